Background: an optimization exercise with open tools, aiming at small area and a short achievable clock period. Do not read the settings as production practice. Where RTL was checked, it was by simulation tests only, not by an equivalence proof against the original. Runs are listed by start time; runs that overlapped did not see each other's results, and the first one shown may already differ from the original design. The series may have gaps, and a smaller design here may also do less where the tests do not look. The RTL of runs 2 to 4 and 6 was laid out without a check of its function.

File: flow/constraint.sdc
create_clock -name core_clock -period 6.0 [get_ports {clock}]
set_input_delay 1.2000 -clock core_clock [delete_from_list [all_inputs] [get_ports {clock}]]
set_output_delay 1.2000 -clock core_clock [all_outputs]
set_load 0.01 [all_outputs]
File: flow/config.mk
export PLATFORM = sky130hd
export DESIGN_NAME = instruction_queue
export DESIGN_NICKNAME = instruction_queue
export VERILOG_FILES = /design/flow/design.v
export SDC_FILE = /design/flow/constraint.sdc
export NUM_CORES = 4
export LEC_CHECK = 0
export CAP_MARGIN = 20
export CORE_MARGIN = 2
export CORE_UTILIZATION = 40
export SLEW_MARGIN = 20
File: flow/design.v
package instruction_queue_pkg;
  localparam int QUEUE_DEPTH  = 32;
  localparam int WINDOW_BYTES = 16;
  localparam int FILL_BYTES   = 4;
  localparam int PTR_W  = 5;
  localparam int CNT_W  = 6;
  localparam int LEN_W  = 5;
  localparam int FCNT_W = 3;
  localparam int PERF_W = 16;
  function automatic logic [PERF_W-1:0] sat_inc(
    input logic [PERF_W-1:0] v
  );
    sat_inc = (&v) ? v : v + 1'b1;
  endfunction
endpackage
import instruction_queue_pkg::*;
module instruction_queue_window
(
  input  logic [QUEUE_DEPTH*8-1:0]  buffer,
  input  logic [PTR_W-1:0]   head,
  input  logic [CNT_W-1:0]   count,
  output logic [WINDOW_BYTES*8-1:0] window
);
  always_comb begin
    window = '0;
    for (int i = 0; i < WINDOW_BYTES; i++) begin
      if (CNT_W'(i) < count)
        window[8*(WINDOW_BYTES-1-i) +: 8] = buffer[8*PTR_W'(head + PTR_W'(i)) +: 8];
    end
  end
endmodule
import instruction_queue_pkg::*;
module instruction_queue
(
  input  logic                clock,
  input  logic                reset,
  input  logic                flush,
  input  logic                fill_valid,
  output logic                fill_ready,
  input  logic [31:0]         fill_data,
  input  logic [FCNT_W-1:0]   fill_count,
  output logic [WINDOW_BYTES*8-1:0] instruction,
  output logic [CNT_W-1:0]    bytes_available,
  input  logic                consume_valid,
  input  logic [LEN_W-1:0]    consume_length,
  output logic                consume_error
);
  logic [QUEUE_DEPTH*8-1:0] mem_q;
  logic [PTR_W-1:0]  head_q, head_d;
  logic [PTR_W-1:0]  tail_q, tail_d;
  logic [CNT_W-1:0]  count_q, count_d;
  logic              cerr_q, cerr_d;
  logic              fill_ok;
  logic              cons_ok;
  logic              wr_en;
  logic [CNT_W-1:0]  fill_amt;
  logic [CNT_W-1:0]  cons_amt;
  logic [CNT_W-1:0]  len_ext;
  assign len_ext    = {1'b0, consume_length};
  assign fill_ready = count_q <= CNT_W'(QUEUE_DEPTH - FILL_BYTES);
  always_comb begin
    fill_ok = fill_valid & fill_ready & ~flush
            & (fill_count != '0)
            & (fill_count <= FCNT_W'(FILL_BYTES));
    cons_ok = consume_valid & ~flush
            & (consume_length != '0)
            & (len_ext <= count_q);
  end
  assign wr_en    = fill_ok & ~reset;
  assign fill_amt = fill_ok ? CNT_W'(fill_count) : '0;
  assign cons_amt = cons_ok ? len_ext : '0;
  always_comb begin
    head_d  = head_q;
    tail_d  = tail_q;
    count_d = count_q;
    cerr_d  = consume_valid & ~flush & ~cons_ok;
    if (flush) begin
      head_d  = '0;
      tail_d  = '0;
      count_d = '0;
    end else begin
      head_d  = head_q + PTR_W'(cons_amt);
      tail_d  = tail_q + PTR_W'(fill_amt);
      count_d = count_q + fill_amt - cons_amt;
    end
  end
  always_ff @(posedge clock) begin
    if (reset) begin
      head_q  <= '0;
      tail_q  <= '0;
      count_q <= '0;
      cerr_q  <= 1'b0;
    end else begin
      head_q  <= head_d;
      tail_q  <= tail_d;
      count_q <= count_d;
      cerr_q  <= cerr_d;
    end
  end
  always_ff @(posedge clock) begin
    if (wr_en) begin
      for (int j = 0; j < FILL_BYTES; j++) begin
        if (FCNT_W'(j) < fill_count)
          mem_q[8*PTR_W'(tail_q + PTR_W'(j)) +: 8] <= fill_data[8*j +: 8];
      end
    end
  end
  instruction_queue_window u_window (
    .buffer (mem_q),
    .head   (head_q),
    .count  (count_q),
    .window (instruction)
  );
  assign bytes_available = count_q;
  assign consume_error   = cerr_q;
endmodule
File: flow/run.sh
#!/bin/bash
# synth_recipe.tcl (not shown) runs the flow's synth.tcl, then flattens the netlist and writes it again
# the make line also repeats each setting of config.mk as NAME=value (left out here)
make -C /OpenROAD-flow-scripts/flow DESIGN_CONFIG=/design/flow/config.mk WORK_HOME=/design/flow/orfs CLKGATE_MAP_FILE= SYNTH_SCRIPT=/design/flow/synth_recipe.tcl finish
==> results of run 1 <==
-- cells in the final DEF (no fill, tap or decap), types with 62 or more instances in the layout --
master | synthesis | routed
a221o_1 | 121 | 121
o22ai_1 | 130 | 130
a21oi_1 | 78 | 78
mux2i_1 | 289 | 289
clkdlybuf4s50_1 | 0 | 180
inv_1 | 65 | 65
a32oi_1 | 102 | 102
a22oi_1 | 85 | 85
nand3_1 | 64 | 64
mux4_2 | 376 | 376
buf_4 | 10 | 209
nand2_1 | 200 | 199
nor3_1 | 102 | 96
edfxtp_1 | 256 | 256
a31oi_1 | 63 | 62
nor2_1 | 402 | 394
-- per-stage QoR --
step,utilization [%],instance area (sq um)
3_5_place_dp,44.8,38800
5_1_grt,46.2,40000
4_1_cts,46.2,40000
3_3_place_gp,44.8,38800
6_report,46.3,40000
2_1_floorplan,-,34900
-- final timing paths --
check / end / slack [ps] / depth (start not counted)
max: instruction[10] / 350 / 10
min: head_q[0]$_SDFF_PP0_ / 750 / 2
max reg2reg: mem_q[245]$_DFFE_PP_ / 870 / 10
min reg2reg: head_q[0]$_SDFF_PP0_ / 750 / 2
-- layout make-up --
type	instances	area, sq um
tap	1155	1450
sequential	273	8040
inverter	69	259
timing repair buffer	401	3610
clock inverter	16	125
fill	8254	46500
antenna	9	22.5
clock buffer	52	1070
multi-input combinational	2758	25400
-- routing by layer --
metal  track usage, %  up-vias
met5                0        -
met2             70.0     3616
li1                 -    14437
met1             58.9    18932
met4             42.1       14
met3             22.2      886
-- state kept, by name (all words and copies together), names as in the netlist --
name / flops
cerr_q: 1
count_q: 6
head_q: 5
mem_q: 256
tail_q: 5
-- cell families (layout without fill, tap and decap cells) --
kind of cell,count (synthesis),count (layout),synth area share [%]
compound gates,946,946,21.0
xor+xnor,53,53,1.76
fa+ha+maj,52,52,1.98
buf+inv,385,538,4.72
flops,273,273,23.1
mux,692,692,33.5
other cells,0,9,0
simple gates,1015,1015,14.0
-- critical path, delay by kind of cell, from the launching register on --
family | cells | cell delay (ps)
buf+inv | 5 | 1440
compound gates | 1 | 760
flops | 1 | 540
mux | 1 | 540
fa+ha+maj | 1 | 230
xor+xnor | 1 | 230
simple gates | 1 | 120
==> flow_metrics.tcl, run 1 <==
set metrics [dict create \
    yosys_warnings 2 \
    finalClockSkew_ps 32.7 \
    antenna_found_initial 16 \
    fin_ws_ps 345 \
    async_flop_share_pct 0 \
    grt_pass1_vias 34517 \
    critPathLaunch "head_q[2]$_SDFF_PP0_" \
    grtUsageTotal_pct 50.1 \
    vias 37885 \
    io_buffers 180 \
    cts_tree "built" \
    drcViolationCount 0 \
    drt_iter0_markers 6553 \
    yosysSeqAreaShare_pct 23.1 \
    ys.flop_type "edfxtp_1" \
    root_buffer "clkbuf_16" \
    fp.dieH_um 299 \
    cts_made_buffers 38 \
    worstPathCellList "inv_2 > buf_4 > ha_1 > inv_1 > o21ai_0 > xor2_1 > buf_4 > mux4_2 > nor2_1 > clkdlybuf4s50_1" \
    tightest_slew_ps 1330 \
    pre_cts_ws_ps 1020 \
    crit_top_cell "buf_4" \
    clock_sinks 273 \
    synth-seq-cells 273 \
    fin_crit_ps 5650 \
    postCtsResizedCells 0 \
    layout-area-overhead-vs-synth_pct 14.9 \
    critPathMaxFanout 17 \
    grt.overflow.total 0 \
    place.gp.congestion 1.12 \
    fin_crit_sh_pct 94.2 \
    status "finished clean" \
    htree_levels 2 \
    pin_count 181 \
    hold-worst-slack_ps 751 \
    syn_area_sq_um 34800 \
    post_drt_wl_per_cell_um 48.8 \
    crit_arrival_ps 4450 \
    placementRows 108 \
    path_clk_slew_ps 60 \
    crit_type "reg2out" \
    viasPerCell 8.00 \
    place_inst 4655 \
    dp_hpwl_um 178000 \
    min-delay-start "head_q[0]$_SDFF_PP0_" \
    cap_violations 0 \
    fp.coreArea_sq_um 86500 \
    rsz0062_at_grt "false" \
    cts_setup_buffers 0 \
    yosysMostFrequentCell "nor2_1" \
    grt_first_pass_wirelength_um 305000 \
    synth.avg_cell_area_sq_um 10.2 \
    synth_top_area_share_pct 24.3 \
    wl_met3_um 35800 \
    nets 3638 \
    crit_path_max_incr_delay_ps 760 \
    yosysTopAreaCell "mux4_2" \
    cp_slowest_cell "o21ai_0" \
    drive_gt1_share_pct 22.5 \
    endpoint_kind "output port" \
    max_freq_mhz 177 \
    hold_violations 0 \
    slew_headroom_pct 11.2 \
    routed-wl-met2_um 92900 \
    synth_fp_nets 3513 \
    synth_area_leaders "mux4_2 (24%), edfxtp_1 (22%), mux2i_1 (8.3%), nor2_1 (4.3%), a221o_1 (3.5%)" \
    synthCells 3416 \
    setup_tns_ps 0 \
    die_x_um 299 \
    start_util_pct 40.3 \
    clk-insertion-delay-late_ps 600 \
    wl_um 231000 \
    dr.pass1.iters 9 \
    detail-route-antenna-nets 0 \
    maxSlewViolCount 0 \
    synth_edf_count 256 \
    cp.required_ps 4800 \
    synthDistinctLibCells 109 \
    cts.path.max_buffers 3 \
    grt_max_degree 136 \
    die_area_sq_um 89400 \
    cts_hold_buf 0 \
    r2r-start "tail_q[1]$_SDFF_PP0_" \
    start_kind "flop" \
    stdcell_count 4733 \
    wl_met1_um 77200 \
    topRoutingLayerUsed "met5" \
    hp-class "reg2reg" \
    synth.top_cells.by_count "nor2_1 (402), mux4_2 (376), mux2i_1 (289)" \
    finalSetupViolations 0 \
]
Power of run 1 is not shown: the default activity estimate is doubtful for this run.
==> inputs of run 2 (changes only) <==
==> flow/design.v (replaced) <==
package instruction_queue_pkg;
  localparam int QUEUE_DEPTH  = 32;
  localparam int WINDOW_BYTES = 16;
  localparam int FILL_BYTES   = 4;
  localparam int PTR_W  = 5;
  localparam int CNT_W  = 6;
  localparam int LEN_W  = 5;
  localparam int FCNT_W = 3;
  localparam int PERF_W = 16;
  function automatic logic [PERF_W-1:0] sat_inc(
    input logic [PERF_W-1:0] v
  );
    sat_inc = (&v) ? v : v + 1'b1;
  endfunction
endpackage
import instruction_queue_pkg::*;
module instruction_queue_window
(
  input  logic [QUEUE_DEPTH*8-1:0]  buffer,
  input  logic [PTR_W-1:0]   head,
  input  logic [CNT_W-1:0]   count,
  output logic [WINDOW_BYTES*8-1:0] window
);
  logic [23*8-1:0] s1;
  logic [19*8-1:0] s2;
  always_comb begin
    for (int j = 0; j < 23; j++)
      s1[8*j +: 8] = buffer[8*PTR_W'(PTR_W'(j) + {head[4:3], 3'b000}) +: 8];
    for (int j = 0; j < 19; j++)
      s2[8*j +: 8] = head[2] ? s1[8*(j+4) +: 8] : s1[8*j +: 8];
    for (int i = 0; i < WINDOW_BYTES; i++) begin
      window[8*(WINDOW_BYTES-1-i) +: 8] =
          ({8{(head[1:0] == 2'd0) && (CNT_W'(i) < count)}} & s2[8*(i+0) +: 8])
        | ({8{(head[1:0] == 2'd1) && (CNT_W'(i) < count)}} & s2[8*(i+1) +: 8])
        | ({8{(head[1:0] == 2'd2) && (CNT_W'(i) < count)}} & s2[8*(i+2) +: 8])
        | ({8{(head[1:0] == 2'd3) && (CNT_W'(i) < count)}} & s2[8*(i+3) +: 8]);
    end
  end
endmodule
import instruction_queue_pkg::*;
module instruction_queue
(
  input  logic                clock,
  input  logic                reset,
  input  logic                flush,
  input  logic                fill_valid,
  output logic                fill_ready,
  input  logic [31:0]         fill_data,
  input  logic [FCNT_W-1:0]   fill_count,
  output logic [WINDOW_BYTES*8-1:0] instruction,
  output logic [CNT_W-1:0]    bytes_available,
  input  logic                consume_valid,
  input  logic [LEN_W-1:0]    consume_length,
  output logic                consume_error
);
  logic [QUEUE_DEPTH*8-1:0] mem_q;
  logic [PTR_W-1:0]  head_q;
  logic [CNT_W-1:0]  count_q;
  logic              cerr_q;
  logic [PTR_W-1:0]  tail;
  logic              fill_ok;
  logic              cons_ok;
  logic [31:0]       fill_rot;
  logic [QUEUE_DEPTH-1:0] we;
  assign tail       = head_q + count_q[PTR_W-1:0];
  assign fill_ready = count_q <= CNT_W'(QUEUE_DEPTH - FILL_BYTES);
  assign fill_ok = fill_valid & fill_ready
                 & (fill_count != '0) & (fill_count <= 3'd4);
  assign cons_ok = consume_valid & (consume_length != '0)
                 & ({1'b0, consume_length} <= count_q);
  always_ff @(posedge clock) begin
    if (reset | flush) begin
      head_q  <= '0;
      count_q <= '0;
      cerr_q  <= 1'b0;
    end else begin
      head_q  <= head_q + (cons_ok ? consume_length : 5'd0);
      count_q <= count_q + (fill_ok ? {3'b000, fill_count} : 6'd0)
                         - (cons_ok ? {1'b0, consume_length} : 6'd0);
      cerr_q  <= consume_valid & ~cons_ok;
    end
  end
  always_comb begin
    for (int r = 0; r < 4; r++)
      fill_rot[8*r +: 8] = fill_data[8*2'(2'(r) - tail[1:0]) +: 8];
    for (int k = 0; k < QUEUE_DEPTH; k++)
      we[k] = fill_ok & (PTR_W'(PTR_W'(k) - tail) < {2'b00, fill_count});
  end
  always_ff @(posedge clock) begin
    for (int k = 0; k < QUEUE_DEPTH; k++)
      if (we[k]) mem_q[8*k +: 8] <= fill_rot[8*(k%4) +: 8];
  end
  instruction_queue_window u_window (
    .buffer (mem_q),
    .head   (head_q),
    .count  (count_q),
    .window (instruction)
  );
  assign bytes_available = count_q;
  assign consume_error   = cerr_q;
endmodule
==> flow_metrics.tcl, run 2 <==
set metrics [dict create \
    ys.flop_type "edfxtp_1" \
    fp.coreArea_sq_um 52800 \
    viasPerCell 6.96 \
    start_kind "flop" \
    nFillCells 4794 \
    nets 2283 \
    worstHoldPathCells 2 \
    cts_tree "built" \
    detail-route-antenna-nets 0 \
    status "finished clean" \
    placementRows 84 \
    yosysSeqAreaShare_pct 37.0 \
    fp.dieH_um 235 \
    tightest_slew_ps 1110 \
    stdcell_area_sq_um 25400 \
    drive_gt1_share_pct 19.5 \
    max_freq_mhz 184 \
    synthCells 1977 \
    yosysTopAreaCell "edfxtp_1" \
    critPathMaxFanout 20 \
    fin_crit_ps 5430 \
    postPlaceCellArea_sq_um 24300 \
    yosys_warnings 2 \
    cts.path.max_buffers 3 \
    dr.pass1.iters 6 \
    cp_slowest_cell "dfxtp_2" \
    maxSlewViolCount 0 \
    die_area_sq_um 55400 \
    min-delay-start "head_q[0]$_SDFF_PP0_" \
    top_register "mem_q" \
    cp.required_ps 4800 \
    drt_iter0_markers 2948 \
    rsz0062_at_grt "false" \
    synth-seq-cells 268 \
    cts_made_buffers 31 \
    place.gp.congestion 1.07 \
    async_flop_share_pct 0 \
    hold_violations 0 \
    multiInputGateArea_sq_um 12600 \
    vias 20169 \
    r2r-start "head_q[2]$_SDFF_PP0_" \
    mostFrequentLayoutCells "edfxtp_1 (256), nand2_1 (225), mux2i_1 (189)" \
    clk-insertion-delay-late_ps 580 \
    wl_um 103000 \
    synth.top_cells.by_count "edfxtp_1 (256), nand2_1 (225), mux2i_1 (189)" \
    crit_path_max_incr_delay_ps 630 \
    synth_area_leaders "edfxtp_1 (36%), mux2i_1 (8.8%), mux2_2 (7.7%), mux4_2 (6.2%), a22oi_1 (5.1%)" \
    rr_worst_depth 8 \
    synthDistinctLibCells 79 \
    fin_ws_ps 567 \
    synth_top_area_share_pct 35.9 \
    hp-class "reg2reg" \
    finalClockSkew_ps 19.4 \
    antenna_found_initial 1 \
    rr_endpoint "mem_q[207]$_DFFE_PP_" \
    clock_sinks 268 \
    crit_arrival_ps 4230 \
    grt.overflow.total 0 \
    seqCellArea_sq_um 7940 \
    place_inst 2843 \
    antenna_cells 0 \
    cts_setup_buffers 0 \
    grt_pass1_vias 18945 \
    path_clk_slew_ps 70 \
    cts_hold_buf 0 \
    cap_violations 0 \
    grt_first_pass_wirelength_um 144000 \
    dp_hpwl_um 81000 \
    stdcell_count 2899 \
    finalSetupViolations 0 \
    post_drt_wl_per_cell_um 35.6 \
    top_regs "mem_q x256, count_q x6, head_q x5" \
    htree_levels 1 \
    grtUsageTotal_pct 36.0 \
    postCtsResizedCells 0 \
    drcViolationCount 0 \
    synth.avg_cell_area_sq_um 10.8 \
    synth_edf_count 256 \
    endpoint_kind "output port" \
    synth_fp_nets 2072 \
    grt_max_degree 90 \
    pre_cts_ws_ps 1190 \
    setup_tns_ps 0 \
    root_buffer "clkbuf_16" \
    layout-area-overhead-vs-synth_pct 18.3 \
    slew_headroom_pct 26.0 \
    worstPathCellList "buf_4 > or2_2 > buf_4 > o22ai_1 > a221oi_1 > buf_4 > a22oi_1 > o211ai_1 > clkdlybuf4s50_1" \
    io_buffers 180 \
    ff2ff_setup_slack_ps 1220 \
    die_x_um 235 \
    fin_crit_sh_pct 90.5 \
    pin_count 181 \
    yosysMostFrequentCell "edfxtp_1" \
    start_util_pct 40.6 \
    largest_reg_flops 256 \
    final_common_cell "edfxtp_1" \
    crit_type "reg2out" \
    worstHoldEndpoint "head_q[0]$_SDFF_PP0_" \
    crit_top_cell "buf_4" \
    syn_area_sq_um 21400 \
]
## run 2: area by class of cell
cell class	instances	share of cell area (%)
multi-input combinational	1545	49.6
clock inverter	23	0.952
tap	688	3.40
sequential	268	31.3
timing repair buffer	310	11.2
clock buffer	33	3.09
inverter	32	0.474
## run 2: worst max-delay path, delay by kind of cell (launching register included)
family	cells	cell delay, ps
buffers and inverters	4	1620
AO/OA/AOI/OAI	4	890
flip-flops	1	630
AND/OR/NAND/NOR	1	480
## run 2: logic make-up after synthesis
kind of cell               Yosys count  synth area share [%]
xor gates and xnor gates            32                  1.75
buffers and inverters              164                  4.65
and+or+nand+nor                    510                  10.7
DFF                                268                  37.0
adders and majority gates           50                  3.09
muxes                              397                  22.9
AOI/OAI and AO/OA                  556                  20.0
## run 2: stage by stage
step	util, %	hold WS [ps]
after floorplan	-	673
after global placement	46.1	975
after detailed placement	46.1	1020
after CTS	48.1	1020
after global routing	48.1	1050
final	48.1	1040
## run 2: how the worst max path moves through the flow
stage,start,end,slack [ps]
final,head_q[4]$_SDFF_PP0_,instruction[12],570
after global routing,head_q[2]$_SDFF_PP0_,instruction[106],540
after CTS,head_q[4]$_SDFF_PP0_,instruction[12],640
after detailed placement,consume_length[3],count_q[4]$_SDFF_PP0_,1190
after global placement,consume_length[3],count_q[4]$_SDFF_PP0_,1210
after floorplan,count_q[0]$_SDFF_PP0_,mem_q[144]$_DFFE_PP_,1770
## run 2: routing by layer
metal / routed length [um] / track usage (%)
met5: 13 / 0
met4: 6080 / 18.3
met3: 12200 / 8.92
met2: 44000 / 53.7
met1: 40800 / 48.7
Power of run 2 is not shown: the default activity estimate is doubtful for this run.
==> inputs of run 3 (changes only) <==
==> flow/design.v (replaced) <==
package instruction_queue_pkg;
  localparam int QUEUE_DEPTH  = 32;
  localparam int WINDOW_BYTES = 16;
  localparam int FILL_BYTES   = 4;
  localparam int PTR_W  = 5;
  localparam int CNT_W  = 6;
  localparam int LEN_W  = 5;
  localparam int FCNT_W = 3;
  localparam int PERF_W = 16;
  function automatic logic [PERF_W-1:0] sat_inc(
    input logic [PERF_W-1:0] v
  );
    sat_inc = (&v) ? v : v + 1'b1;
  endfunction
endpackage
import instruction_queue_pkg::*;
module instruction_queue_window
(
  input  logic [QUEUE_DEPTH*8-1:0] din,
  input  logic [LEN_W-1:0]         shift,
  input  logic                     hold,
  input  logic                     clear,
  output logic [QUEUE_DEPTH*8-1:0] dout
);
  logic [QUEUE_DEPTH*8-1:0] s1, s2;
  always_comb begin
    s1 = '0;
    s2 = '0;
    for (int k = 0; k < QUEUE_DEPTH; k++)
      for (int j = 0; j < 4; j++)
        if (k + j < QUEUE_DEPTH)
          s1[8*k +: 8] = s1[8*k +: 8] | ({8{shift[1:0] == 2'(j)}} & din[8*(k+j) +: 8]);
    for (int k = 0; k < QUEUE_DEPTH; k++)
      for (int j = 0; j < 4; j++)
        if (k + 4*j < QUEUE_DEPTH)
          s2[8*k +: 8] = s2[8*k +: 8] | ({8{shift[3:2] == 2'(j)}} & s1[8*(k+4*j) +: 8]);
    for (int k = 0; k < QUEUE_DEPTH; k++) begin
      dout[8*k +: 8] = ({8{~clear & hold}} & din[8*k +: 8])
                     | ({8{~clear & ~hold & ~shift[4]}} & s2[8*k +: 8]);
      if (k + 16 < QUEUE_DEPTH)
        dout[8*k +: 8] = dout[8*k +: 8]
                       | ({8{~clear & ~hold & shift[4]}} & s2[8*(k+16) +: 8]);
    end
  end
endmodule
import instruction_queue_pkg::*;
module instruction_queue
(
  input  logic                clock,
  input  logic                reset,
  input  logic                flush,
  input  logic                fill_valid,
  output logic                fill_ready,
  input  logic [31:0]         fill_data,
  input  logic [FCNT_W-1:0]   fill_count,
  output logic [WINDOW_BYTES*8-1:0] instruction,
  output logic [CNT_W-1:0]    bytes_available,
  input  logic                consume_valid,
  input  logic [LEN_W-1:0]    consume_length,
  output logic                consume_error
);
  logic [QUEUE_DEPTH*8-1:0] q_q, q_fill, q_d;
  logic [CNT_W-1:0]  count_q;
  logic              ready_q;
  logic              cerr_q;
  logic              fill_ok;
  logic              cons_ok;
  logic [31:0]       fill_rot;
  logic [QUEUE_DEPTH-1:0] fsel;
  logic [CNT_W-1:0]  count_d;
  assign fill_ok = fill_valid & ready_q
                 & (fill_count != '0) & (fill_count <= 3'd4);
  assign cons_ok = consume_valid & (consume_length != '0)
                 & ({1'b0, consume_length} <= count_q);
  always_comb begin
    for (int r = 0; r < 4; r++)
      fill_rot[8*r +: 8] = fill_data[8*2'(2'(r) - count_q[1:0]) +: 8];
    for (int k = 0; k < QUEUE_DEPTH; k++)
      fsel[k] = fill_ok & (CNT_W'(k) >= count_q)
              & (CNT_W'(CNT_W'(k) - count_q) < {3'b000, fill_count});
    for (int k = 0; k < QUEUE_DEPTH; k++)
      q_fill[8*k +: 8] = q_q[8*k +: 8] | ({8{fsel[k]}} & fill_rot[8*(k%4) +: 8]);
  end
  instruction_queue_window u_shift (
    .din   (q_fill),
    .shift (consume_length),
    .hold  (~cons_ok),
    .clear (reset | flush),
    .dout  (q_d)
  );
  assign count_d = count_q + (fill_ok ? {3'b000, fill_count} : 6'd0)
                           - (cons_ok ? {1'b0, consume_length} : 6'd0);
  always_ff @(posedge clock) begin
    q_q <= q_d;
    if (reset | flush) begin
      count_q <= '0;
      ready_q <= 1'b1;
      cerr_q  <= 1'b0;
    end else begin
      count_q <= count_d;
      ready_q <= count_d <= CNT_W'(QUEUE_DEPTH - FILL_BYTES);
      cerr_q  <= consume_valid & ~cons_ok;
    end
  end
  always_comb
    for (int i = 0; i < WINDOW_BYTES; i++)
      instruction[8*(WINDOW_BYTES-1-i) +: 8] = q_q[8*i +: 8];
  assign fill_ready      = ready_q;
  assign bytes_available = count_q;
  assign consume_error   = cerr_q;
endmodule
==> flow_metrics.tcl, run 3 <==
set metrics [dict create \
    status "finished clean" \
    drive_gt1_share_pct 16.3 \
    fp.dieH_um 257 \
    cap_violations 0 \
    crit_path_max_incr_delay_ps 870 \
    endpoint_kind "flop" \
    synth.avg_cell_area_sq_um 8.12 \
    cp.required_ps 6490 \
    max_freq_mhz 198 \
    synth_edf_count 0 \
    wl_um 170000 \
    syn_area_sq_um 25700 \
    slew_headroom_pct 11.9 \
    synthCells 3165 \
    grt_max_degree 159 \
    ys.flop_type "dfxtp_1" \
    multiInputGateArea_sq_um 18100 \
    hold_violations 0 \
    yosysTopAreaCell "dfxtp_1" \
    fp.coreArea_sq_um 63300 \
    root_buffer "clkbuf_16" \
    post_drt_wl_per_cell_um 42.4 \
    endpoint "q_q[35]$_DFF_P_" \
    cts.path.max_buffers 3 \
    detail-route-antenna-nets 0 \
    final_common_cell "dfxtp_1" \
    start_kind "input pin" \
    muxShareOfSynthArea_pct 18.6 \
    synth-adder-area-share_pct 2.42 \
    fin_crit_sh_pct 84.0 \
    start_util_pct 40.6 \
    synth_top_area_share_pct 20.6 \
    synth_compound_area_share_pct 35.0 \
    tightest_slew_ps 1320 \
    async_flop_share_pct 0 \
    seqCellArea_sq_um 5290 \
    crit_top_cell "o211ai_1" \
    r2r-start "count_q[1]$_SDFF_PP0_" \
    grt_pass1_vias 29255 \
    dp_hpwl_um 116000 \
    pin_count 181 \
    finalSetupViolations 0 \
    clock_sinks 264 \
    maxSlewViolCount 0 \
    fin_crit_ps 5040 \
    synth_xor_area_share_pct 0.579 \
    worstHoldPathCells 2 \
    antenna_found_initial 18 \
    ff2ff_setup_slack_ps 980 \
    cpLargestDelayFamily "compound AO/OA/AOI/OAI gates" \
    top_register "q_q" \
    setup_tns_ps 0 \
    rsz0062_at_grt "false" \
    synthDistinctLibCells 119 \
    top_regs "q_q x256, count_q x6" \
    cp_slowest_cell "and3_1" \
    yosysSeqAreaShare_pct 20.6 \
    io_buffers 180 \
    synth_area_leaders "dfxtp_1 (21%), mux2i_1 (8.7%), mux4_2 (6.0%), a21oi_1 (4.8%), buf_4 (3.9%)" \
    synth.top_cells.by_count "dfxtp_1 (264), nand2_1 (252), a21oi_1 (246)" \
    mostFrequentLayoutCells "dfxtp_1 (263), nand2_1 (250), a21oi_1 (245)" \
    placementRows 92 \
    crit_type "in2reg" \
    grt_first_pass_wirelength_um 233000 \
    yosys_warnings 2 \
    layout-area-overhead-vs-synth_pct 13.2 \
    synthSimpleGateAreaFrac_pct 13.2 \
    synth_comb_area_leader "compound AO/OA/AOI/OAI gates" \
    nFillCells 6274 \
    yosysMostFrequentCell "dfxtp_1" \
    viasPerCell 7.76 \
    die_x_um 257 \
    path_buf_inv 2 \
    vias 31139 \
    synth-seq-cells 264 \
    path_clk_slew_ps 60 \
    synth_fp_nets 3258 \
    cts_tree "built" \
    clk-insertion-delay-late_ps 590 \
    crit_arrival_ps 5530 \
    nets 3232 \
    htree_levels 2 \
    cts_setup_buffers 0 \
    cts_hold_buf 0 \
    finalClockSkew_ps 46.5 \
    drcViolationCount 0 \
    rr_endpoint "q_q[16]$_DFF_P_" \
    critPathMaxFanout 10 \
    rr_worst_depth 13 \
    critPathLaunch "fill_count[2]" \
    cp_num_cells 11 \
    largest_reg_flops 256 \
    die_area_sq_um 66300 \
    grt.overflow.total 0 \
    cts_made_buffers 38 \
    dr.pass1.iters 9 \
    worstPathCellList "clkdlybuf4s50_1 > inv_1 > ha_1 > a21oi_1 > o21a_1 > and3_1 > a21oi_2 > mux2_2 > a222oi_1 > o211ai_1 > o211ai_1" \
    grtUsageTotal_pct 49.3 \
    drt_iter0_markers 5167 \
    place.gp.congestion 1.08 \
    hp-class "reg2reg" \
    postCtsResizedCells 0 \
]
run 3: cell count changes in the layout (fill, tap and decap cells not counted), moves of 69 or more:
cell      previous run  this run
a22oi_1            147        56
dfxtp_1              9       263
nor2_1             138       207
a31oi_1              0       119
a21oi_1             30       245
o21ai_0              6       141
edfxtp_1           256         0
run 3: routing by layer:
| layer | up-vias | global-route usage (%) | share of wire [%] |
|---|---|---|---|
| li1 | 12172 | - | - |
| met1 | 15155 | 60.2 | 36 |
| met2 | 2980 | 68.2 | 39 |
| met3 | 814 | 19.7 | 15 |
| met4 | 18 | 38.8 | 9.6 |
| met5 | - | 0 | 0.090 |
run 3: kinds of logic after synthesis:
kind of cell / after synthesis
AO/OA/AOI/OAI: 1272
XOR/XNOR: 17
adder cells (fa/ha/maj): 48
buffers and inverters: 465
flip-flops: 264
multiplexers: 380
AND/OR/NAND/NOR: 719
run 3: final cells by class:
type / count / area share (%)
Clock buffer: 57 / 3.93
Timing Repair Buffer: 362 / 11.4
Sequential cell: 264 / 18.2
Inverter: 37 / 0.533
Tap cell: 846 / 3.64
Antenna cell: 5 / 0.0430
Clock inverter: 7 / 0.168
Multi-Input combinational cell: 2436 / 62.1
run 3: stage by stage:
step / hold slack [ps] / setup WS (ps) / std cells / area [sq um] / util [%]
after floorplan: 441 / 508 / 3165 / 25700 / -
after global placement: 484 / 702 / 3943 / 27900 / 44.0
after detailed placement: 485 / 688 / 3944 / 27900 / 44.0
after CTS: 502 / 1240 / 4008 / 29100 / 45.9
after global routing: 556 / 976 / 4009 / 29100 / 45.9
final: 506 / 958 / 4014 / 29100 / 46.0
run 3: worst min-delay path by stage:
| stage | start | to | slack (ps) |
|---|---|---|---|
| floorplan | q_q[253]$_DFF_P_ | q_q[253]$_DFF_P_ | 440 |
| global placement | q_q[252]$_DFF_P_ | q_q[252]$_DFF_P_ | 480 |
| detailed placement | q_q[248]$_DFF_P_ | q_q[248]$_DFF_P_ | 490 |
| CTS | q_q[248]$_DFF_P_ | q_q[248]$_DFF_P_ | 500 |
| global route | q_q[248]$_DFF_P_ | q_q[248]$_DFF_P_ | 560 |
| finish | q_q[248]$_DFF_P_ | q_q[248]$_DFF_P_ | 510 |
run 3: worst reg2reg max path, delay by kind of cell, from the launching register on:
kind / cells / cell delay [ps]
AOI/OAI and AO/OA: 5 / 1300
xor gates and xnor gates: 1 / 250
adders and majority gates: 2 / 750
buffers and inverters: 2 / 600
DFF: 1 / 310
muxes: 2 / 720
and+or+nand+nor: 1 / 1010
Power of run 3 is not shown: the default activity estimate is doubtful for this run.
==> inputs of run 4 (changes only) <==
==> flow/design.v: back to that of run 2 <==
--- a/flow/config.mk
+++ b/flow/config.mk
@@ -10,2 +10,3 @@
 export CORE_UTILIZATION = 40
+export SETUP_SLACK_MARGIN = 2.5
 export SLEW_MARGIN = 20
==> flow_metrics.tcl, run 4 <==
set metrics [dict create \
    status "finished clean" \
    viasPerCell 7.35 \
    syn_area_sq_um 21400 \
    yosysSeqAreaShare_pct 37.0 \
    path_clk_slew_ps 50 \
    drcViolationCount 0 \
    ff2ff_setup_slack_ps 2380 \
    finalSetupViolations 0 \
    setup_tns_ps 0 \
    htree_levels 2 \
    cts_made_buffers 34 \
    async_flop_share_pct 0 \
    synth-adder-area-share_pct 3.09 \
    fp.dieH_um 235 \
    cts.path.max_buffers 3 \
    muxShareOfSynthArea_pct 22.9 \
    tightest_slew_ps 830 \
    critPathMaxFanout 5 \
    synth.top_cells.by_count "edfxtp_1 (256), nand2_1 (225), mux2i_1 (189)" \
    synth_area_leaders "edfxtp_1 (36%), mux2i_1 (8.8%), mux2_2 (7.7%), mux4_2 (6.2%), a22oi_1 (5.1%)" \
    fin_crit_ps 4400 \
    nets 2789 \
    cp.required_ps 4800 \
    place_inst 2847 \
    grt_max_degree 39 \
    synthSimpleGateAreaFrac_pct 10.7 \
    io_buffers 180 \
    final_common_cell "buf_4" \
    grtUsageTotal_pct 44.1 \
    grt_first_pass_wirelength_um 175000 \
    mostFrequentLayoutCells "buf_4 (314), edfxtp_1 (256), buf_6 (179)" \
    synth.avg_cell_area_sq_um 10.8 \
    vias 25044 \
    synthCells 1977 \
    worstHoldEndpoint "head_q[0]$_SDFF_PP0_" \
    dp_hpwl_um 79300 \
    synth_fp_nets 2072 \
    start_kind "flop" \
    hold_violations 0 \
    synth_edf_count 256 \
    critPathLaunch "head_q[2]$_SDFF_PP0_" \
    stdcell_count 3409 \
    dr.pass1.iters 10 \
    drive_gt1_share_pct 60.1 \
    finalClockSkew_ps 60.2 \
    synth-seq-cells 268 \
    endpoint_kind "output port" \
    placementRows 84 \
    clk-insertion-delay-late_ps 620 \
    grt_pass1_vias 22953 \
    place.gp.congestion 1.06 \
    crit_arrival_ps 3200 \
    post_drt_wl_per_cell_um 39.4 \
    r2r-start "count_q[2]$_SDFF_PP0_" \
    die_x_um 235 \
    slew_headroom_pct 44.5 \
    cp_slowest_cell "nor2_2" \
    cts_tree "built" \
    start_util_pct 40.6 \
    rsz0062_at_grt "true" \
    synth_xor_area_share_pct 1.75 \
    crit_type "reg2out" \
    wl_um 134000 \
    yosysMostFrequentCell "edfxtp_1" \
    synthDistinctLibCells 79 \
    fp.coreArea_sq_um 52800 \
    crit_path_max_incr_delay_ps 590 \
    clock_sinks 268 \
    grt.overflow.total 0 \
    die_area_sq_um 55400 \
    worstPathCellList "buf_12 > buf_16 > nand2b_4 > buf_4 > buf_16 > buf_4 > o22ai_1 > nor2_2 > a22oi_2 > o211ai_1 > buf_2" \
    rr_worst_depth 17 \
    layout-area-overhead-vs-synth_pct 68.0 \
    hp-class "reg2reg" \
    synth_comb_area_leader "multiplexers" \
    cap_violations 0 \
    top_register "mem_q" \
    largest_reg_flops 256 \
    synth_compound_area_share_pct 20.0 \
    synth_top_area_share_pct 35.9 \
    worstHoldPathCells 3 \
    yosysTopAreaCell "edfxtp_1" \
    root_buffer "clkbuf_16" \
    antenna_found_initial 6 \
    detail-route-antenna-nets 0 \
    top_regs "mem_q x256, count_q x6, head_q x5" \
    maxSlewViolCount 0 \
    min-delay-start "head_q[0]$_SDFF_PP0_" \
    drt_iter0_markers 4716 \
    fin_crit_sh_pct 73.3 \
    ys.flop_type "edfxtp_1" \
    pin_count 181 \
    max_freq_mhz 227 \
    rr_endpoint "count_q[4]$_SDFF_PP0_" \
    yosys_warnings 2 \
]
[run 4: cell type report]
cell class                 instances  area [sq um]
clock inverter                    20           215
fill                            3532         16800
timing repair buffer             805          9170
tap                              688           861
clock buffer                      40           895
multi-input combinational       1553         16800
sequential                       268          7960
antenna                            3          7.51
inverter                          32           135
[run 4: logic make-up (layout without fill, tap and decap cells)]
group / count (synthesis) / after routing
AOI/OAI and AO/OA: 556 / 556
xor gates and xnor gates: 32 / 32
adders and majority gates: 50 / 50
buffers and inverters: 164 / 897
DFF: 268 / 268
muxes: 397 / 397
other: 0 / 3
and+or+nand+nor: 510 / 518
[run 4: what timing repair did]
item	CTS	global route
setup buffers	308	134
resized for setup	1278	395
hold buffers	0	0
pin swaps	234	252
gates cloned	49	8
setup endpoints to repair	391	311
[run 4: per-stage QoR]
step,util (%),hold slack [ps],setup slack (ps),area [sq um]
finish,68.3,809,1600,36000
global route,68.2,843,1700,36000
CTS,62.1,759,1930,32800
detailed placement,46.4,903,1460,24500
global placement,46.4,900,1480,24500
floorplan,-,673,2330,21600
[run 4: how the worst max path moves through the flow]
stage	end	slack, ps	cells past startpoint
after global routing	instruction[2]	1700	11
after detailed placement	instruction[120]	1460	6
after CTS	instruction[22]	1930	8
after floorplan	count_q[4]$_SDFF_PP0_	2330	14
after global placement	instruction[120]	1480	6
final	instruction[2]	1600	11
[run 4: critical path: cells and delay by family (launching register included)]
kind | cells | cell delay, ps
compound gates | 3 | 420
simple gates | 2 | 880
buf+inv | 6 | 940
flops | 1 | 390
[run 4: layer usage]
layer,GRT usage [%],up-vias,wire (um)
met4,32.5,8,15000
met5,0,-,173
li1,-,9462,-
met2,60.8,2579,51400
met1,52.8,12063,44500
met3,21.9,932,23300
Power of run 4 is not shown: the default activity estimate is doubtful for this run.
==> inputs of run 5 (changes only) <==
==> flow/design.v (replaced) <==
package instruction_queue_pkg;
  localparam int QUEUE_DEPTH  = 32;
  localparam int WINDOW_BYTES = 16;
  localparam int FILL_BYTES   = 4;
  localparam int PTR_W  = 5;
  localparam int CNT_W  = 6;
  localparam int LEN_W  = 5;
  localparam int FCNT_W = 3;
  localparam int PERF_W = 16;
endpackage
import instruction_queue_pkg::*;
module instruction_queue_window
(
  input  logic [QUEUE_DEPTH*8-1:0] din,
  input  logic [LEN_W-1:0]         shift,
  input  logic                     hold,
  input  logic                     clear,
  output logic [QUEUE_DEPTH*8-1:0] dout
);
  logic [QUEUE_DEPTH*8-1:0] s1, s2;
  always_comb begin
    s1 = '0;
    s2 = '0;
    for (int k = 0; k < QUEUE_DEPTH; k++)
      for (int j = 0; j < 4; j++)
        if (k + j < QUEUE_DEPTH)
          s1[8*k +: 8] = s1[8*k +: 8] | ({8{shift[1:0] == 2'(j)}} & din[8*(k+j) +: 8]);
    for (int k = 0; k < QUEUE_DEPTH; k++)
      for (int j = 0; j < 4; j++)
        if (k + 4*j < QUEUE_DEPTH)
          s2[8*k +: 8] = s2[8*k +: 8] | ({8{shift[3:2] == 2'(j)}} & s1[8*(k+4*j) +: 8]);
    for (int k = 0; k < QUEUE_DEPTH; k++) begin
      dout[8*k +: 8] = ({8{~clear & hold}} & din[8*k +: 8])
                     | ({8{~clear & ~hold & ~shift[4]}} & s2[8*k +: 8]);
      if (k + 16 < QUEUE_DEPTH)
        dout[8*k +: 8] = dout[8*k +: 8]
                       | ({8{~clear & ~hold & shift[4]}} & s2[8*(k+16) +: 8]);
    end
  end
endmodule
module instruction_queue_add
#(parameter int W = 6)
(
  input  logic [W-1:0] a,
  input  logic [W-1:0] b,
  input  logic         ci,
  output logic [W-1:0] s,
  output logic         co
);
  logic [W:0]   c;
  logic [W-1:0] x;
  logic [W-1:0] g, t;
  always_comb begin
    for (int i = 0; i < W; i++) begin
      x[i] = a[i] ? ~b[i] : b[i];
      g[i] = a[i] & b[i];
      t[i] = a[i] | b[i];
    end
    for (int d = 1; d < W; d = d * 2)
      for (int i = W - 1; i >= d; i--) begin
        g[i] = g[i] | (t[i] & g[i-d]);
        t[i] = t[i] & t[i-d];
      end
    c[0] = ci;
    for (int i = 0; i < W; i++)
      c[i+1] = g[i] | (t[i] & ci);
    for (int i = 0; i < W; i++)
      s[i] = c[i] ? ~x[i] : x[i];
  end
  assign co = c[W];
endmodule
import instruction_queue_pkg::*;
module instruction_queue
(
  input  logic                clock,
  input  logic                reset,
  input  logic                flush,
  input  logic                fill_valid,
  output logic                fill_ready,
  input  logic [31:0]         fill_data,
  input  logic [FCNT_W-1:0]   fill_count,
  output logic [WINDOW_BYTES*8-1:0] instruction,
  output logic [CNT_W-1:0]    bytes_available,
  input  logic                consume_valid,
  input  logic [LEN_W-1:0]    consume_length,
  output logic                consume_error
);
  logic [QUEUE_DEPTH*8-1:0] q_q, q_fill, q_d;
  logic [CNT_W-1:0]  count_q;
  logic              ready_q;
  logic              cerr_q;
  logic              fill_ok;
  logic              cons_ok;
  logic [3:0]        fc_ge;        
  logic [31:0]       fill_mask;
  logic [31:0]       fill_rot;
  logic [QUEUE_DEPTH:0] cnt_dec;   
  logic [QUEUE_DEPTH-1:0] fsel;
  logic [31:0]       len_dec;      
  logic [31:0]       cnt_ge;       
  logic [4:0]        fadd_dec;     
  logic [CNT_W-1:0]  cnt_plus [5];  
  logic [CNT_W-1:0]  cnt_fill, cnt_both;
  logic              unused_co0;
  logic [CNT_W-1:0]  count_d;
  assign fill_ok = fill_valid & ready_q
                 & (fill_count[2] ? (fill_count[1:0] == 2'd0)
                                  : (fill_count[1:0] != 2'd0));
  always_comb
    for (int m = 0; m < 32; m++) begin
      len_dec[m] = consume_length == LEN_W'(m);
      cnt_ge[m]  = count_q >= CNT_W'(m);
    end
  assign cons_ok = consume_valid & (|(len_dec[31:1] & cnt_ge[31:1]));
  assign fc_ge[0] = 1'b1;
  assign fc_ge[1] = fill_count[2] | fill_count[1];
  assign fc_ge[2] = fill_count[2] | (fill_count[1] & fill_count[0]);
  assign fc_ge[3] = fill_count[2];
  always_comb begin
    for (int j = 0; j < 4; j++)
      fill_mask[8*j +: 8] = fill_data[8*j +: 8] & {8{fill_ok & fc_ge[j]}};
    for (int r = 0; r < 4; r++)
      fill_rot[8*r +: 8] = fill_mask[8*2'(2'(r) - count_q[1:0]) +: 8];
    for (int k = 0; k <= QUEUE_DEPTH; k++)
      cnt_dec[k] = count_q == CNT_W'(k);
    for (int k = 0; k < QUEUE_DEPTH; k++) begin
      fsel[k] = 1'b0;
      for (int j = 0; j < 4; j++)
        if (k - j >= 0)
          fsel[k] = fsel[k] | cnt_dec[k-j];
    end
    for (int k = 0; k < QUEUE_DEPTH; k++)
      q_fill[8*k +: 8] = q_q[8*k +: 8] | ({8{fsel[k]}} & fill_rot[8*(k%4) +: 8]);
  end
  instruction_queue_window u_shift (
    .din   (q_fill),
    .shift (consume_length),
    .hold  (~cons_ok),
    .clear (reset | flush),
    .dout  (q_d)
  );
  assign fadd_dec[0] = ~fill_ok;
  always_comb
    for (int f = 1; f <= 4; f++)
      fadd_dec[f] = fill_ok & (fill_count == 3'(f));
  always_comb begin
    for (int f = 0; f <= 4; f++)
      cnt_plus[f] = count_q + CNT_W'(f);
    cnt_fill = '0;
    for (int f = 0; f <= 4; f++)
      cnt_fill = cnt_fill | ({CNT_W{fadd_dec[f]}} & cnt_plus[f]);
  end
  instruction_queue_add #(.W(CNT_W)) u_both (
    .a (cnt_fill), .b (~{1'b0, consume_length}), .ci (1'b1),
    .s (cnt_both), .co (unused_co0)
  );
  assign count_d = cons_ok ? cnt_both : cnt_fill;
  always_ff @(posedge clock) begin
    q_q <= q_d;
    if (reset | flush) begin
      count_q <= '0;
      ready_q <= 1'b1;
      cerr_q  <= 1'b0;
    end else begin
      count_q <= count_d;
      ready_q <= ~(count_d[5] | (count_d[4] & count_d[3] & count_d[2]
                                 & (count_d[1] | count_d[0])));
      cerr_q  <= consume_valid & ~cons_ok;
    end
  end
  always_comb
    for (int i = 0; i < WINDOW_BYTES; i++)
      instruction[8*(WINDOW_BYTES-1-i) +: 8] = q_q[8*i +: 8];
  assign fill_ready      = ready_q;
  assign bytes_available = count_q;
  assign consume_error   = cerr_q;
endmodule
--- a/flow/config.mk
+++ b/flow/config.mk
@@ -10,3 +10,4 @@
 export CORE_UTILIZATION = 40
-export SETUP_SLACK_MARGIN = 2.5
+export SETUP_SLACK_MARGIN = 3.5
 export SLEW_MARGIN = 20
+export TNS_END_PERCENT = 0
==> flow_metrics.tcl, run 5 <==
set metrics [dict create \
    status "finished clean" \
    clk-insertion-delay-late_ps 580 \
    use_met1_pct 60.8 \
    root_buffer "clkbuf_16" \
    final_common_cell "mux2i_1" \
    crit_arrival_ps 4220 \
    setup_tns_ps 0 \
    hold_violations 0 \
    nets 3164 \
    finalClockSkew_ps 33.6 \
    cts.path.max_buffers 3 \
    drive_gt1_share_pct 22.7 \
    synth_area_leaders "dfxtp_1 (22%), mux2i_1 (15%), nand2_1 (4.7%), a41oi_1 (4.2%), a31oi_1 (4.1%)" \
    postLayoutCoreUtil_pct 51.4 \
    yosys_warnings 4 \
    fp.dieH_um 251 \
    synth-seq-cells 264 \
    tightest_slew_ps 1210 \
    cp.required_ps 6440 \
    rr_worst_depth 12 \
    start_kind "flop" \
    grt_util_met2_pct 67.3 \
    path_clk_slew_ps 60 \
    htree_levels 2 \
    detail-route-antenna-nets 0 \
    synth.avg_cell_area_sq_um 8.17 \
    maxSlewViolCount 0 \
    clock_sinks 264 \
    layout-area-overhead-vs-synth_pct 27.1 \
    fp.coreArea_sq_um 60200 \
    synthCells 2982 \
    place.gp.congestion 1.02 \
    fin_crit_ps 3780 \
    crit_type "reg2reg" \
    hp-class "reg2reg" \
    cp_slowest_cell "a31oi_1" \
    viasPerCell 7.84 \
    yosysMostFrequentCell "mux2i_1" \
    pin_count 181 \
    io_buffers 180 \
    placementRows 90 \
    dr.pass1.iters 8 \
    dp_hpwl_um 107000 \
    worstPathCellList "buf_6 > clkinvlp_4 > ha_2 > nand2_1 > a31oi_2 > buf_4 > a31oi_1 > mux2i_1 > mux2_2 > a221o_1 > a22oi_1 > o221ai_1" \
    mostFrequentLayoutCells "mux2i_1 (346), nand2_1 (302), buf_4 (264)" \
    post_drt_wl_per_cell_um 40.9 \
    fin_crit_sh_pct 63.0 \
    synth_top_area_share_pct 21.7 \
    drcViolationCount 0 \
    yosysTopAreaCell "dfxtp_1" \
    yosysSeqAreaShare_pct 21.7 \
    grtUsageTotal_pct 48.7 \
    syn_area_sq_um 24400 \
    cts_tree "built" \
    hold-worst-slack_ps 506 \
    top_regs "q_q x256, count_q x6" \
    synthDistinctLibCells 81 \
    die_x_um 251 \
    grt_pass1_vias 29075 \
    slew_headroom_pct 19.3 \
    grt.busiest_layer "met2" \
    start_util_pct 40.4 \
    drt_iter0_markers 4657 \
    antenna_found_initial 7 \
    die_area_sq_um 62900 \
    gr-usage-met3_pct 20.0 \
    cap_violations 0 \
    async_flop_share_pct 0 \
    worstHoldPathCells 2 \
    grt.overflow.total 0 \
    finalSetupViolations 0 \
    grt_max_degree 116 \
    max_freq_mhz 265 \
    synth_fp_nets 3050 \
    grt_first_pass_wirelength_um 222000 \
    wl_um 160000 \
    synth_edf_count 0 \
    critPathMaxFanout 11 \
    rsz0062_at_grt "true" \
    cts_made_buffers 38 \
    largest_reg_flops 256 \
    top_register "q_q" \
    vias 30653 \
    endpoint_kind "flop" \
    crit_path_max_incr_delay_ps 400 \
    ys.flop_type "dfxtp_1" \
    cts_hold_buf 0 \
    synth.top_cells.by_count "mux2i_1 (362), nand2_1 (307), dfxtp_1 (264)" \
]
==> run 5: final timing paths <==
check	start	end	slack, ps
worst max-delay path	count_q[2]$_SDFF_PP0_	q_q[15]$_DFF_P_	2220
worst min-delay path	q_q[251]$_DFF_P_	q_q[251]$_DFF_P_	510
worst max register to register	count_q[2]$_SDFF_PP0_	q_q[15]$_DFF_P_	2220
worst min register to register	q_q[251]$_DFF_P_	q_q[251]$_DFF_P_	510
==> run 5: metrics by stage <==
step	setup WS, ps	instances	area (sq um)
final	2220	3909	31000
after global routing	2230	3906	31000
after CTS	2410	3882	30200
after detailed placement	702	3710	26800
after global placement	712	3710	26800
after floorplan	1570	2982	24500
==> run 5: layer usage <==
layer,share of wire [%],up-vias
li1,-,12081
met1,37,14855
met2,39,2905
met3,15,804
met4,8.5,8
met5,0.037,-
==> run 5: what timing repair did <==
item                       CTS  global route
resized for setup          258            93
setup buffers               98            22
pin swaps                   46            19
setup endpoints to repair  400           400
gates cloned                 6             1
==> run 5: area by class of cell <==
cell class	count	area, sq um
Tap cell	782	978
Multi-Input combinational cell	2282	18600
Clock buffer	51	1080
Sequential cell	264	5290
Fill cell	5631	29300
Timing Repair Buffer	488	4620
Clock inverter	17	267
Antenna cell	3	7.51
Inverter	22	115
==> run 5: worst max-delay path, delay by kind of cell (launching register included) <==
family	cells	cell delay, ps
compound gates	5	1360
buf+inv	3	780
mux	2	550
fa+ha+maj	1	360
flops	1	320
simple gates	1	270
==> run 5: cell families after synthesis <==
family / share of synthesized area [%]
buf+inv: 9.18
fa+ha+maj: 1.18
simple gates: 12.4
compound gates: 35.2
mux: 20.2
xor+xnor: 0.180
flops: 21.7
Power of run 5 is not shown: the default activity estimate is doubtful for this run.
==> inputs of run 6 (changes only) <==
--- a/flow/design.v
+++ b/flow/design.v
@@ -16,3 +16,2 @@
   input  logic                     hold,
-  input  logic                     clear,
   output logic [QUEUE_DEPTH*8-1:0] dout
@@ -32,7 +31,7 @@
     for (int k = 0; k < QUEUE_DEPTH; k++) begin
-      dout[8*k +: 8] = ({8{~clear & hold}} & din[8*k +: 8])
-                     | ({8{~clear & ~hold & ~shift[4]}} & s2[8*k +: 8]);
+      dout[8*k +: 8] = ({8{hold}} & din[8*k +: 8])
+                     | ({8{~hold & ~shift[4]}} & s2[8*k +: 8]);
       if (k + 16 < QUEUE_DEPTH)
         dout[8*k +: 8] = dout[8*k +: 8]
-                       | ({8{~clear & ~hold & shift[4]}} & s2[8*(k+16) +: 8]);
+                       | ({8{~hold & shift[4]}} & s2[8*(k+16) +: 8]);
     end
@@ -70,2 +69,17 @@
   assign co = c[W];
+endmodule
+module instruction_queue_ge
+#(parameter int W = 6, parameter int C = 0)
+(
+  input  logic [W-1:0] x,
+  output logic         ge
+);
+  localparam logic [W-1:0] CV = W'(C);
+  logic [W:0] t;
+  always_comb begin
+    t[0] = 1'b1;
+    for (int b = 0; b < W; b++)
+      t[b+1] = CV[b] ? (x[b] & t[b]) : (x[b] | t[b]);
+  end
+  assign ge = t[W];
 endmodule
@@ -93,9 +107,6 @@
   logic              cons_ok;
-  logic [3:0]        fc_ge;        
-  logic [31:0]       fill_mask;
   logic [31:0]       fill_rot;
-  logic [QUEUE_DEPTH:0] cnt_dec;   
-  logic [QUEUE_DEPTH-1:0] fsel;
+  logic [WINDOW_BYTES-1:0] vld_q;   
   logic [31:0]       len_dec;      
-  logic [31:0]       cnt_ge;       
+  logic [32:0]       cnt_ge;       
   logic [4:0]        fadd_dec;     
@@ -103,32 +114,28 @@
   logic [CNT_W-1:0]  cnt_fill, cnt_both;
-  logic              unused_co0;
+  logic [CNT_W-1:0]  cnt_less [5];  
+  logic [3:0]        plus_ge [5];   
+  logic [3:0]        fill_ge;
+  logic [2:0]        len_le;        
+  logic              ready_d;
+  logic [WINDOW_BYTES-1:0] vld_d;
   logic [CNT_W-1:0]  count_d;
   assign fill_ok = fill_valid & ready_q
-                 & (fill_count[2] ? (fill_count[1:0] == 2'd0)
-                                  : (fill_count[1:0] != 2'd0));
+                 & (fill_count[2] ? ~(fill_count[1] | fill_count[0])
+                                  : (fill_count[1] | fill_count[0]));
   always_comb
-    for (int m = 0; m < 32; m++) begin
-      len_dec[m] = consume_length == LEN_W'(m);
-      cnt_ge[m]  = count_q >= CNT_W'(m);
-    end
+    for (int m = 0; m < 33; m++) begin
+      if (m < 32) len_dec[m] = consume_length == LEN_W'(m);
+    end
+  for (genvar m = 0; m < 33; m++) begin : g_cnt_ge
+    instruction_queue_ge #(.W(CNT_W), .C(m)) u_ge (.x (count_q), .ge (cnt_ge[m]));
+  end
   assign cons_ok = consume_valid & (|(len_dec[31:1] & cnt_ge[31:1]));
-  assign fc_ge[0] = 1'b1;
-  assign fc_ge[1] = fill_count[2] | fill_count[1];
-  assign fc_ge[2] = fill_count[2] | (fill_count[1] & fill_count[0]);
-  assign fc_ge[3] = fill_count[2];
-  always_comb begin
-    for (int j = 0; j < 4; j++)
-      fill_mask[8*j +: 8] = fill_data[8*j +: 8] & {8{fill_ok & fc_ge[j]}};
+  always_comb begin
+    fill_rot = '0;
     for (int r = 0; r < 4; r++)
-      fill_rot[8*r +: 8] = fill_mask[8*2'(2'(r) - count_q[1:0]) +: 8];
-    for (int k = 0; k <= QUEUE_DEPTH; k++)
-      cnt_dec[k] = count_q == CNT_W'(k);
-    for (int k = 0; k < QUEUE_DEPTH; k++) begin
-      fsel[k] = 1'b0;
-      for (int j = 0; j < 4; j++)
-        if (k - j >= 0)
-          fsel[k] = fsel[k] | cnt_dec[k-j];
-    end
+      for (int c = 0; c < 4; c++)
+        fill_rot[8*r +: 8] = fill_rot[8*r +: 8]
+                           | ({8{count_q[1:0] == 2'(c)}} & fill_data[8*((r - c) & 3) +: 8]);
     for (int k = 0; k < QUEUE_DEPTH; k++)
-      q_fill[8*k +: 8] = q_q[8*k +: 8] | ({8{fsel[k]}} & fill_rot[8*(k%4) +: 8]);
+      q_fill[8*k +: 8] = cnt_ge[k+1] ? q_q[8*k +: 8] : fill_rot[8*(k%4) +: 8];
   end
@@ -138,3 +145,2 @@
     .hold  (~cons_ok),
-    .clear (reset | flush),
     .dout  (q_d)
@@ -146,13 +152,36 @@
   always_comb begin
-    for (int f = 0; f <= 4; f++)
+    for (int f = 0; f <= 4; f++) begin
       cnt_plus[f] = count_q + CNT_W'(f);
+    end
     cnt_fill = '0;
-    for (int f = 0; f <= 4; f++)
+    cnt_both = '0;
+    fill_ge  = '0;
+    for (int f = 0; f <= 4; f++) begin
       cnt_fill = cnt_fill | ({CNT_W{fadd_dec[f]}} & cnt_plus[f]);
-  end
-  instruction_queue_add #(.W(CNT_W)) u_both (
-    .a (cnt_fill), .b (~{1'b0, consume_length}), .ci (1'b1),
-    .s (cnt_both), .co (unused_co0)
-  );
+      cnt_both = cnt_both | ({CNT_W{fadd_dec[f]}} & cnt_less[f]);
+      fill_ge  = fill_ge  | ({4{fadd_dec[f]}} & plus_ge[f]);
+    end
+  end
+  for (genvar f = 0; f <= 4; f++) begin : g_plus_ge
+    for (genvar m = 0; m < 4; m++) begin : g_m
+      instruction_queue_ge #(.W(CNT_W), .C(29 + m)) u_ge (.x (cnt_plus[f]), .ge (plus_ge[f][m]));
+    end
+  end
+  for (genvar f = 0; f <= 4; f++) begin : g_less
+    logic unused_co;
+    instruction_queue_add #(.W(CNT_W)) u_less (
+      .a (cnt_plus[f]), .b (~{1'b0, consume_length}), .ci (1'b1),
+      .s (cnt_less[f]), .co (unused_co)
+    );
+  end
   assign count_d = cons_ok ? cnt_both : cnt_fill;
+  for (genvar i = 0; i < WINDOW_BYTES; i++) begin : g_vld
+    instruction_queue_ge #(.W(CNT_W), .C(i + 1)) u_ge (.x (count_d), .ge (vld_d[i]));
+  end
+  assign len_le[0] = consume_length == 5'd1;
+  assign len_le[1] = consume_length <= 5'd2;
+  assign len_le[2] = consume_length <= 5'd3;
+  assign ready_d = cons_ok ? ~((fill_ge[1] & len_le[0]) | (fill_ge[2] & len_le[1])
+                               | (fill_ge[3] & len_le[2]))
+                           : ~fill_ge[0];
   always_ff @(posedge clock) begin
@@ -163,7 +192,8 @@
       cerr_q  <= 1'b0;
+      vld_q   <= '0;
     end else begin
       count_q <= count_d;
-      ready_q <= ~(count_d[5] | (count_d[4] & count_d[3] & count_d[2]
-                                 & (count_d[1] | count_d[0])));
+      ready_q <= ready_d;
       cerr_q  <= consume_valid & ~cons_ok;
+      vld_q   <= vld_d;
     end
@@ -172,3 +202,3 @@
     for (int i = 0; i < WINDOW_BYTES; i++)
-      instruction[8*(WINDOW_BYTES-1-i) +: 8] = q_q[8*i +: 8];
+      instruction[8*(WINDOW_BYTES-1-i) +: 8] = q_q[8*i +: 8] & {8{vld_q[i]}};
   assign fill_ready      = ready_q;
==> flow/flow/run.sh (new file) <==
#!/bin/bash
# The standard layout (standard.sh, standard synthesis unchanged),
# with one change: the input and output port buffers are buf_4 cells
# instead of the cell buffer_ports picks on its own.
set -euo pipefail
export BUFFER_PORTS_ARGS="-buffer_cell sky130_fd_sc_hd__buf_4"
bash standard.sh synth > log_synth.txt 2>&1
bash standard.sh finish > log_layout.txt 2>&1
test -f out/final.def
==> flow/standard.sh (new file) <==
#!/bin/bash
# synth_recipe.tcl (not shown) runs the flow's synth.tcl, then flattens the netlist and writes it again
# the make line also repeats each setting of config.mk as NAME=value (left out here)
make -C /OpenROAD-flow-scripts/flow DESIGN_CONFIG=/design/flow/config.mk WORK_HOME=/design/flow/orfs CLKGATE_MAP_FILE= SYNTH_SCRIPT=/design/flow/synth_recipe.tcl "${@:-finish}"
removed: flow/run.sh
==> flow_metrics.tcl, run 6 <==
set metrics [dict create \
    fp.coreArea_sq_um 65600 \
    maxSlewViolCount 0 \
    yosysSeqAreaShare_pct 21.2 \
    ys.flop_type "dfxtp_1" \
    setup_tns_ps 0 \
    synth-adder-area-share_pct 3.03 \
    place.gp.congestion 0.979 \
    synthSimpleGateAreaFrac_pct 13.6 \
    stdcell_area_sq_um 32600 \
    io_buffers 180 \
    syn_area_sq_um 26400 \
    fin_crit_sh_pct 58.8 \
    yosysTopAreaCell "dfxtp_1" \
    clk-insertion-delay-late_ps 570 \
    yosys_warnings 40 \
    cts_made_buffers 37 \
    nFillCells 6108 \
    tightest_slew_ps 1230 \
    fin_crit_ps 3530 \
    synth_edf_count 0 \
    largest_reg_flops 256 \
    antenna_found_initial 5 \
    cts.path.max_buffers 3 \
    use_met1_pct 56.0 \
    grt_max_degree 144 \
    synth_top_area_share_pct 21.2 \
    mostFrequentLayoutCells "buf_4 (280), dfxtp_1 (274), nor2_1 (248)" \
    die_area_sq_um 68100 \
    hold_violations 0 \
    grt.busiest_layer "met2" \
    grt_pass1_vias 27425 \
    cts_tree "built" \
    htree_levels 2 \
    drive_gt1_share_pct 33.1 \
    wl_um 147000 \
    finalClockSkew_ps 21.8 \
    synthCells 2880 \
    layout-area-overhead-vs-synth_pct 23.3 \
    endpoint_kind "flop" \
    status "finished clean" \
    pre_cts_ws_ps 997 \
    top_regs "q_q x256, vld_q x16, count_q x6" \
    crit_arrival_ps 3980 \
    synth-seq-cells 280 \
    start_util_pct 40.3 \
    path_clk_slew_ps 70 \
    synth_comb_area_leader "multiplexers" \
    dp_hpwl_um 93300 \
    synth_compound_area_share_pct 21.5 \
    synth_xor_area_share_pct 0.928 \
    crit_type "reg2reg" \
    root_buffer "clkbuf_16" \
    async_flop_share_pct 0 \
    placementRows 94 \
    synth.top_cells.by_count "mux2i_1 (290), dfxtp_1 (280), nor2_1 (257)" \
    finalSetupViolations 0 \
    synthDistinctLibCells 84 \
    drcViolationCount 0 \
    max_freq_mhz 283 \
    critPathMaxFanout 12 \
    start_kind "flop" \
    fin_ws_ps 2470 \
    cap_violations 0 \
    post_drt_wl_per_cell_um 37.8 \
    top_register "q_q" \
    vias 28876 \
    postPlaceCellArea_sq_um 28700 \
    hp-class "reg2reg" \
    final_common_cell "buf_4" \
    cts_hold_buf 0 \
    grt_first_pass_wirelength_um 208000 \
    place_inst 3723 \
    fp.dieH_um 261 \
    grt.overflow.total 0 \
    cp.required_ps 6450 \
    stdcell_count 3898 \
    synth.avg_cell_area_sq_um 9.17 \
    muxShareOfSynthArea_pct 34.8 \
    gr-usage-met3_pct 18.3 \
    slew_headroom_pct 17.7 \
    grtUsageTotal_pct 42.5 \
    die_x_um 261 \
    yosysMostFrequentCell "mux2i_1" \
    nets 3106 \
    detail-route-antenna-nets 0 \
    synth_fp_nets 2989 \
    dr.pass1.iters 6 \
    clock_sinks 280 \
    synth_area_leaders "dfxtp_1 (21%), mux4_2 (20%), mux2i_1 (11%), o21ai_0 (3.7%), nor2_1 (3.7%)" \
    rsz0062_at_grt "true" \
    drt_iter0_markers 4944 \
    viasPerCell 7.41 \
    pin_count 181 \
    grt_util_met2_pct 57.8 \
]
## run 6: changes by cell type after synthesis, moves of 34 or more
| cell | delta |
|---|---|
| o21ai_0 | +97 |
| mux2_2 | +50 |
| nor2_1 | +140 |
| nor3_1 | +34 |
| mux4_2 | +191 |
| o221ai_1 | -59 |
| buf_4 | -126 |
| and2_1 | +106 |
| a31oi_1 | -140 |
| a41oi_1 | -116 |
| o211ai_1 | -54 |
| ha_1 | +41 |
| nand2_1 | -196 |
| mux2i_1 | -72 |
## run 6: cell type report
type | instances | area (sq um) | area share [%]
multi-input combinational | 2282 | 20800 | 64.0
sequential | 280 | 5630 | 17.3
timing repair buffer | 350 | 3510 | 10.8
tap | 864 | 1080 | 3.32
clock buffer | 50 | 1020 | 3.15
clock inverter | 14 | 226 | 0.695
inverter | 46 | 224 | 0.688
antenna | 12 | 30.0 | 0.0922
## run 6: critical path, cell delays in order (launching register included)
cell	delay (ps)
dfxtp_4	420
buf_4	160
ha_4	210
a211oi_4	90
buf_4	230
o21ai_0	930
mux4_2	480
nor2_1	50
nor3_1	480
nor3_1	90
o31a_1	260
## run 6: kinds of logic (layout without fill, tap and decap cells)
group,count (synthesis),in the layout
AOI/OAI and AO/OA,836,836
muxes,609,609
DFF,280,280
adders and majority gates,64,64
and+or+nand+nor,744,745
xor gates and xnor gates,28,28
buffers and inverters,319,460
other,0,12
## run 6: timing repair
item / 4_1_cts / 5_1_grt
setup endpoints to repair: 412 / 411
setup buffers: 81 / 5
hold endpoints to repair: 0 / 0
pin swaps: 30 / 6
gates cloned: 13 / 0
gates resized for setup: 281 / 48
## run 6: final timing paths
check / slack, ps / to / start / cells after the start
setup / recovery: 2470 / q_q[49]$_DFF_P_ / count_q[1]$_SDFF_PP0_ / 10
hold reg to reg: 590 / q_q[3]$_DFF_P_ / q_q[3]$_DFF_P_ / 2
setup reg to reg: 2470 / q_q[49]$_DFF_P_ / count_q[1]$_SDFF_PP0_ / 10
hold / removal: 590 / q_q[3]$_DFF_P_ / q_q[3]$_DFF_P_ / 2
## run 6: per-layer routing
metal  vias up  part of all wire [%]
li1      11480                     -
met1     14187                    37
met2      2642                    39
met3       567                    16
met4         0                   7.2
met5         -                     0
## run 6: through the flow
step           util (%)  hold slack [ps]
2_1_floorplan         -              511
3_3_place_gp       43.6              570
3_5_place_dp       43.7              573
4_1_cts            49.2              593
5_1_grt            49.6              621
6_report           49.6              593
Power of run 6 is not shown: the default activity estimate is doubtful for this run.
==> inputs of run 7 (changes only) <==
==> flow/design.v (replaced) <==
package instruction_queue_pkg;
  localparam int QUEUE_DEPTH  = 32;
  localparam int WINDOW_BYTES = 16;
  localparam int FILL_BYTES   = 4;
  localparam int PTR_W  = 5;
  localparam int CNT_W  = 6;
  localparam int LEN_W  = 5;
  localparam int FCNT_W = 3;
  localparam int PERF_W = 16;
endpackage
import instruction_queue_pkg::*;
module instruction_queue_window
(
  input  logic [QUEUE_DEPTH*8-1:0]  buffer,
  input  logic [7:0]                head_hi,    
  input  logic [3:0]                head_lo,    
  input  logic [WINDOW_BYTES-1:0]   valid,      
  output logic [WINDOW_BYTES*8-1:0] window
);
  localparam int NS = WINDOW_BYTES + 3;
  logic [NS*8-1:0] s;
  always_comb begin
    s = '0;
    for (int m = 0; m < NS; m++)
      for (int a = 0; a < 8; a++)
        s[8*m +: 8] = s[8*m +: 8]
                    | ({8{head_hi[a]}} & buffer[8*((m + 4*a) % QUEUE_DEPTH) +: 8]);
    window = '0;
    for (int i = 0; i < WINDOW_BYTES; i++)
      for (int j = 0; j < 4; j++)
        window[8*(WINDOW_BYTES-1-i) +: 8] = window[8*(WINDOW_BYTES-1-i) +: 8]
                                          | ({8{head_lo[j] & valid[i]}} & s[8*(i+j) +: 8]);
  end
endmodule
module instruction_queue_add
#(parameter int W = 6)
(
  input  logic [W-1:0] a,
  input  logic [W-1:0] b,
  input  logic         ci,
  output logic [W-1:0] s,
  output logic         co
);
  logic [W:0]   c;
  logic [W-1:0] x;
  logic [W-1:0] g, t;
  always_comb begin
    for (int i = 0; i < W; i++) begin
      x[i] = a[i] ? ~b[i] : b[i];
      g[i] = a[i] & b[i];
      t[i] = a[i] | b[i];
    end
    for (int d = 1; d < W; d = d * 2)
      for (int i = W - 1; i >= d; i--) begin
        g[i] = g[i] | (t[i] & g[i-d]);
        t[i] = t[i] & t[i-d];
      end
    c[0] = ci;
    for (int i = 0; i < W; i++)
      c[i+1] = g[i] | (t[i] & ci);
    for (int i = 0; i < W; i++)
      s[i] = c[i] ? ~x[i] : x[i];
  end
  assign co = c[W];
endmodule
module instruction_queue_ge
#(parameter int W = 6, parameter int C = 0)
(
  input  logic [W-1:0] x,
  output logic         ge
);
  localparam logic [W-1:0] CV = W'(C);
  logic [W:0] t;
  always_comb begin
    t[0] = 1'b1;
    for (int b = 0; b < W; b++)
      t[b+1] = CV[b] ? (x[b] & t[b]) : (x[b] | t[b]);
  end
  assign ge = t[W];
endmodule
import instruction_queue_pkg::*;
module instruction_queue
(
  input  logic                clock,
  input  logic                reset,
  input  logic                flush,
  input  logic                fill_valid,
  output logic                fill_ready,
  input  logic [31:0]         fill_data,
  input  logic [FCNT_W-1:0]   fill_count,
  output logic [WINDOW_BYTES*8-1:0] instruction,
  output logic [CNT_W-1:0]    bytes_available,
  input  logic                consume_valid,
  input  logic [LEN_W-1:0]    consume_length,
  output logic                consume_error
);
  logic [QUEUE_DEPTH*8-1:0] mem_q;
  logic [PTR_W-1:0]  head_q;
  logic [7:0]        hhi_q;        
  logic [3:0]        hlo_q;        
  logic [CNT_W-1:0]  count_q;
  logic [QUEUE_DEPTH-1:0] vld_q;   
  logic              ready_q;
  logic              cerr_q;
  logic              fill_ok;
  logic              cons_ok;
  logic [3:0]        fc_ge;        
  logic [4:1]        fc_dec;       
  logic [3:0]        fmask;        
  logic [PTR_W-1:0]  tail;
  logic              unused_tco;
  logic [QUEUE_DEPTH-1:0] tail_dec;
  logic [3:0]        trot;         
  logic [31:0]       fill_rot;
  logic [QUEUE_DEPTH-1:0] we;
  always_comb begin
    case (fill_count)
      3'd1:    begin fc_dec = 4'b0001; fc_ge = 4'b0001; end
      3'd2:    begin fc_dec = 4'b0010; fc_ge = 4'b0011; end
      3'd3:    begin fc_dec = 4'b0100; fc_ge = 4'b0111; end
      3'd4:    begin fc_dec = 4'b1000; fc_ge = 4'b1111; end
      default: begin fc_dec = 4'b0000; fc_ge = 4'b0000; end
    endcase
  end
  assign fill_ok = fill_valid & ready_q & fc_ge[0];
  assign fmask   = {4{fill_valid & ready_q}} & fc_ge;
  logic [31:0] len_ok;             
  logic [3:0]  grp_ok;
  logic [7:0]  lo_dec;
  logic [3:0]  hi_dec;
  assign len_ok = {vld_q[30:0], 1'b0};
  always_comb begin
    for (int j = 0; j < 8; j++)
      lo_dec[j] = consume_length[2:0] == 3'(j);
    for (int g = 0; g < 4; g++)
      hi_dec[g] = consume_length[4:3] == 2'(g);
    for (int g = 0; g < 4; g++)
      grp_ok[g] = |(lo_dec & len_ok[8*g +: 8]);
  end
  assign cons_ok = consume_valid & (|(hi_dec & grp_ok));
  instruction_queue_add #(.W(PTR_W)) u_tail (
    .a (head_q), .b (count_q[PTR_W-1:0]), .ci (1'b0), .s (tail), .co (unused_tco)
  );
  always_comb begin
    for (int k = 0; k < QUEUE_DEPTH; k++)
      tail_dec[k] = tail == PTR_W'(k);
    for (int c = 0; c < 4; c++)
      trot[c] = tail[1:0] == 2'(c);
    fill_rot = '0;
    for (int r = 0; r < 4; r++)
      for (int c = 0; c < 4; c++)
        fill_rot[8*r +: 8] = fill_rot[8*r +: 8]
                           | ({8{trot[c]}} & fill_data[8*((r - c) & 3) +: 8]);
    for (int k = 0; k < QUEUE_DEPTH; k++) begin
      we[k] = 1'b0;
      for (int j = 0; j < 4; j++)
        we[k] = we[k] | (tail_dec[(k - j) & (QUEUE_DEPTH - 1)] & fmask[j]);
    end
  end
  always_ff @(posedge clock)
    for (int k = 0; k < QUEUE_DEPTH; k++)
      if (we[k]) mem_q[8*k +: 8] <= fill_rot[8*(k%4) +: 8];
  logic [PTR_W-1:0]  head_sum;
  logic              unused_hco;
  logic [PTR_W-1:0]  head_d;
  logic [7:0]        hhi_d;
  logic [3:0]        hlo_d;
  instruction_queue_add #(.W(PTR_W)) u_head (
    .a (head_q), .b (consume_length), .ci (1'b0), .s (head_sum), .co (unused_hco)
  );
  always_comb begin
    for (int a = 0; a < 8; a++)
      hhi_d[a] = head_sum[4:2] == 3'(a);
    for (int c = 0; c < 4; c++)
      hlo_d[c] = head_sum[1:0] == 2'(c);
  end
  logic [4:0]        fadd_dec;     
  logic [CNT_W-1:0]  cnt_plus [5];
  logic [CNT_W-1:0]  cnt_fill, cnt_both, count_d;
  logic              unused_cco;
  logic [3:0]        plus_ge [5];  
  logic [3:0]        fill_ge;
  logic [2:0]        len_le;       
  logic              ready_d;
  logic [QUEUE_DEPTH-1:0] vld_d;
  assign fadd_dec[0] = ~fill_ok;
  always_comb
    for (int f = 1; f <= 4; f++)
      fadd_dec[f] = fill_valid & ready_q & fc_dec[f];
  always_comb begin
    for (int f = 0; f <= 4; f++) begin
      cnt_plus[f] = count_q + CNT_W'(f);
      for (int m = 0; m < 4; m++)
        plus_ge[f][m] = (29 + m - f >= 32) ? count_q[5] : vld_q[28 + m - f];
    end
    cnt_fill = '0;
    fill_ge  = '0;
    for (int f = 0; f <= 4; f++) begin
      cnt_fill = cnt_fill | ({CNT_W{fadd_dec[f]}} & cnt_plus[f]);
      fill_ge  = fill_ge  | ({4{fadd_dec[f]}} & plus_ge[f]);
    end
  end
  instruction_queue_add #(.W(CNT_W)) u_less (
    .a (cnt_fill), .b (~{1'b0, consume_length}), .ci (1'b1),
    .s (cnt_both), .co (unused_cco)
  );
  assign count_d = cons_ok ? cnt_both : cnt_fill;
  for (genvar k = 0; k < QUEUE_DEPTH; k++) begin : g_vld
    instruction_queue_ge #(.W(CNT_W), .C(k + 1)) u_ge (.x (count_d), .ge (vld_d[k]));
  end
  assign len_le[0] = consume_length == 5'd1;
  assign len_le[1] = consume_length <= 5'd2;
  assign len_le[2] = consume_length <= 5'd3;
  assign ready_d = cons_ok ? ~((fill_ge[1] & len_le[0]) | (fill_ge[2] & len_le[1])
                               | (fill_ge[3] & len_le[2]))
                           : ~fill_ge[0];
  always_ff @(posedge clock) begin
    if (reset | flush) begin
      head_q  <= '0;
      hhi_q   <= 8'b0000_0001;
      hlo_q   <= 4'b0001;
      count_q <= '0;
      vld_q   <= '0;
      ready_q <= 1'b1;
      cerr_q  <= 1'b0;
    end else begin
      if (cons_ok) begin
        head_q <= head_sum;
        hhi_q  <= hhi_d;
        hlo_q  <= hlo_d;
      end
      count_q <= count_d;
      vld_q   <= vld_d;
      ready_q <= ready_d;
      cerr_q  <= consume_valid & ~cons_ok;
    end
  end
  instruction_queue_window u_window (
    .buffer  (mem_q),
    .head_hi (hhi_q),
    .head_lo (hlo_q),
    .valid   (vld_q[WINDOW_BYTES-1:0]),
    .window  (instruction)
  );
  assign fill_ready      = ready_q;
  assign bytes_available = count_q;
  assign consume_error   = cerr_q;
endmodule
==> flow_metrics.tcl, run 7 <==
set metrics [dict create \
    hold_violations 0 \
    cts.path.max_buffers 3 \
    yosysTopAreaCell "edfxtp_1" \
    grt.busiest_layer "met2" \
    tightest_slew_ps 1080 \
    top_register "mem_q" \
    crit_arrival_ps 2420 \
    detail-route-antenna-nets 0 \
    clk-insertion-delay-late_ps 570 \
    critPathLaunch "hhi_q[0]$_SDFFE_PP1P_" \
    antenna_found_initial 5 \
    pin_count 181 \
    layout-area-overhead-vs-synth_pct 30.9 \
    drcViolationCount 0 \
    synth_fp_nets 2216 \
    crit_type "reg2out" \
    clock_sinks 312 \
    dr.pass1.iters 8 \
    place.gp.congestion 0.969 \
    cts_made_buffers 36 \
    use_met1_pct 47.4 \
    cts_hold_buf 0 \
    endpoint_kind "output port" \
    drive_gt1_share_pct 30.2 \
    setup_tns_ps 0 \
    grtUsageTotal_pct 38.6 \
    fin_crit_sh_pct 60.4 \
    nets 2446 \
    rsz0062_at_grt "true" \
    fp.dieH_um 237 \
    syn_area_sq_um 21700 \
    maxSlewViolCount 0 \
    grt_util_met2_pct 57.4 \
    crit_path_max_incr_delay_ps 540 \
    async_flop_share_pct 0 \
    yosys_warnings 38 \
    largest_reg_flops 256 \
    ys.flop_type "edfxtp_1" \
    grt_first_pass_wirelength_um 160000 \
    synth_top_area_share_pct 35.5 \
    synthCells 2139 \
    wl_um 112000 \
    dp_hpwl_um 67600 \
    synthDistinctLibCells 70 \
    synth.top_cells.by_count "a22oi_1 (871), edfxtp_1 (256), clkbuf_1 (198)" \
    fin_crit_ps 3620 \
    top_regs "mem_q x256, vld_q x31, hhi_q x8" \
    nFillCells 4609 \
    gr-usage-met3_pct 13.3 \
    synth_area_leaders "edfxtp_1 (35%), a22oi_1 (30%), dfxtp_1 (5.2%), nand4_1 (4.5%), a21boi_0 (4.4%)" \
    hp-class "reg2reg" \
    cp.required_ps 4800 \
    critPathMaxFanout 7 \
    root_buffer "clkbuf_16" \
    cts_tree "built" \
    finalClockSkew_ps 23.4 \
    placementRows 85 \
    viasPerCell 7.77 \
    grt.overflow.total 0 \
    synth_edf_count 256 \
    start_kind "flop" \
    htree_levels 2 \
    synth.avg_cell_area_sq_um 10.1 \
    drt_iter0_markers 4306 \
    status "finished clean" \
    synth-seq-cells 312 \
    die_area_sq_um 56000 \
    hold-worst-slack_ps 567 \
    cap_violations 0 \
    post_drt_wl_per_cell_um 36.2 \
    finalSetupViolations 0 \
    path_clk_slew_ps 70 \
    yosysMostFrequentCell "a22oi_1" \
    max_freq_mhz 276 \
    mostFrequentLayoutCells "a22oi_1 (772), buf_4 (297), edfxtp_1 (256)" \
    fp.coreArea_sq_um 53700 \
    slew_headroom_pct 27.8 \
    cp_slowest_cell "dfxtp_4" \
    final_common_cell "a22oi_1" \
    r2r-start "count_q[0]$_SDFF_PP0_" \
    yosysSeqAreaShare_pct 40.7 \
    start_util_pct 40.3 \
    grt_max_degree 62 \
    vias 24029 \
    min-delay-start "head_q[4]$_SDFFE_PP0P_" \
    grt_pass1_vias 22585 \
    io_buffers 180 \
    worstPathCellList "buf_12 > buf_4 > a22oi_2 > nand4_1 > buf_6 > a22oi_2 > a21boi_0 > buf_4" \
    die_x_um 237 \
]
run 7: critical path: cells and delay by family (launching register included):
family          cells  cell delay (ps)
flops               1              540
buf+inv             4              670
simple gates        1              140
compound gates      3              500
run 7: worst paths after layout:
path,endpoint,slack [ps],cells after the start
worst max-delay path,instruction[127],2380,8
worst min-delay path,head_q[4]$_SDFFE_PP0P_,570,2
worst max register to register,mem_q[129]$_DFFE_PP_,2420,6
worst min register to register,head_q[4]$_SDFFE_PP0P_,570,2
run 7: layout make-up:
class / instances / area, sq um / share of cell area (%)
Multi-Input combinational cell: 1578 / 12800 / 45.2
Sequential cell: 312 / 8850 / 31.2
Timing Repair Buffer: 413 / 4460 / 15.7
Clock buffer: 42 / 945 / 3.33
Tap cell: 696 / 871 / 3.07
Clock inverter: 22 / 288 / 1.02
Inverter: 28 / 105 / 0.371
Antenna cell: 2 / 5.00 / 0.0177
run 7: stage by stage:
stage | instance area, sq um | worst slack (ps) | std cells | utilization (%)
floorplan | 21800 | 2470 | 2139 | -
global placement | 23500 | 1720 | 2829 | 43.8
detailed placement | 23500 | 1490 | 2829 | 43.8
CTS | 27900 | 2490 | 3081 | 52.0
global route | 28300 | 2360 | 3091 | 52.8
finish | 28300 | 2380 | 3093 | 52.8
run 7: kinds of logic (layout without fill, tap and decap cells):
logic type	count (synthesis)	after routing	synth area share, %
buf+inv	251	505	4.60
simple gates	339	341	8.58
flops	312	312	40.7
fa+ha+maj	32	32	1.92
other cells	0	2	0
compound gates	1119	1119	38.3
xor+xnor	23	23	0.965
mux	63	63	4.94
run 7: what timing repair did:
action / in CTS / in global routing
setup buffers: 175 / 8
cloned: 13 / 2
pin swaps: 161 / 31
gates resized for setup: 280 / 72
setup endpoints to repair: 700 / 700
run 7: metal layers:
metal	vias up	share of wire [%]
met2	2321	42
met5	-	0.14
met1	11592	34
met4	4	8.7
met3	581	15
li1	9531	-
Power of run 7 is not shown: the default activity estimate is doubtful for this run.
==> inputs of run 8 (changes only) <==
--- a/flow/design.v
+++ b/flow/design.v
@@ -15,2 +15,3 @@
   input  logic [7:0]                head_hi,    
+  input  logic [7:0]                head_hi2,   
   input  logic [3:0]                head_lo,    
@@ -26,3 +27,4 @@
         s[8*m +: 8] = s[8*m +: 8]
-                    | ({8{head_hi[a]}} & buffer[8*((m + 4*a) % QUEUE_DEPTH) +: 8]);
+                    | ({8{m < NS / 2 ? head_hi[a] : head_hi2[a]}}
+                       & buffer[8*((m + 4*a) % QUEUE_DEPTH) +: 8]);
     window = '0;
@@ -99,2 +101,3 @@
   logic [7:0]        hhi_q;        
+  logic [7:0]        hhi2_q;       
   logic [3:0]        hlo_q;        
@@ -109,4 +112,3 @@
   logic [3:0]        fmask;        
-  logic [PTR_W-1:0]  tail;
-  logic              unused_tco;
+  logic [PTR_W-1:0]  tail_q;       
   logic [QUEUE_DEPTH-1:0] tail_dec;
@@ -140,10 +142,7 @@
   assign cons_ok = consume_valid & (|(hi_dec & grp_ok));
-  instruction_queue_add #(.W(PTR_W)) u_tail (
-    .a (head_q), .b (count_q[PTR_W-1:0]), .ci (1'b0), .s (tail), .co (unused_tco)
-  );
   always_comb begin
     for (int k = 0; k < QUEUE_DEPTH; k++)
-      tail_dec[k] = tail == PTR_W'(k);
+      tail_dec[k] = tail_q == PTR_W'(k);
     for (int c = 0; c < 4; c++)
-      trot[c] = tail[1:0] == 2'(c);
+      trot[c] = tail_q[1:0] == 2'(c);
     fill_rot = '0;
@@ -176,2 +175,16 @@
   end
+  logic [PTR_W-1:0] tail_plus [5];
+  logic [PTR_W-1:0] tail_d;
+  always_comb begin
+    tail_d = '0;
+    for (int f = 0; f <= 4; f++) begin
+      tail_plus[f] = tail_q + PTR_W'(f);
+      tail_d = tail_d | ({PTR_W{fadd_dec[f]}} & tail_plus[f]);
+    end
+  end
+  logic [7:0]        hhi2_d;
+  assign head_d = cons_ok ? head_sum : head_q;
+  always_comb
+    for (int a = 0; a < 8; a++)
+      hhi2_d[a] = head_d[4:2] == 3'(a);
   logic [4:0]        fadd_dec;     
@@ -220,2 +233,4 @@
       hhi_q   <= 8'b0000_0001;
+      hhi2_q  <= 8'b0000_0001;
+      tail_q  <= '0;
       hlo_q   <= 4'b0001;
@@ -231,2 +246,4 @@
       end
+      hhi2_q  <= hhi2_d;
+      tail_q  <= tail_d;
       count_q <= count_d;
@@ -240,2 +257,3 @@
     .head_hi (hhi_q),
+    .head_hi2(hhi2_q),
     .head_lo (hlo_q),
--- a/flow/config.mk
+++ b/flow/config.mk
@@ -9,4 +9,4 @@
 export CORE_MARGIN = 2
-export CORE_UTILIZATION = 40
-export SETUP_SLACK_MARGIN = 3.5
+export CORE_UTILIZATION = 60
+export SETUP_SLACK_MARGIN = 2.45
 export SLEW_MARGIN = 20
==> flow_metrics.tcl, run 8 <==
set metrics [dict create \
    post_drt_wl_per_cell_um 35.8 \
    ff2ff_setup_slack_ps 2540 \
    endpoint "instruction[0]" \
    critPathMaxFanout 56 \
    grtUsageTotal_pct 51.8 \
    path_clk_slew_ps 70 \
    synth_edf_count 256 \
    endpoint_kind "output port" \
    fin_crit_ps 3760 \
    rr_worst_depth 15 \
    ys.flop_type "edfxtp_1" \
    synth_comb_area_leader "compound AO/OA/AOI/OAI gates" \
    crit_type "reg2out" \
    cts.path.max_buffers 3 \
    fp.dieH_um 197 \
    start_kind "flop" \
    cap_violations 0 \
    syn_area_sq_um 22300 \
    place_inst 2764 \
    rr_endpoint "vld_q[4]$_SDFF_PP0_" \
    synth_fp_nets 2391 \
    viasPerCell 8.53 \
    place.gp.congestion 1.05 \
    nFillCells 2650 \
    vias 25096 \
    grt_util_met2_pct 72.8 \
    synth.avg_cell_area_sq_um 9.67 \
    hold-worst-slack_ps 468 \
    cp.required_ps 4800 \
    use_met1_pct 62.2 \
    finalClockSkew_ps 26.1 \
    crit_arrival_ps 2560 \
    mostFrequentLayoutCells "a22oi_1 (938), buf_4 (291), edfxtp_1 (256)" \
    grt_max_degree 62 \
    top_register "mem_q" \
    cp_slowest_cell "dfxtp_4" \
    die_x_um 197 \
    maxSlewViolCount 0 \
    root_buffer "clkbuf_16" \
    tightest_slew_ps 1330 \
    layout-area-overhead-vs-synth_pct 18.8 \
    synth-seq-cells 325 \
    stdcell_count 2943 \
    pin_count 181 \
    setup_tns_ps 0 \
    status "finished clean" \
    synth_top_area_share_pct 34.4 \
    fp.coreArea_sq_um 36600 \
    synth_compound_area_share_pct 41.6 \
    multiInputGateArea_sq_um 12400 \
    grt_first_pass_wirelength_um 149000 \
    critPathLaunch "hhi2_q[7]$_SDFF_PP0_" \
    final_common_cell "a22oi_1" \
    synthSimpleGateAreaFrac_pct 9.05 \
    drt_iter0_markers 6082 \
    cts_tree "built" \
    yosys_warnings 39 \
    drcViolationCount 0 \
    synthCells 2309 \
    wl_um 105000 \
    synth_xor_area_share_pct 0.784 \
    max_freq_mhz 266 \
    grt.busiest_layer "met2" \
    grt_pass1_vias 22444 \
    finalSetupViolations 0 \
    fin_crit_sh_pct 62.6 \
    yosysTopAreaCell "edfxtp_1" \
    start_util_pct 61.0 \
    largest_reg_flops 256 \
    clk-insertion-delay-late_ps 550 \
    hold_violations 0 \
    antenna_found_initial 7 \
    crit_path_max_incr_delay_ps 510 \
    dr.pass1.iters 15 \
    dp_hpwl_um 67900 \
    min-delay-start "head_q[0]$_SDFFE_PP0P_" \
    gr-usage-met3_pct 25.8 \
    grt.overflow.total 0 \
    synth_area_leaders "edfxtp_1 (34%), a22oi_1 (32%), dfxtp_1 (6.2%), nand4_1 (4.3%), a21boi_0 (4.3%)" \
    r2r-start "count_q[1]$_SDFF_PP0_" \
    yosysMostFrequentCell "a22oi_1" \
    synth-adder-area-share_pct 2.11 \
    top_regs "mem_q x256, vld_q x31" \
    clock_sinks 325 \
    hp-class "reg2reg" \
    synth.top_cells.by_count "a22oi_1 (938), edfxtp_1 (256), clkbuf_1 (225)" \
    drive_gt1_share_pct 19.5 \
    placementRows 70 \
    cts_made_buffers 35 \
    yosysSeqAreaShare_pct 40.6 \
    seqCellArea_sq_um 9140 \
    async_flop_share_pct 0 \
    detail-route-antenna-nets 0 \
    worstPathCellList "buf_16 > a22oi_1 > nand4_1 > buf_4 > a22oi_1 > a21boi_0 > buf_4" \
    die_area_sq_um 38800 \
    nets 2531 \
    muxShareOfSynthArea_pct 0.891 \
    cts_hold_buf 0 \
    synthDistinctLibCells 77 \
    htree_levels 2 \
    io_buffers 180 \
    rsz0062_at_grt "true" \
    slew_headroom_pct 10.6 \
]
[run 8: cell types whose count changed after synthesis, moves of 9 or more]
cell and change:
clkbuf_1 +27, nand2b_1 -10, a32oi_1 +17, nand2_1 +63, o21ai_1 +14, mux4_2 -30, mux2i_1 -10, nand3_1 +9
a21oi_1 +13, dfxtp_1 +13, a22oi_1 +67, o22ai_1 +12, nor2_1 -34
[run 8: what timing repair did]
action	4_1_cts	5_1_grt
setup buffers	56	60
setup endpoints to repair	162	164
gates cloned	0	0
pin swaps	41	40
gates resized for setup	64	45
[run 8: cell type report]
cell class	count	area share [%]
clock inverters	15	0.448
clock buffers	45	3.58
well taps	468	2.21
multi-input cells	1705	46.7
repair buffers	350	12.1
inverters	32	0.453
diodes	3	0.0283
flip-flops and latches	325	34.4
[run 8: how the worst min path moves through the flow]
| stage | slack [ps] | endpoint | depth (start not counted) |
|---|---|---|---|
| after global placement | 450 | head_q[0]$_SDFFE_PP0P_ | 2 |
| after floorplan | 440 | head_q[0]$_SDFFE_PP0P_ | 2 |
| final | 470 | head_q[0]$_SDFFE_PP0P_ | 2 |
| after CTS | 470 | head_q[0]$_SDFFE_PP0P_ | 2 |
| after detailed placement | 460 | head_q[0]$_SDFFE_PP0P_ | 2 |
| after global routing | 500 | head_q[0]$_SDFFE_PP0P_ | 2 |
[run 8: critical path: cells and delay by family, from the launching register on]
kind / cells / cell delay (ps)
flip-flops: 1 / 510
buffers and inverters: 3 / 710
AO/OA/AOI/OAI: 3 / 680
AND/OR/NAND/NOR: 1 / 130
[run 8: kinds of logic after synthesis]
logic type | count (synthesis)
and+or+nand+nor | 375
xor gates and xnor gates | 20
DFF | 325
AOI/OAI and AO/OA | 1258
buffers and inverters | 279
adders and majority gates | 37
muxes | 15
[run 8: layer usage]
layer,up-vias,wire length [um],share of wire (%)
met5,-,64,0.061
met4,8,10700,10
met3,768,19700,19
met2,2713,41500,39
met1,11604,33300,32
li1,10003,-,-
[run 8: stage by stage]
| stage | area, sq um | worst slack (ps) | utilization [%] |
|---|---|---|---|
| floorplan | 22400 | 2230 | - |
| global placement | 23900 | 1180 | 65.3 |
| detailed placement | 23900 | 1050 | 65.3 |
| CTS | 25900 | 2300 | 70.7 |
| global route | 26500 | 2290 | 72.5 |
| finish | 26500 | 2240 | 72.5 |
Power of run 8 is not shown: the default activity estimate is doubtful for this run.
==> inputs of run 9 (changes only) <==
--- a/flow/config.mk
+++ b/flow/config.mk
@@ -9,3 +9,3 @@
 export CORE_MARGIN = 2
-export CORE_UTILIZATION = 60
+export CORE_UTILIZATION = 50
 export SETUP_SLACK_MARGIN = 2.45
==> flow_metrics.tcl, run 9 <==
set metrics [dict create \
    endpoint_kind "output port" \
    rr_endpoint "vld_q[9]$_SDFF_PP0_" \
    final_common_cell "a22oi_1" \
    ys.flop_type "edfxtp_1" \
    crit_type "reg2out" \
    cap_violations 0 \
    grt_pass1_vias 22450 \
    maxSlewViolCount 0 \
    finalClockSkew_ps 25.8 \
    mostFrequentLayoutCells "a22oi_1 (930), buf_4 (304), edfxtp_1 (256)" \
    detail-route-antenna-nets 0 \
    async_flop_share_pct 0 \
    synth.top_cells.by_count "a22oi_1 (938), edfxtp_1 (256), clkbuf_1 (225)" \
    synthDistinctLibCells 77 \
    root_buffer "clkbuf_16" \
    cts_made_buffers 37 \
    worstHoldEndpoint "head_q[0]$_SDFFE_PP0P_" \
    fin_crit_sh_pct 62.7 \
    min-delay-start "head_q[0]$_SDFFE_PP0P_" \
    multiInputGateArea_sq_um 12400 \
    largest_reg_flops 256 \
    wl_um 111000 \
    setup_tns_ps 0 \
    place.gp.congestion 1.02 \
    ff2ff_setup_slack_ps 2550 \
    dp_hpwl_um 73900 \
    cts_tree "built" \
    nets 2558 \
    synth_edf_count 256 \
    drcViolationCount 0 \
    viasPerCell 8.13 \
    critPathMaxFanout 38 \
    start_kind "flop" \
    worstHoldPathCells 2 \
    cp.required_ps 4800 \
    seqCellArea_sq_um 9150 \
    tightest_slew_ps 1250 \
    clock_sinks 325 \
    io_buffers 180 \
    grt.overflow.total 0 \
    cts.path.max_buffers 3 \
    synth-seq-cells 325 \
    crit_arrival_ps 2560 \
    drt_iter0_markers 5296 \
    slew_headroom_pct 16.5 \
    synth_top_area_share_pct 34.4 \
    hold_violations 0 \
    dr.pass1.iters 13 \
    rsz0062_at_grt "true" \
    nFillCells 3683 \
    vias 25199 \
    hp-class "reg2reg" \
    cts_hold_buf 0 \
    start_util_pct 50.6 \
    rr_worst_depth 15 \
    drive_gt1_share_pct 20.8 \
    grt_first_pass_wirelength_um 158000 \
    top_regs "mem_q x256, vld_q x31" \
    r2r-start "count_q[1]$_SDFF_PP0_" \
    fp.dieH_um 215 \
    layout-area-overhead-vs-synth_pct 22.1 \
    path_clk_slew_ps 60 \
    yosysTopAreaCell "edfxtp_1" \
    yosysSeqAreaShare_pct 40.6 \
    clk-insertion-delay-late_ps 560 \
    max_freq_mhz 266 \
    synth_area_leaders "edfxtp_1 (34%), a22oi_1 (32%), dfxtp_1 (6.2%), nand4_1 (4.3%), a21boi_0 (4.3%)" \
    antenna_found_initial 5 \
    synth.avg_cell_area_sq_um 9.67 \
    top_register "mem_q" \
    fin_crit_ps 3760 \
    status "finished clean" \
    synthCells 2309 \
    grt_max_degree 53 \
    fp.coreArea_sq_um 44100 \
    die_x_um 215 \
    die_area_sq_um 46400 \
    yosys_warnings 39 \
    syn_area_sq_um 22300 \
    htree_levels 2 \
    placementRows 77 \
    finalSetupViolations 0 \
    yosysMostFrequentCell "a22oi_1" \
    synth_fp_nets 2391 \
    pin_count 181 \
    grtUsageTotal_pct 45.6 \
    post_drt_wl_per_cell_um 35.7 \
]
run 9: cell counts after synthesis:
Identical to the previous run, type by type.
run 9: per-stage QoR:
step	area [sq um]	hold slack [ps]	std cells	worst slack (ps)	util, %
after CTS	26600	465	3030	2280	60.2
after floorplan	22400	440	2309	2230	-
after detailed placement	24100	457	2890	1350	54.7
final	27300	468	3100	2240	61.8
after global routing	27300	483	3098	2280	61.8
after global placement	24100	447	2890	1350	54.7
run 9: cells by family after synthesis:
kind of cell / share of synthesized area, %
muxes: 0.891
buffers and inverters: 4.95
AOI/OAI and AO/OA: 41.6
xor gates and xnor gates: 0.784
adders and majority gates: 2.11
DFF: 40.6
and+or+nand+nor: 9.05
run 9: layout make-up:
cell class | count | share of cell area [%]
Inverter | 32 | 0.440
Clock buffer | 48 | 3.71
Tap cell | 592 | 2.72
Timing Repair Buffer | 375 | 13.1
Multi-Input combinational cell | 1705 | 45.6
Antenna cell | 3 | 0.0275
Clock inverter | 20 | 0.839
Sequential cell | 325 | 33.5
run 9: metal layers:
layer | routed length, um | track usage (%) | vias up
met2 | 45400 | 67.2 | 2496
met3 | 17300 | 14.6 | 594
met1 | 37300 | 58.1 | 12046
li1 | - | - | 10061
met5 | 10 | 0 | -
met4 | 10500 | 28.6 | 2
run 9: worst max-delay path by stage:
stage                           from                  end  depth (start not counted)
2_1_floorplan          fill_count[0]  vld_q[3]$_SDFF_PP0_                         14
3_3_place_gp           fill_count[1]  vld_q[4]$_SDFF_PP0_                         11
3_5_place_dp           fill_count[1]  vld_q[4]$_SDFF_PP0_                         11
4_1_cts         hhi2_q[3]$_SDFF_PP0_      instruction[40]                          6
5_1_grt        count_q[1]$_SDFF_PP0_  vld_q[9]$_SDFF_PP0_                         15
6_report       hhi_q[7]$_SDFFE_PP0P_     instruction[101]                          6
run 9: timing repair:
action                                  4_1_cts  5_1_grt
pin swaps                                    50       47
endpoints found under the setup margin      162      172
setup buffers                                71       66
gates cloned                                  1        1
resized for setup                            52       42
run 9: worst max-delay path: stages, from the launching register on:
cell	delay [ps]
dfxtp_4	530
buf_12	290
a22oi_1	160
nand4_1	270
a22oi_1	140
a21boi_0	390
buf_4	200
Power of run 9 is not shown: the default activity estimate is doubtful for this run.

-- port drivers added, routing unchanged --
No port has a modelled driver above. Below, the same layouts with a new extraction and two added sets of constraints.
Step 1: set_driving_cell puts a clkbuf_16 on clock and a buf_2 on each other input, an assumption about the parent block.
Step 2 times the ports against the registers' clock, not the clock port: input delays grow and output delays shrink by t, the midpoint of the rising clock arrivals with the driver on.
Slacks: ideal / step 1 / step 2; pairs: ideal / step 1.
run | t (ns) | setup slack, ns | worst hold slack (ns) | latest minus earliest clock arrival (ns) | slew at the worst register clock pin (ns)
run 1 | 0.657 | 0.345 / 0.272 / 0.872 | 0.751 / 0.751 / 0.751 | 0.040 / 0.040 | 0.07 / 0.07
run 2 | 0.635 | 0.567 / 0.506 / 1.141 | 1.040 / 1.040 / 1.040 | 0.021 / 0.021 | 0.07 / 0.07
run 3 | 0.641 | 0.958 / 0.977 / 0.362 | 0.506 / 0.506 / 0.506 | 0.047 / 0.047 | 0.06 / 0.06
run 4 | 0.655 | 1.600 / 1.535 / 1.866 | 0.809 / 0.809 / 0.809 | 0.061 / 0.061 | 0.08 / 0.08
run 5 | 0.624 | 2.221 / 2.221 / 1.606 | 0.506 / 0.506 / 0.506 | 0.033 / 0.034 | 0.07 / 0.07
run 6 | 0.629 | 2.470 / 2.441 / 1.813 | 0.593 / 0.593 / 0.593 | 0.028 / 0.027 | 0.07 / 0.07
run 7 | 0.629 | 2.377 / 2.309 / 1.951 | 0.567 / 0.567 / 0.567 | 0.026 / 0.025 | 0.07 / 0.07
run 8 | 0.596 | 2.243 / 2.183 / 1.784 | 0.468 / 0.468 / 0.468 | 0.026 / 0.026 | 0.07 / 0.07
run 9 | 0.611 | 2.237 / 2.175 / 1.919 | 0.468 / 0.468 / 0.468 | 0.028 / 0.029 | 0.06 / 0.06
After both steps every run listed still meets setup and hold. The setup slack of run 6, which loses most, moves by -0.029 ns with the drivers and by -0.657 ns with both steps.
